Source: an optimization exercise on an open RTL-to-GDS flow (aim: small area). Production flows keep margins and buffers that such runs may drop.
Only simulation tests tie the RTL to the original design; equivalence was not proved.
Order is by start time. A run may have started before the one above it ended, and the first run may already hold edits.
Not every run is shown, and edits may drop behaviour that the tests do not exercise.
Power and IR drop assume default switching activity.

===== flow/run.sh =====
#!/bin/bash
# synth_recipe.tcl (not shown) runs the flow's synth.tcl, then flattens the netlist and writes it again
# the make line also repeats each setting of config.mk as NAME=value (left out here)
make -C /OpenROAD-flow-scripts/flow DESIGN_CONFIG=/design/flow/config.mk WORK_HOME=/design/flow/orfs CLKGATE_MAP_FILE= SYNTH_SCRIPT=/design/flow/synth_recipe.tcl finish

===== flow/config.mk =====
export PLATFORM = sky130hd
export DESIGN_NAME = pmsm_top
export DESIGN_NICKNAME = pmsm_top
export VERILOG_FILES = /design/flow/design.v
export SDC_FILE = /design/flow/constraint.sdc
export NUM_CORES = 4
export LEC_CHECK = 0
export CAP_MARGIN = 20
export CORE_MARGIN = 2
export CORE_UTILIZATION = 40
export SLEW_MARGIN = 20

===== flow/constraint.sdc =====
create_clock -name core_clock -period 14.0 [get_ports {sys_clk_i}]
set_input_delay 2.8000 -clock core_clock [delete_from_list [all_inputs] [get_ports {sys_clk_i}]]
set_output_delay 2.8000 -clock core_clock [all_outputs]
set_load 0.01 [all_outputs]

===== flow/design.v =====
package pmsm_pkg;
  typedef logic signed [16-1:0] data_t;   
  typedef logic [16-1:0]        duty_t;   
  typedef struct packed {
    data_t a;   
    data_t b;   
  } phase_current_t;
  typedef struct packed {
    duty_t a;
    duty_t b;
    duty_t c;   
  } phase_duty_t;
  typedef struct packed {
    logic [7:0] kp;   
    logic [7:0] ki;   
  } pi_gain_t;
  typedef struct packed {
    logic a_hi;
    logic a_lo;
    logic b_hi;
    logic b_lo;
    logic c_hi;
    logic c_lo;
  } gate_drive_t;
  typedef enum logic [1:0] {
    IDLE,
    DRIVER_INIT,   
    RUN,
    FAULT          
  } ctrl_state_e;
endpackage
`timescale 1ns/1ps
module dead_time_inserter (
  input  logic sys_clk_i,
  input  logic reset_i,
  input  logic demand_i,   
  output logic high_o,
  output logic low_o
);
  localparam int CNT_W = $clog2(8 + 1);
  logic             demand_q;     
  logic [CNT_W-1:0] dead_cnt_q;   
  always_ff @(posedge sys_clk_i) begin
    if (reset_i) begin
      demand_q   <= 1'b0;
      dead_cnt_q <= '0;
    end else if (demand_i != demand_q) begin
      demand_q   <= demand_i;
      dead_cnt_q <= CNT_W'(8);
    end else if (dead_cnt_q != '0) begin
      dead_cnt_q <= dead_cnt_q - 1'b1;
    end
  end
  assign high_o = demand_q && (dead_cnt_q == '0);
  assign low_o  = !demand_q && (dead_cnt_q == '0);
endmodule
`timescale 1ns/1ps
module pmsm_top (
  input  logic                     sys_clk_i,
  input  logic                     reset_i,
  input  pmsm_pkg::phase_current_t current_set_i,   
  input  pmsm_pkg::pi_gain_t       gains_i,
  input  logic                     adc_a_sdata_i,   
  input  logic                     adc_a_ocd_n_i,
  output logic                     adc_a_sclk_o,
  output logic                     adc_a_cs_n_o,
  input  logic                     adc_b_sdata_i,   
  input  logic                     adc_b_ocd_n_i,
  output logic                     adc_b_sclk_o,
  output logic                     adc_b_cs_n_o,
  input  logic                     drv_nfault_i,    
  output logic                     drv_enable_o,
  output pmsm_pkg::gate_drive_t    gate_o,
  output logic                     brake_o,
  output logic                     fault_o,
  output pmsm_pkg::phase_duty_t    duty_o           
);
  localparam logic [14:0] INT_OFF = 15'd22784;           
  localparam logic [14:0] INT_MIN = 15'd14784;           
  localparam logic [14:0] INT_MAX = 15'd30784;           
  localparam logic [7:0]  DUTY_RST = 8'd100;
  logic [7:0] cnt;
  always_ff @(posedge sys_clk_i) begin
    if (reset_i || cnt == 8'd199)
      cnt <= '0;
    else
      cnt <= cnt + 8'd1;
  end
  logic at0, at64, at66, at199;
  assign at0   = (cnt == 8'd0);
  assign at64  = (cnt == 8'd64);
  assign at66  = (cnt == 8'd66);
  assign at199 = (cnt == 8'd199);
  logic [1:0] st;
  logic       run, en_q, frame, oc1_q, oc2_q;
  logic       mag_a, mag_b, fault_hit;
  logic [11:0] sh_a, sh_b;
  assign run = st[1] & st[0];
  assign mag_a = (sh_a > 12'd3548) || (sh_a < 12'd548);
  assign mag_b = (sh_b > 12'd3548) || (sh_b < 12'd548);
  assign fault_hit = !drv_nfault_i || oc2_q || (at66 && frame && (mag_a || mag_b));
  always_ff @(posedge sys_clk_i) begin
    if (reset_i) begin
      st    <= 2'b00;
      en_q  <= 1'b0;
      frame <= 1'b0;
      oc1_q <= 1'b0;
      oc2_q <= 1'b0;
    end else begin
      case (st)
        2'b00:   st <= 2'b01;
        2'b01:   st <= fault_hit ? 2'b10 : (at64 ? 2'b11 : 2'b01);
        2'b11:   st <= fault_hit ? 2'b10 : 2'b11;
        default: st <= 2'b10;
      endcase
      en_q  <= run;
      oc1_q <= !(adc_a_ocd_n_i && adc_b_ocd_n_i);
      oc2_q <= oc1_q;
      if (at0)
        frame <= run;
      else if (at66)
        frame <= frame & run;
    end
  end
  assign drv_enable_o = st[0];
  assign brake_o      = !run;
  assign fault_o      = st[1] & !st[0];
  logic in_frame, sclk, samp;
  assign in_frame = frame && (cnt != 8'd0) && (cnt <= 8'd65);
  assign sclk     = in_frame && (cnt != 8'd65) && (cnt[1] == cnt[0]);
  assign samp     = frame && (cnt[1:0] == 2'd2) && (cnt <= 8'd62);
  assign adc_a_sclk_o = sclk;
  assign adc_b_sclk_o = sclk;
  assign adc_a_cs_n_o = !in_frame;
  assign adc_b_cs_n_o = !in_frame;
  logic       single, cpass, dbl, clr, dph, iph, dig, rot;
  logic [1:0] sub;
  logic [3:0] i;
  logic       i15, ige11;
  assign single = (cnt[7:6] == 2'b01);
  assign cpass  = (cnt[7:6] == 2'b10);
  assign sub    = cnt[1:0];
  assign i      = cpass ? ~cnt[5:2] : ~cnt[3:0];
  assign i15    = (i == 4'd15);
  assign ige11  = (i >= 4'd11);
  assign dbl    = !cpass || (sub == 2'd0);
  assign clr    = (cnt[3:0] == 4'd0) && (!cpass || cnt[5:4] == 2'd0);
  assign dig    = !cpass || !sub[1];
  assign dph    = cpass ? sub[0] : cnt[5];
  assign iph    = cpass ? sub[1] : cnt[5];
  assign rot    = (single && (cnt[3] || cnt[2])) ||
                  (cpass && sub == 2'd3 && (cnt[5] || cnt[4]));
  always_ff @(posedge sys_clk_i) begin
    if (samp) begin
      sh_a <= {sh_a[10:0], adc_a_sdata_i};
      sh_b <= {sh_b[10:0], adc_b_sdata_i};
    end else if (rot) begin
      sh_a <= {sh_a[10:0], sh_a[11]};
      sh_b <= {sh_b[10:0], sh_b[11]};
    end
  end
  logic [14:0] integ_a, integ_b;
  logic [7:0]  duty_a, duty_b, duty_c;
  logic [15:0] acc;
  logic [7:0]  k;
  logic        s_bit, code_bit, c_bit, nz, ng;
  logic        i_bit, e_bit, r_bit, c3_bit;
  logic [17:0] op_a, op_b, sum;
  logic        cin, ovf;
  assign k        = (cpass || cnt[4]) ? gains_i.kp : gains_i.ki;
  assign s_bit    = dph ? current_set_i.b[i] : current_set_i.a[i];
  assign code_bit = dph ? sh_b[11] : sh_a[11];
  assign c_bit    = ige11 ? !code_bit : code_bit;   
  assign nz       = dig && (s_bit != c_bit);
  assign ng       = nz && (s_bit ^ !(i15 ^ cpass));
  assign i_bit  = i15 ? 1'b0 : (iph ? integ_b[i] : integ_a[i]);
  assign e_bit  = i15 ? 1'b0 : (i_bit ^ cpass);
  assign r_bit  = (i <= 4'd5) ? duty_c[i] : 1'b0;
  assign c3_bit = (i == 4'd0) || (i == 4'd6) || (i == 4'd8) || (i == 4'd9) || (i == 4'd11);
  always_comb begin
    if (clr)
      op_a = '0;
    else if (dbl)
      op_a = {acc[15], acc, e_bit};
    else
      op_a = {{2{acc[15]}}, acc};
    op_b      = {{10{ng}}, (k & {8{nz}}) ^ {8{ng}}};
    op_b[0]   = op_b[0] | (cpass && sub == 2'd3 && c3_bit);
    cin       = ng || (cpass && sub == 2'd2 && e_bit) || (cpass && sub == 2'd3 && r_bit);
  end
  assign sum = op_a + op_b + {17'd0, cin};
  assign ovf = !((sum[17:15] == 3'b000) || (sum[17:15] == 3'b111));
  always_ff @(posedge sys_clk_i) begin
    if (ovf)
      acc <= {sum[17], {9{!sum[17]}}, sum[5:0]};
    else
      acc <= sum[15:0];
  end
  logic [14:0] integ_new;
  logic [7:0]  duty_new;
  always_comb begin
    if ($signed(acc) < $signed({1'b0, INT_MIN}))
      integ_new = INT_MIN;
    else if ($signed(acc) > $signed({1'b0, INT_MAX}))
      integ_new = INT_MAX;
    else
      integ_new = acc[14:0];
  end
  always_comb begin
    if (acc[15] || !acc[14])
      duty_new = 8'd0;
    else if (acc[13:6] > 8'd200)
      duty_new = 8'd200;
    else
      duty_new = acc[13:6];
  end
  logic wr;
  assign wr = frame && (cnt[3:0] == 4'd0);
  always_ff @(posedge sys_clk_i) begin
    if (reset_i) begin
      integ_a <= INT_OFF;
      integ_b <= INT_OFF;
      duty_a  <= DUTY_RST;
      duty_b  <= DUTY_RST;
      duty_c  <= DUTY_RST;
    end else if (wr) begin
      if (cnt == 8'd80)  integ_a <= integ_new;
      if (cnt == 8'd112) integ_b <= integ_new;
      if (cnt == 8'd96) begin
        duty_a      <= duty_new;
        duty_c[5:0] <= acc[5:0];   
      end
      if (cnt == 8'd128) duty_b <= duty_new;
      if (cnt == 8'd192) duty_c <= duty_new;
    end
  end
  assign duty_o.a = {8'd0, duty_a};
  assign duty_o.b = {8'd0, duty_b};
  assign duty_o.c = {8'd0, duty_c};
  logic [7:0] act_a, act_b, act_c;
  logic [2:0] demand, high, low;
  always_ff @(posedge sys_clk_i) begin
    if (reset_i) begin
      act_a <= DUTY_RST;
      act_b <= DUTY_RST;
      act_c <= DUTY_RST;
    end else if (at199) begin
      act_a <= duty_a;
      act_b <= duty_b;
      act_c <= duty_c;
    end
  end
  assign demand[0] = (cnt < act_a);
  assign demand[1] = (cnt < act_b);
  assign demand[2] = (cnt < act_c);
  for (genvar p = 0; p < 3; p++) begin : g_phase
    dead_time_inserter i_dead_time (
      .sys_clk_i (sys_clk_i),
      .reset_i   (reset_i),
      .demand_i  (demand[p]),
      .high_o    (high[p]),
      .low_o     (low[p])
    );
  end
  assign gate_o.a_hi = high[0] && en_q;
  assign gate_o.a_lo = low[0]  && en_q;
  assign gate_o.b_hi = high[1] && en_q;
  assign gate_o.b_lo = low[1]  && en_q;
  assign gate_o.c_hi = high[2] && en_q;
  assign gate_o.c_lo = low[2]  && en_q;
endmodule

==> flow_metrics.py, run 1 <==
metrics = {
    "outcome": {
        "status": "finished clean",
    },
    "final_layout": {
        "layout-drive-gt1-share_pct": 6.21,
        "utilization_pct": 47.6,
        "diodes": 0,
        "area_growth_pct": 17.8,
        "nets": 1219,
    },
    "setup_path": {
        "critPathMostFrequentCell": "nor3_1",
        "path_max_fanout": 13,
        "critPathKind": "input port to flop",
        "path_buf_inv": 1,
        "cp_slowest_cell": "o22ai_1",
        "reg2reg_slack_ns": 7.25,
        "path_cells": "clkdlybuf4s50_1 -> mux2i_1 -> o22ai_1 -> nor3_1 -> or3_1 -> nand3_1 -> o22ai_1 -> ha_1 -> nand2_1 -> nor3_1 -> a221oi_1 -> a211oi_1 -> nor3_1 -> o21ai_0 -> a31oi_1 -> o211ai_1",
        "worstSetupEndpointType": "flop",
        "max_stage_delay_ns": 0.75,
        "path_delay_family": "compound AO/OA/AOI/OAI gates",
        "cp.required_ns": 14.26,
        "worstPathArrival_ns": 7.53,
        "cp-start-kind": "input port",
    },
    "pwr": {
        "vdd_drop_max_uv": 73.2,
        "p_seq_share_pct": 38.3,
        "power.share.switching_pct": 34.8,
        "p_int_mw": 0.889,
        "p_leak_nw": 4.34,
        "p_switching_mw": 0.475,
        "power_frac_clock_pct": 34.3,
        "combPwrFrac_pct": 27.3,
        "power.density_nw_per_um2": 132,
    },
    "sta": {
        "maxSlewViolCount": 0,
        "min_period_over_period_pct": 51.9,
        "worst_clock_skew_ns": 0.0133,
        "timing.slew.headroom_pct": 29.1,
        "rsz0062_at_grt": "no",
        "tightestPinTransition_ns": 1.06,
        "max_freq_mhz": 138,
        "final.setup.tns_ns": 0,
        "finalHoldViolations": 0,
        "setup_viol": 0,
        "layout_min_cycle_time_ns": 7.27,
    },
    "routing": {
        "routed_wirelength_um": 22600,
        "firstDrtPassIters": 7,
        "drt_iter0_markers": 572,
        "ant_nets": 0,
        "drcViolationCount": 0,
        "wl_per_cell_um": 16.0,
        "viasPerCell": 5.37,
        "vias": 7554,
    },
    "floorplanning": {
        "core_region_area_um2": 21700,
        "die_w_um": 152,
        "row_count": 54,
        "dieArea_um2": 23100,
        "fp.dieH_um": 152,
        "initial_utilization_pct": 40.4,
        "pin_count": 116,
    },
    "synthesis": {
        "synthDistinctLibCells": 64,
        "synthCells": 1055,
        "yosys_warnings": 2,
        "yosysMostFrequentCell": "nand2_1",
        "synth_seq_cells": 147,
        "synth_area_leaders": "dfxtp_1 (28%), edfxtp_1 (8.2%), ha_1 (6.7%)",
        "synth_top_area_share_pct": 28.1,
        "synthArstFlopShare_pct": 0,
        "synth.cell_area_um2": 8760,
        "synth_ff_type": "dfxtp_1",
        "synth-edff-count": 24,
        "synthTopCellsByCount": "nand2_1 (148), dfxtp_1 (123), a21oi_1 (99)",
        "yosys.area.top_type": "dfxtp_1",
        "syn_area_per_cell_um2": 8.30,
        "ys_seq_area_share_pct": 36.3,
    },
    "grt": {
        "grtUsageTotal_pct": 19.5,
        "overflow": 0,
        "grt_pass1_wl_um": 36900,
        "grt_max_degree": 58,
        "grt_antenna_before_repair": 0,
        "first_global_vias": 6990,
    },
    "cts": {
        "clk_latency_ns": 0.42,
        "htreeDepth": 4,
        "post_cts_buffers": 0,
        "clock_sinks": 147,
        "clkTransAtPathRegs_ns": 0.06,
        "hold_buffers": 0,
        "cts-resized-gates": 0,
        "cts_tree": "built",
        "max-clock-path-buffers": 2,
        "cts-root-buf": "clkbuf_16",
        "cts_buffers": 17,
    },
    "placed_design": {
        "gp_congestion": 0.814,
        "dp_hpwl_um": 16300,
        "port_buffers": 91,
    },
    "hold_path": {
        "holdCritPathClass": "flop to flop",
    },
    "run": {
        "maxCapViolCount": 0,
    },
}
-- power groups by stage --
stage / logic (mW) / clock network [mW] / registers, mW
final: 0.373 / 0.469 / 0.523
after global placement: 0.370 / 0 / 0.532
after CTS: 0.374 / 0.476 / 0.522
after global routing: 0.419 / 0.495 / 0.528
after floorplan: 0.294 / 0 / 0.499
after detailed placement: 0.373 / 0 / 0.531
-- through the flow --
stage / total power [mW] / setup WS (ns) / std cells / cell area, µm² / hold slack, ns
after floorplan: 0.793 / 7.59 / 1078 / 8840 / 0.414
after global placement: 0.902 / 6.52 / 1375 / 9690 / 0.435
after detailed placement: 0.905 / 6.37 / 1375 / 9700 / 0.441
after CTS: 1.37 / 6.81 / 1407 / 10300 / 0.449
after global routing: 1.44 / 6.32 / 1408 / 10300 / 0.462
final: 1.36 / 6.73 / 1408 / 10300 / 0.449
-- cells by family (layout without fill, tap and decap cells) --
kind of cell / count (synthesis) / count (layout) / synth area share [%]
simple gates: 385 / 385 / 20.0
compound gates: 266 / 266 / 19.6
flops: 147 / 147 / 36.3
buf+inv: 122 / 172 / 7.04
mux: 56 / 56 / 6.90
fa+ha+maj: 49 / 49 / 7.17
xor+xnor: 29 / 29 / 2.90
other cells: 1 / 24 / 0.0428
-- worst min-delay path: stages (launching register included) --
cell,delay (ns)
dfxtp_1,0.31
nand2_1,0.05
a21oi_1,0.05
-- path summary, 6_finish.rpt --
| path | from | end | cells past startpoint |
|---|---|---|---|
| min | integ_b[7]$_SDFFE_PP0P_ | integ_b[7]$_SDFFE_PP0P_ | 2 |
| max reg2reg | cnt[6]$_SDFF_PP0_ | acc[11]$_DFF_P_ | 15 |
| min reg2reg | integ_b[7]$_SDFFE_PP0P_ | integ_b[7]$_SDFFE_PP0P_ | 2 |
| max | current_set_i[19] | acc[11]$_DFF_P_ | 16 |
-- registers in the layout, summed over array words and instances, names as in the netlist, 2 cells and up --
signal / flops
duty_a: 8
act_c: 8
g_phase.i_dead_time.demand_q: 3
integ_a: 15
act_a: 8
duty_c: 8
duty_b: 8
g_phase.i_dead_time.dead_cnt_q: 12
sh_a: 12
st: 2
acc: 16
sh_b: 12
act_b: 8
integ_b: 15
cnt: 8
-- cell usage in the layout (no fill, tap or decap), types with 26 or more instances in the layout --
cell | synthesis | layout
nor2_1 | 96 | 96
clkdlybuf4s50_1 | 0 | 90
ha_1 | 47 | 47
dfxtp_1 | 123 | 123
inv_1 | 42 | 43
o211ai_1 | 41 | 41
nand3_1 | 26 | 26
a21oi_1 | 99 | 99
nor3_1 | 32 | 32
nand2_1 | 148 | 148
mux2i_1 | 35 | 35
-- metal layers --
layer | GRT usage, % | part of all wire [%]
met5 | 0 | 0
met4 | 6.01 | 1.8
met3 | 3.11 | 3.6
met2 | 31.6 | 47
met1 | 26.6 | 47
-- area by class of cell --
class                   count  area, µm²
repair buffers             98        962
well taps                 280        350
fillers                  2152      11400
clock buffers              18        439
clock inverters            14        163
inverters                  42        158
flip-flops and latches    147       3180
multi-input cells         809       5060
==> inputs of run 2 (changes only) <==
--- a/flow/config.mk
+++ b/flow/config.mk
@@ -7,5 +7,6 @@
 export LEC_CHECK = 0
 export CAP_MARGIN = 20
 export CORE_MARGIN = 2
-export CORE_UTILIZATION = 40
+export CORE_UTILIZATION = 70
+export CTS_BUF_LIST = sky130_fd_sc_hd__clkbuf_4 sky130_fd_sc_hd__clkbuf_8
 export SLEW_MARGIN = 20
==> flow_metrics.py, run 2 <==
metrics = {
    "outcome": {
        "status": "finished clean",
    },
    "pwr": {
        "power.density_nw_per_um2": 126,
        "p_leak_nw": 4.25,
        "vdd_drop_max_uv": 139,
    },
    "placed_design": {
        "port_buffers": 91,
        "dp_hpwl_um": 15300,
        "pre_cts_ws_ns": 6.32,
        "placed_cell_area_um2": 9550,
        "gp_congestion": 0.868,
    },
    "sta": {
        "final.setup.tns_ns": 0,
        "tightestPinTransition_ns": 1.07,
        "finalHoldViolations": 0,
        "setup_viol": 0,
        "worst_clock_skew_ns": 0.00983,
        "layout_min_cycle_time_ns": 7.35,
        "maxSlewViolCount": 0,
        "min_period_over_period_pct": 52.5,
        "setup_ws_ns": 6.65,
        "max_freq_mhz": 136,
        "rsz0062_at_grt": "no",
        "timing.slew.headroom_pct": 28.4,
        "fin_hold_ws_ns": 0.457,
    },
    "cts": {
        "cts-root-buf": "clkbuf_8",
        "cts_buffers": 17,
        "hold_buffers": 0,
        "cts-resized-gates": 0,
        "clk_latency_ns": 0.46,
        "post_cts_buffers": 0,
        "htreeDepth": 4,
        "clkTransAtPathRegs_ns": 0.09,
        "clock_sinks": 147,
        "cts_tree": "built",
        "max-clock-path-buffers": 2,
    },
    "final_layout": {
        "top_register": "acc",
        "utilization_pct": 82.6,
        "layout-drive-gt1-share_pct": 6.21,
        "diodes": 0,
        "layout_commonest_cell": "nand2_1",
        "nets": 1218,
        "area_growth_pct": 14.3,
        "reg_top3": "acc x16, integ_a x15, integ_b x15",
        "largest_reg_flops": 16,
        "final_cell_mix": "nand2_1 (148), dfxtp_1 (123), a21oi_1 (99)",
        "final_cell_area_um2": 10000,
    },
    "routing": {
        "wl_per_cell_um": 16.9,
        "vias": 7907,
        "ant_nets": 0,
        "firstDrtPassIters": 6,
        "drcViolationCount": 0,
        "routed_wirelength_um": 21900,
        "drt_iter0_markers": 779,
        "viasPerCell": 6.11,
    },
    "synthesis": {
        "synthArstFlopShare_pct": 0,
        "synth_seq_cells": 147,
        "synth_top_area_share_pct": 28.1,
        "synth_area_leaders": "dfxtp_1 (28%), edfxtp_1 (8.2%), ha_1 (6.7%)",
        "synthTopCellsByCount": "nand2_1 (148), dfxtp_1 (123), a21oi_1 (99)",
        "yosysMostFrequentCell": "nand2_1",
        "yosys.area.top_type": "dfxtp_1",
        "synth.cell_area_um2": 8760,
        "synth_ff_type": "dfxtp_1",
        "ys_seq_area_share_pct": 36.3,
        "synthCells": 1055,
        "synthDistinctLibCells": 64,
        "yosys_warnings": 2,
        "synth-edff-count": 24,
        "syn_area_per_cell_um2": 8.30,
    },
    "setup_path": {
        "cp.required_ns": 14.29,
        "critPathKind": "input port to flop",
        "cp_slowest_cell": "o22ai_1",
        "path_cells": "clkdlybuf4s50_1 -> mux2i_1 -> o22ai_1 -> nor3_1 -> or3_1 -> nand3_1 -> o22ai_1 -> ha_1 -> nand2_1 -> nor3_1 -> a221oi_1 -> a211oi_1 -> nor3_1 -> a2111oi_0 -> a31oi_1 -> o211ai_1",
        "worstSetupEndpointType": "flop",
        "critPathMostFrequentCell": "nor3_1",
        "path_buf_inv": 1,
        "cp-start-kind": "input port",
        "worstPathArrival_ns": 7.64,
        "path_delay_family": "compound AO/OA/AOI/OAI gates",
        "path_max_fanout": 13,
        "max_stage_delay_ns": 0.79,
    },
    "grt": {
        "grt_pass1_wl_um": 35200,
        "overflow": 0,
        "grt_antenna_before_repair": 0,
        "first_global_vias": 7249,
        "grt_max_degree": 79,
        "grtUsageTotal_pct": 33.0,
    },
    "floorplanning": {
        "core_region_area_um2": 12100,
        "fp.dieH_um": 116,
        "dieArea_um2": 13400,
        "pin_count": 116,
        "initial_utilization_pct": 72.3,
        "row_count": 40,
        "die_w_um": 116,
    },
    "hold_path": {
        "holdCritPathClass": "flop to flop",
    },
    "run": {
        "maxCapViolCount": 0,
    },
}
run 2: cells by family after synthesis:
logic type | after synthesis | share of synthesized area [%]
and+or+nand+nor | 385 | 20.0
AOI/OAI and AO/OA | 266 | 19.6
DFF | 147 | 36.3
buffers and inverters | 122 | 7.04
muxes | 56 | 6.90
adders and majority gates | 49 | 7.17
xor gates and xnor gates | 29 | 2.90
other | 1 | 0.0428
run 2: area by class of cell:
cell class / instances / area (µm²)
clock buffer: 20 / 263
multi-input combinational: 809 / 5060
inverter: 42 / 158
clock inverter: 12 / 179
fill: 835 / 2100
sequential: 147 / 3180
timing repair buffer: 97 / 958
tap: 168 / 210
run 2: worst min-delay path, stage by stage, from the launching register on:
cell and delay, ns:
dfxtp_1 0.31, nand2_1 0.05, a21oi_1 0.05
run 2: routing by layer:
| metal | track usage [%] | share of wire [%] | vias to the layer above |
|---|---|---|---|
| li1 | - | - | 3835 |
| met5 | 0 | 0 | - |
| met4 | 12.3 | 2.6 | 0 |
| met2 | 54.4 | 48 | 329 |
| met1 | 43.0 | 43 | 3684 |
| met3 | 6.90 | 6.8 | 59 |
run 2: through the flow:
stage | power (mW) | cells
5_1_grt | 1.33 | 1295
3_5_place_dp | 0.895 | 1262
4_1_cts | 1.26 | 1294
3_3_place_gp | 0.885 | 1262
6_report | 1.26 | 1295
2_1_floorplan | 0.793 | 1078
run 2: path summary, 6_finish.rpt:
path | from | endpoint | slack [ns] | depth (start not counted)
worst min register to register | act_a[1]$_SDFFE_PP0P_ | act_a[1]$_SDFFE_PP0P_ | 0.46 | 2
worst min-delay path | act_a[1]$_SDFFE_PP0P_ | act_a[1]$_SDFFE_PP0P_ | 0.46 | 2
worst max register to register | cnt[6]$_SDFF_PP0_ | acc[12]$_DFF_P_ | 7.18 | 15
worst max-delay path | current_set_i[1] | acc[12]$_DFF_P_ | 6.65 | 16
run 2: report_power, final:
part           switching (mW)  internal, mW
sequential             0.0582         0.462
combinational           0.225         0.153
clock                   0.163         0.204
==> inputs of run 3 (changes only) <==
--- a/flow/design.v
+++ b/flow/design.v
@@ -37,22 +37,24 @@
   output logic high_o,
   output logic low_o
 );
-  localparam int CNT_W = $clog2(8 + 1);
-  logic             demand_q;     
-  logic [CNT_W-1:0] dead_cnt_q;   
+  logic       demand_q;   
+  logic [3:0] dead_q;     
+  logic       change;
+  assign change = demand_i ^ demand_q;
   always_ff @(posedge sys_clk_i) begin
     if (reset_i) begin
-      demand_q   <= 1'b0;
-      dead_cnt_q <= '0;
-    end else if (demand_i != demand_q) begin
-      demand_q   <= demand_i;
-      dead_cnt_q <= CNT_W'(8);
-    end else if (dead_cnt_q != '0) begin
-      dead_cnt_q <= dead_cnt_q - 1'b1;
-    end
-  end
-  assign high_o = demand_q && (dead_cnt_q == '0);
-  assign low_o  = !demand_q && (dead_cnt_q == '0);
+      demand_q <= 1'b0;
+      dead_q   <= 4'b1000;
+    end else begin
+      demand_q  <= demand_i;
+      dead_q[0] <= !change && !dead_q[0];
+      dead_q[1] <= !change && (dead_q[1] ^ dead_q[0]);
+      dead_q[2] <= !change && (dead_q[2] ^ (dead_q[1] & dead_q[0]));
+      dead_q[3] <= !change && (dead_q[3] || (dead_q[2] & dead_q[1] & dead_q[0]));
+    end
+  end
+  assign high_o = demand_q && dead_q[3];
+  assign low_o  = !demand_q && dead_q[3];
 endmodule
 `timescale 1ns/1ps
 module pmsm_top (
@@ -79,12 +81,50 @@
   localparam logic [14:0] INT_MIN = 15'd14784;           
   localparam logic [14:0] INT_MAX = 15'd30784;           
   localparam logic [7:0]  DUTY_RST = 8'd100;
+  function automatic logic [17:0] add18(input logic [17:0] a, input logic [17:0] b,
+                                        input logic ci);
+    logic c;
+    c = ci;
+    for (int j = 0; j < 18; j++) begin
+      add18[j] = a[j] ^ b[j] ^ c;
+      c        = (a[j] & b[j]) | (c & (a[j] ^ b[j]));
+    end
+  endfunction
+  function automatic logic lt8(input logic [7:0] a, input logic [7:0] b);   
+    logic c;
+    c = 1'b0;
+    for (int j = 0; j < 8; j++)
+      c = (!a[j] & b[j]) | (!(a[j] ^ b[j]) & c);
+    lt8 = c;
+  endfunction
+  function automatic logic lt12(input logic [11:0] a, input logic [11:0] b);
+    logic c;
+    c = 1'b0;
+    for (int j = 0; j < 12; j++)
+      c = (!a[j] & b[j]) | (!(a[j] ^ b[j]) & c);
+    lt12 = c;
+  endfunction
+  function automatic logic lt15(input logic [14:0] a, input logic [14:0] b);
+    logic c;
+    c = 1'b0;
+    for (int j = 0; j < 15; j++)
+      c = (!a[j] & b[j]) | (!(a[j] ^ b[j]) & c);
+    lt15 = c;
+  endfunction
+  function automatic logic [7:0] inc8(input logic [7:0] a);
+    logic c;
+    c = 1'b1;
+    for (int j = 0; j < 8; j++) begin
+      inc8[j] = a[j] ^ c;
+      c       = a[j] & c;
+    end
+  endfunction
   logic [7:0] cnt;
   always_ff @(posedge sys_clk_i) begin
     if (reset_i || cnt == 8'd199)
       cnt <= '0;
     else
-      cnt <= cnt + 8'd1;
+      cnt <= inc8(cnt);
   end
   logic at0, at64, at66, at199;
   assign at0   = (cnt == 8'd0);
@@ -96,8 +136,8 @@
   logic       mag_a, mag_b, fault_hit;
   logic [11:0] sh_a, sh_b;
   assign run = st[1] & st[0];
-  assign mag_a = (sh_a > 12'd3548) || (sh_a < 12'd548);
-  assign mag_b = (sh_b > 12'd3548) || (sh_b < 12'd548);
+  assign mag_a = lt12(12'd3548, sh_a) || lt12(sh_a, 12'd548);
+  assign mag_b = lt12(12'd3548, sh_b) || lt12(sh_b, 12'd548);
   assign fault_hit = !drv_nfault_i || oc2_q || (at66 && frame && (mag_a || mag_b));
   always_ff @(posedge sys_clk_i) begin
     if (reset_i) begin
@@ -126,9 +166,11 @@
   assign brake_o      = !run;
   assign fault_o      = st[1] & !st[0];
   logic in_frame, sclk, samp;
-  assign in_frame = frame && (cnt != 8'd0) && (cnt <= 8'd65);
-  assign sclk     = in_frame && (cnt != 8'd65) && (cnt[1] == cnt[0]);
-  assign samp     = frame && (cnt[1:0] == 2'd2) && (cnt <= 8'd62);
+  logic lo64;   
+  assign lo64     = (cnt[7:6] == 2'b00) && (cnt != 8'd0);
+  assign in_frame = frame && (lo64 || (cnt[7:1] == 7'b0100000));
+  assign sclk     = frame && (lo64 || at64) && (cnt[1] == cnt[0]);
+  assign samp     = frame && (cnt[7:6] == 2'b00) && (cnt[1:0] == 2'd2);
   assign adc_a_sclk_o = sclk;
   assign adc_b_sclk_o = sclk;
   assign adc_a_cs_n_o = !in_frame;
@@ -142,7 +184,7 @@
   assign sub    = cnt[1:0];
   assign i      = cpass ? ~cnt[5:2] : ~cnt[3:0];
   assign i15    = (i == 4'd15);
-  assign ige11  = (i >= 4'd11);
+  assign ige11  = i[3] & (i[2] | (i[1] & i[0]));
   assign dbl    = !cpass || (sub == 2'd0);
   assign clr    = (cnt[3:0] == 4'd0) && (!cpass || cnt[5:4] == 2'd0);
   assign dig    = !cpass || !sub[1];
@@ -175,7 +217,7 @@
   assign ng       = nz && (s_bit ^ !(i15 ^ cpass));
   assign i_bit  = i15 ? 1'b0 : (iph ? integ_b[i] : integ_a[i]);
   assign e_bit  = i15 ? 1'b0 : (i_bit ^ cpass);
-  assign r_bit  = (i <= 4'd5) ? duty_c[i] : 1'b0;
+  assign r_bit  = (!i[3] && !(i[2] && i[1])) ? duty_c[i] : 1'b0;
   assign c3_bit = (i == 4'd0) || (i == 4'd6) || (i == 4'd8) || (i == 4'd9) || (i == 4'd11);
   always_comb begin
     if (clr)
@@ -188,7 +230,7 @@
     op_b[0]   = op_b[0] | (cpass && sub == 2'd3 && c3_bit);
     cin       = ng || (cpass && sub == 2'd2 && e_bit) || (cpass && sub == 2'd3 && r_bit);
   end
-  assign sum = op_a + op_b + {17'd0, cin};
+  assign sum = add18(op_a, op_b, cin);
   assign ovf = !((sum[17:15] == 3'b000) || (sum[17:15] == 3'b111));
   always_ff @(posedge sys_clk_i) begin
     if (ovf)
@@ -199,9 +241,9 @@
   logic [14:0] integ_new;
   logic [7:0]  duty_new;
   always_comb begin
-    if ($signed(acc) < $signed({1'b0, INT_MIN}))
+    if (acc[15] || lt15(acc[14:0], INT_MIN))
       integ_new = INT_MIN;
-    else if ($signed(acc) > $signed({1'b0, INT_MAX}))
+    else if (lt15(INT_MAX, acc[14:0]))
       integ_new = INT_MAX;
     else
       integ_new = acc[14:0];
@@ -209,7 +251,7 @@
   always_comb begin
     if (acc[15] || !acc[14])
       duty_new = 8'd0;
-    else if (acc[13:6] > 8'd200)
+    else if (lt8(8'd200, acc[13:6]))
       duty_new = 8'd200;
     else
       duty_new = acc[13:6];
@@ -250,9 +292,9 @@
       act_c <= duty_c;
     end
   end
-  assign demand[0] = (cnt < act_a);
-  assign demand[1] = (cnt < act_b);
-  assign demand[2] = (cnt < act_c);
+  assign demand[0] = lt8(cnt, act_a);
+  assign demand[1] = lt8(cnt, act_b);
+  assign demand[2] = lt8(cnt, act_c);
   for (genvar p = 0; p < 3; p++) begin : g_phase
     dead_time_inserter i_dead_time (
       .sys_clk_i (sys_clk_i),
==> flow/flow/run.sh (new file) <==
#!/bin/bash
# The standard layout (standard synthesis unchanged), with two changes:
#  - port buffers are sky130_fd_sc_hd__buf_1 instead of the resizer's pick;
#  - the clock tree uses small clock buffers and no dummy load cells.
# make's full output goes to flow_make.log; each step's own log stays under orfs/logs.
set -euo pipefail
export BUFFER_PORTS_ARGS="-buffer_cell sky130_fd_sc_hd__buf_1"
export CTS_ARGS="-sink_clustering_enable -repair_clock_nets -buf_list {sky130_fd_sc_hd__clkbuf_4} -dont_use_dummy_load"
bash standard.sh > flow_make.log 2>&1
==> flow/standard.sh (new file) <==
#!/bin/bash
# synth_recipe.tcl (not shown) runs the flow's synth.tcl, then flattens the netlist and writes it again
# the make line also repeats each setting of config.mk as NAME=value (left out here)
make -C /OpenROAD-flow-scripts/flow DESIGN_CONFIG=/design/flow/config.mk WORK_HOME=/design/flow/orfs CLKGATE_MAP_FILE= SYNTH_SCRIPT=/design/flow/synth_recipe.tcl "${@:-finish}"
--- a/flow/config.mk
+++ b/flow/config.mk
@@ -8,5 +8,4 @@
 export CAP_MARGIN = 20
 export CORE_MARGIN = 2
 export CORE_UTILIZATION = 70
-export CTS_BUF_LIST = sky130_fd_sc_hd__clkbuf_4 sky130_fd_sc_hd__clkbuf_8
 export SLEW_MARGIN = 20
removed: flow/run.sh
==> flow_metrics.py, run 3 <==
metrics = {
    "outcome": {
        "status": "finished clean",
    },
    "final_layout": {
        "reg_top3": "acc x16, integ_a x15, integ_b x15",
        "largest_reg_flops": 16,
        "layout-drive-gt1-share_pct": 4.72,
        "stdcell_count": 1118,
        "final_cell_mix": "dfxtp_1 (123), nand2_1 (120), nor2_1 (99)",
        "layout_commonest_cell": "dfxtp_1",
        "area_growth_pct": 4.78,
        "nets": 1081,
        "top_register": "acc",
        "diodes": 0,
    },
    "routing": {
        "drt_iter0_markers": 667,
        "routed_wirelength_um": 19500,
        "wl_per_cell_um": 17.4,
        "drcViolationCount": 0,
        "firstDrtPassIters": 5,
        "vias": 6891,
        "viasPerCell": 6.16,
        "ant_nets": 0,
    },
    "sta": {
        "finalHoldViolations": 0,
        "worst_clock_skew_ns": 0.0377,
        "setup_viol": 0,
        "max_freq_mhz": 95.9,
        "timing.slew.headroom_pct": 28.5,
        "rsz0062_at_grt": "no",
        "layout_min_cycle_time_ns": 10.43,
        "tightestPinTransition_ns": 1.07,
        "maxSlewViolCount": 0,
        "final.setup.tns_ns": 0,
        "min_period_over_period_pct": 74.5,
    },
    "run": {
        "maxCapViolCount": 0,
    },
    "pwr": {
        "power_frac_clock_pct": 18.8,
        "power.share.switching_pct": 36.0,
        "p_leak_nw": 3.37,
        "vdd_drop_max_uv": 152,
        "p_seq_share_pct": 53.3,
        "p_switching_mw": 0.348,
        "combPwrFrac_pct": 27.9,
        "power.density_nw_per_um2": 115,
        "p_int_mw": 0.620,
    },
    "synthesis": {
        "synthTopCellsByCount": "dfxtp_1 (123), nand2_1 (120), nor2_1 (100)",
        "synthArstFlopShare_pct": 0,
        "synthCells": 914,
        "yosysMostFrequentCell": "dfxtp_1",
        "yosys_warnings": 2,
        "synth.cell_area_um2": 8040,
        "yosys.area.top_type": "dfxtp_1",
        "synth_seq_cells": 147,
        "synth_top_area_share_pct": 30.6,
        "synth_area_leaders": "dfxtp_1 (31%), edfxtp_1 (9.0%), nand2_1 (5.6%)",
        "synth_ff_type": "dfxtp_1",
        "synth-edff-count": 24,
        "synthDistinctLibCells": 61,
        "ys_seq_area_share_pct": 39.6,
        "syn_area_per_cell_um2": 8.80,
    },
    "placed_design": {
        "port_buffers": 91,
        "dp_hpwl_um": 14400,
        "dp.cells": 1101,
        "gp_congestion": 0.898,
    },
    "cts": {
        "max-clock-path-buffers": 2,
        "clock_sinks": 147,
        "hold_buffers": 0,
        "cts-resized-gates": 0,
        "htreeDepth": 4,
        "clk_latency_ns": 0.56,
        "post_cts_buffers": 0,
        "cts_tree": "built",
        "cts-root-buf": "clkbuf_4",
        "cts_buffers": 17,
        "clkTransAtPathRegs_ns": 0.11,
    },
    "floorplanning": {
        "row_count": 39,
        "pin_count": 116,
        "die_w_um": 111,
        "fp.dieH_um": 111,
        "dieArea_um2": 12400,
        "initial_utilization_pct": 71.1,
        "core_region_area_um2": 11300,
    },
    "setup_path": {
        "cp-start-kind": "input port",
        "cp_slowest_cell": "mux2i_2",
        "reg2reg_slack_ns": 3.71,
        "path_max_fanout": 19,
        "critPathKind": "input port to flop",
        "max_stage_delay_ns": 0.81,
        "critPathMostFrequentCell": "fa_1",
        "worstSetupEndpointType": "flop",
        "worstPathArrival_ns": 10.90,
        "cp.required_ns": 14.48,
    },
    "grt": {
        "grtUsageTotal_pct": 32.0,
        "grt_antenna_before_repair": 0,
        "first_global_vias": 6536,
        "grt_pass1_wl_um": 32000,
        "overflow": 0,
        "grt_max_degree": 97,
    },
    "hold_path": {
        "holdCritPathClass": "flop to flop",
    },
}
==> run 3: changes by cell type after synthesis, moves of 8 or more <==
| cell | previous run | this run |
|---|---|---|
| a211o_1 | 9 | 17 |
| a21oi_1 | 99 | 68 |
| and3_1 | 12 | 4 |
| fa_1 | 2 | 17 |
| ha_1 | 47 | 32 |
| inv_1 | 42 | 31 |
| mux2i_1 | 35 | 43 |
| nand2_1 | 148 | 120 |
| nand2b_1 | 17 | 8 |
| nor3_1 | 32 | 10 |
| o211ai_1 | 41 | 6 |
| o21ai_1 | 1 | 9 |
| xor2_1 | 14 | 4 |
==> run 3: path summary, 6_finish.rpt <==
kind / endpoint / from / cells past startpoint
worst min register to register: oc2_q$_SDFF_PP0_ / oc1_q$_SDFF_PP0_ / 1
worst min-delay path: oc2_q$_SDFF_PP0_ / oc1_q$_SDFF_PP0_ / 1
worst max register to register: acc[10]$_DFF_P_ / cnt[6]$_SDFF_PP0_ / 29
worst max-delay path: acc[10]$_DFF_P_ / current_set_i[16] / 28
==> run 3: routing by layer <==
layer	vias up	part of all wire, %	track usage, %
met5	-	0	0
met4	0	2.8	11.5
met3	43	7.6	7.16
met2	304	49	52.8
met1	3277	41	41.5
li1	3267	-	-
==> run 3: through the flow <==
step / util [%] / instance area, µm² / total power, mW / setup slack, ns / hold slack [ns]
6_report: 74.4 / 8430 / 0.968 / 3.57 / 0.446
5_1_grt: 74.4 / 8430 / 1.02 / 3.03 / 0.445
2_1_floorplan: - / 8130 / 0.710 / 3.65 / 0.414
4_1_cts: 74.4 / 8420 / 0.963 / 3.59 / 0.443
3_3_place_gp: 73.2 / 8290 / 0.774 / 3.29 / 0.426
3_5_place_dp: 73.2 / 8290 / 0.788 / 3.02 / 0.435
==> run 3: cell type report <==
cell class	count	area [µm²]
Clock buffer	17	128
Fill cell	898	2890
Inverter	31	116
Multi-Input combinational cell	685	4450
Sequential cell	147	3180
Tap cell	143	179
Timing Repair Buffer	95	373
==> run 3: logic make-up (layout without fill, tap and decap cells) <==
kind of cell | count (synthesis) | count (layout) | share of synthesized area (%)
mux | 58 | 58 | 7.62
fa+ha+maj | 49 | 49 | 9.21
simple gates | 320 | 320 | 17.9
buf+inv | 105 | 143 | 6.39
xor+xnor | 18 | 18 | 1.96
flops | 147 | 147 | 39.6
other cells | 1 | 24 | 0.0466
compound gates | 216 | 216 | 17.3
==> run 3: power groups by stage <==
stage / Clock (mW) / Combinational, mW / Sequential, mW
3_5_place_dp: 0 / 0.266 / 0.522
2_1_floorplan: 0 / 0.216 / 0.493
6_report: 0.182 / 0.270 / 0.516
5_1_grt: 0.200 / 0.305 / 0.518
3_3_place_gp: 0 / 0.254 / 0.519
4_1_cts: 0.183 / 0.268 / 0.512
==> run 3: critical path: cells and delay by family <==
| family | cells | cell delay [ns] |
|---|---|---|
| fa+ha+maj | 17 | 5.45 |
| compound gates | 3 | 0.62 |
| mux | 2 | 0.88 |
| buf+inv | 3 | 0.20 |
| simple gates | 3 | 0.96 |
==> inputs of run 4 (changes only) <==
==> flow/run.sh (new file) <==
#!/bin/bash
# synth_recipe.tcl (not shown) runs the flow's synth.tcl, then flattens the netlist and writes it again
# the make line also repeats each setting of config.mk as NAME=value (left out here)
make -C /OpenROAD-flow-scripts/flow DESIGN_CONFIG=/design/flow/config.mk WORK_HOME=/design/flow/orfs CLKGATE_MAP_FILE= SYNTH_SCRIPT=/design/flow/synth_recipe.tcl finish
--- a/flow/config.mk
+++ b/flow/config.mk
@@ -8,4 +8,7 @@
 export CAP_MARGIN = 20
 export CORE_MARGIN = 2
 export CORE_UTILIZATION = 70
+export CTS_BUF_LIST = sky130_fd_sc_hd__clkbuf_8
+export CTS_CLUSTER_DIAMETER = 100
+export CTS_CLUSTER_SIZE = 30
 export SLEW_MARGIN = 20
removed: flow/flow/run.sh
removed: flow/standard.sh
==> flow_metrics.py, run 4 <==
metrics = {
    "synthesis": {
        "synthTopCellsByCount": "dfxtp_1 (123), nand2_1 (120), nor2_1 (100)",
        "synthCells": 914,
        "synth_top_area_share_pct": 30.6,
        "yosysMostFrequentCell": "dfxtp_1",
        "synthArstFlopShare_pct": 0,
        "synth_area_leaders": "dfxtp_1 (31%), edfxtp_1 (9.0%), nand2_1 (5.6%)",
        "yosys_warnings": 2,
        "synth_ff_type": "dfxtp_1",
        "syn_area_per_cell_um2": 8.80,
        "synth-edff-count": 24,
        "yosys.area.top_type": "dfxtp_1",
        "ys_seq_area_share_pct": 39.6,
        "synthDistinctLibCells": 61,
        "synth_seq_cells": 147,
        "synth.cell_area_um2": 8040,
    },
    "pwr": {
        "power.density_nw_per_um2": 125,
        "p_leak_nw": 3.76,
        "combPwrFrac_pct": 24.2,
        "power.share.switching_pct": 33.2,
        "p_switching_mw": 0.385,
        "p_seq_share_pct": 44.5,
        "power_frac_clock_pct": 31.3,
        "vdd_drop_max_uv": 163,
        "p_int_mw": 0.774,
    },
    "cts": {
        "clk_latency_ns": 0.47,
        "clock_sinks": 147,
        "cts-resized-gates": 0,
        "hold_buffers": 0,
        "cts_tree": "built",
        "clkTransAtPathRegs_ns": 0.08,
        "max-clock-path-buffers": 2,
        "cts_buffers": 17,
        "post_cts_buffers": 0,
        "htreeDepth": 4,
        "cts-root-buf": "clkbuf_8",
    },
    "sta": {
        "setup_viol": 0,
        "finalHoldViolations": 0,
        "final.setup.tns_ns": 0,
        "maxSlewViolCount": 0,
        "tightestPinTransition_ns": 1.05,
        "worst_clock_skew_ns": 0.0119,
        "timing.slew.headroom_pct": 30.0,
        "rsz0062_at_grt": "no",
        "max_freq_mhz": 91.3,
        "min_period_over_period_pct": 78.3,
        "layout_min_cycle_time_ns": 10.96,
    },
    "final_layout": {
        "reg_top3": "acc x16, integ_a x15, integ_b x15",
        "diodes": 0,
        "nets": 1080,
        "final_cell_mix": "dfxtp_1 (123), nand2_1 (120), nor2_1 (99)",
        "top_register": "acc",
        "largest_reg_flops": 16,
        "layout-drive-gt1-share_pct": 5.86,
        "fillCellCount": 724,
        "area_growth_pct": 15.5,
        "final_cell_area_um2": 9290,
        "layout_commonest_cell": "dfxtp_1",
    },
    "grt": {
        "grtUsageTotal_pct": 33.5,
        "overflow": 0,
        "grt_antenna_before_repair": 0,
        "grt_pass1_wl_um": 33100,
        "grt_max_degree": 97,
        "first_global_vias": 6729,
    },
    "routing": {
        "firstDrtPassIters": 7,
        "vias": 7007,
        "drt_iter0_markers": 934,
        "viasPerCell": 6.19,
        "drcViolationCount": 0,
        "wl_per_cell_um": 18.0,
        "routed_wirelength_um": 20400,
        "ant_nets": 0,
    },
    "placed_design": {
        "dp_hpwl_um": 14700,
        "gp_congestion": 0.873,
        "placed_cell_area_um2": 8840,
        "port_buffers": 91,
    },
    "floorplanning": {
        "die_w_um": 111,
        "core_region_area_um2": 11300,
        "row_count": 39,
        "dieArea_um2": 12400,
        "initial_utilization_pct": 71.1,
        "fp.dieH_um": 111,
        "pin_count": 116,
    },
    "setup_path": {
        "cp.required_ns": 14.40,
        "cp_slowest_cell": "mux2i_2",
        "critPathMostFrequentCell": "fa_1",
        "cp-start-kind": "input port",
        "worstSetupEndpointType": "flop",
        "worstPathArrival_ns": 11.35,
        "critPathKind": "input port to flop",
        "path_delay_family": "adder cells",
        "max_stage_delay_ns": 0.81,
        "path_max_fanout": 19,
        "path_buf_inv": 3,
    },
    "run": {
        "maxCapViolCount": 0,
    },
    "hold_path": {
        "holdCritPathClass": "flop to flop",
    },
    "outcome": {
        "status": "finished clean",
    },
}
## run 4: cell counts after synthesis
Identical to the previous run, type by type.
## run 4: worst paths after layout
kind	from	to	slack, ns	depth (start not counted)
hold / removal	integ_b[4]$_SDFFE_PP0P_	integ_b[4]$_SDFFE_PP0P_	0.46	2
hold reg to reg	integ_b[4]$_SDFFE_PP0P_	integ_b[4]$_SDFFE_PP0P_	0.46	2
setup / recovery	current_set_i[23]	acc[9]$_DFF_P_	3.04	28
setup reg to reg	cnt[6]$_SDFF_PP0_	acc[9]$_DFF_P_	3.75	29
## run 4: cells by family (layout without fill, tap and decap cells)
| family | count (synthesis) | in the layout | synth area share [%] |
|---|---|---|---|
| AOI/OAI and AO/OA | 216 | 216 | 17.3 |
| xor gates and xnor gates | 18 | 18 | 1.96 |
| adders and majority gates | 49 | 49 | 9.21 |
| buffers and inverters | 105 | 157 | 6.39 |
| DFF | 147 | 147 | 39.6 |
| muxes | 58 | 58 | 7.62 |
| other | 1 | 24 | 0.0466 |
| and+or+nand+nor | 320 | 320 | 17.9 |
## run 4: per-stage QoR
step / utilization (%) / std cells / worst slack [ns] / power [mW] / hold slack [ns]
finish: 82.1 / 1132 / 3.04 / 1.16 / 0.457
global route: 82.1 / 1132 / 2.57 / 1.21 / 0.470
CTS: 81.9 / 1131 / 3.07 / 1.15 / 0.458
detailed placement: 78.1 / 1099 / 2.63 / 0.797 / 0.438
global placement: 78.1 / 1099 / 2.88 / 0.782 / 0.422
floorplan: - / 937 / 3.65 / 0.710 / 0.414
## run 4: cell type report
class	instances	area, µm²	area share (%)
multi-input combinational	685	4450	47.9
sequential	147	3180	34.3
timing repair buffer	94	932	10.0
clock buffer	18	248	2.67
clock inverter	14	183	1.97
tap	143	179	1.93
inverter	31	116	1.25
## run 4: worst reg2reg max path, delay by kind of cell (launching register included)
kind | cells | cell delay, ns
simple gates | 5 | 2.18
buf+inv | 2 | 0.14
mux | 2 | 1.12
flops | 1 | 0.69
compound gates | 3 | 0.63
fa+ha+maj | 17 | 5.44
## run 4: power by group through the flow
stage / clock network, mW / registers (mW) / logic [mW]
after CTS: 0.363 / 0.511 / 0.278
after global placement: 0 / 0.519 / 0.263
final: 0.363 / 0.515 / 0.281
after floorplan: 0 / 0.493 / 0.216
after global routing: 0.379 / 0.520 / 0.315
after detailed placement: 0 / 0.522 / 0.275
## run 4: layer usage
metal	part of all wire [%]	routed length (µm)	GRT usage, %
met3	8.6	1750	7.87
met4	2.6	534	11.6
met2	49	10000	57.4
met5	0	0	0
met1	40	8060	41.5
==> inputs of run 5 (changes only) <==
==> flow/flow/run.sh (new file) <==
#!/bin/bash
# The standard layout (standard synthesis unchanged), with two changes:
#  - port buffers are sky130_fd_sc_hd__buf_1 instead of the resizer's pick;
#  - the clock tree uses small clock buffers and no dummy load cells.
# make's full output goes to flow_make.log; each step's own log stays under orfs/logs.
set -euo pipefail
export BUFFER_PORTS_ARGS="-buffer_cell sky130_fd_sc_hd__buf_1"
export CTS_ARGS="-sink_clustering_enable -repair_clock_nets -buf_list {sky130_fd_sc_hd__clkbuf_4 sky130_fd_sc_hd__clkbuf_8} -dont_use_dummy_load"
bash standard.sh > flow_make.log 2>&1
==> flow/standard.sh (new file) <==
#!/bin/bash
# synth_recipe.tcl (not shown) runs the flow's synth.tcl, then flattens the netlist and writes it again
# the make line also repeats each setting of config.mk as NAME=value (left out here)
make -C /OpenROAD-flow-scripts/flow DESIGN_CONFIG=/design/flow/config.mk WORK_HOME=/design/flow/orfs CLKGATE_MAP_FILE= SYNTH_SCRIPT=/design/flow/synth_recipe.tcl "${@:-finish}"
--- a/flow/config.mk
+++ b/flow/config.mk
@@ -8,7 +8,4 @@
 export CAP_MARGIN = 20
 export CORE_MARGIN = 2
 export CORE_UTILIZATION = 70
-export CTS_BUF_LIST = sky130_fd_sc_hd__clkbuf_8
-export CTS_CLUSTER_DIAMETER = 100
-export CTS_CLUSTER_SIZE = 30
 export SLEW_MARGIN = 20
removed: flow/run.sh
==> flow_metrics.py, run 5 <==
metrics = {
    "synthesis": {
        "synth_top_area_share_pct": 30.6,
        "yosysMostFrequentCell": "dfxtp_1",
        "synthDistinctLibCells": 61,
        "ys_seq_area_share_pct": 39.6,
        "synthArstFlopShare_pct": 0,
        "syn_area_per_cell_um2": 8.80,
        "synth_area_leaders": "dfxtp_1 (31%), edfxtp_1 (9.0%), nand2_1 (5.6%)",
        "synth.cell_area_um2": 8040,
        "synth_ff_type": "dfxtp_1",
        "synth_seq_cells": 147,
        "synth-edff-count": 24,
        "yosys_warnings": 2,
        "yosys.area.top_type": "dfxtp_1",
        "synthTopCellsByCount": "dfxtp_1 (123), nand2_1 (120), nor2_1 (100)",
        "synthCells": 914,
    },
    "cts": {
        "cts-resized-gates": 0,
        "hold_buffers": 0,
        "clk_latency_ns": 0.45,
        "cts_buffers": 17,
        "clkTransAtPathRegs_ns": 0.07,
        "htreeDepth": 4,
        "post_cts_buffers": 0,
        "cts-root-buf": "clkbuf_8",
        "max-clock-path-buffers": 2,
        "cts_tree": "built",
        "clock_sinks": 147,
    },
    "grt": {
        "grtUsageTotal_pct": 32.1,
        "grt_pass1_wl_um": 32000,
        "overflow": 0,
        "grt_antenna_before_repair": 0,
        "grt_max_degree": 97,
        "first_global_vias": 6553,
    },
    "sta": {
        "max_freq_mhz": 95.2,
        "worst_clock_skew_ns": 0.0140,
        "rsz0062_at_grt": "no",
        "setup_ws_ns": 3.50,
        "layout_min_cycle_time_ns": 10.50,
        "maxSlewViolCount": 0,
        "tightestPinTransition_ns": 1.05,
        "timing.slew.headroom_pct": 29.5,
        "min_period_over_period_pct": 75.0,
        "final.setup.tns_ns": 0,
        "setup_viol": 0,
        "finalHoldViolations": 0,
    },
    "floorplanning": {
        "row_count": 39,
        "fp.dieH_um": 111,
        "dieArea_um2": 12400,
        "die_w_um": 111,
        "initial_utilization_pct": 71.1,
        "core_region_area_um2": 11300,
        "pin_count": 116,
    },
    "routing": {
        "vias": 6889,
        "drcViolationCount": 0,
        "ant_nets": 0,
        "viasPerCell": 6.16,
        "firstDrtPassIters": 5,
        "wl_per_cell_um": 17.4,
        "drt_iter0_markers": 729,
        "routed_wirelength_um": 19500,
    },
    "setup_path": {
        "cp-start-kind": "input port",
        "worstPathArrival_ns": 10.87,
        "reg2reg_slack_ns": 3.73,
        "cp.required_ns": 14.36,
        "critPathLaunch": "current_set_i[5]",
        "path_max_fanout": 19,
        "critPathKind": "input port to flop",
        "rr_startpoint": "cnt[6]$_SDFF_PP0_",
        "worstSetupEndpointType": "flop",
        "reg2reg_depth": 29,
        "reg2reg_to": "acc[10]$_DFF_P_",
    },
    "final_layout": {
        "seqCellArea_um2": 3180,
        "top_register": "acc",
        "largest_reg_flops": 16,
        "fillCellCount": 875,
        "multi_input_area_um2": 4450,
        "reg_top3": "acc x16, integ_a x15, integ_b x15",
        "nets": 1081,
        "layout-drive-gt1-share_pct": 4.72,
        "area_growth_pct": 6.10,
        "layout_commonest_cell": "dfxtp_1",
        "final_cell_mix": "dfxtp_1 (123), nand2_1 (120), nor2_1 (99)",
        "utilization_pct": 75.4,
        "diodes": 0,
    },
    "pwr": {
        "p_leak_nw": 3.42,
        "power.density_nw_per_um2": 120,
        "total_power_mw": 1.03,
        "vdd_drop_max_uv": 151,
    },
    "hold_path": {
        "worstHoldStart": "g_phase[1].i_dead_time.dead_q[0]$_SDFF_PP0_",
        "hold_end": "g_phase[1].i_dead_time.dead_q[0]$_SDFF_PP0_",
        "holdCritPathClass": "flop to flop",
        "hold_depth": 1,
    },
    "outcome": {
        "status": "finished clean",
    },
    "placed_design": {
        "pre_cts_ws_ns": 3.02,
        "gp_congestion": 0.898,
        "dp_hpwl_um": 14400,
        "port_buffers": 91,
    },
    "run": {
        "maxCapViolCount": 0,
    },
}
run 5: cell counts after synthesis:
No cell type changed its count.
run 5: logic make-up after synthesis:
family | synth area share (%)
flip-flops | 39.6
other | 0.0466
multiplexers | 7.62
XOR/XNOR | 1.96
buffers and inverters | 6.39
AND/OR/NAND/NOR | 17.9
AO/OA/AOI/OAI | 17.3
adder cells (fa/ha/maj) | 9.21
run 5: final cells by class:
class                      count  area share [%]
tap                          143            2.10
timing repair buffer          95            4.37
inverter                      31            1.36
multi-input combinational    685            52.1
sequential                   147            37.3
clock buffer                  17            2.74
run 5: report_power, final:
part | internal [mW] | switching (mW) | total [mW]
Sequential | 0.459 | 0.0569 | 0.516
Clock | 0.107 | 0.135 | 0.241
Combinational | 0.106 | 0.164 | 0.270
run 5: how the worst max path moves through the flow:
stage / to / depth (start not counted) / slack (ns)
2_1_floorplan: acc[7]$_DFF_P_ / 30 / 3.65
3_3_place_gp: acc[11]$_DFF_P_ / 28 / 3.29
3_5_place_dp: acc[10]$_DFF_P_ / 28 / 3.02
4_1_cts: acc[10]$_DFF_P_ / 28 / 3.47
5_1_grt: acc[10]$_DFF_P_ / 28 / 2.92
6_report: acc[10]$_DFF_P_ / 28 / 3.50
run 5: routing by layer:
| metal | GRT usage, % | vias up | part of all wire (%) | routed length [µm] |
|---|---|---|---|---|
| met5 | 0 | - | 0 | 0 |
| met4 | 13.0 | 0 | 3.0 | 578 |
| met3 | 7.22 | 46 | 6.8 | 1330 |
| met2 | 52.6 | 310 | 49 | 9510 |
| met1 | 41.3 | 3264 | 41 | 8080 |
| li1 | - | 3269 | - | - |
run 5: worst max-delay path, stage by stage:
cell and delay (ns):
buf_1 0.11, mux2i_1 0.08, o22ai_1 0.15, nor3_1 0.10
or4_1 0.69, mux2i_2 0.80, nor2_1 0.15, fa_1 0.41
fa_1 0.38, fa_1 0.38, fa_1 0.38, fa_1 0.38
fa_1 0.39, fa_1 0.39, fa_1 0.38, inv_1 0.08
fa_1 0.18, fa_1 0.19, fa_1 0.18, fa_1 0.19
fa_1 0.20, fa_1 0.20, fa_1 0.16, inv_1 0.05
fa_1 0.38, fa_1 0.62, a21o_1 0.25, a21boi_0 0.18
run 5: metrics by stage:
| stage | hold slack (ns) | cells | area [µm²] |
|---|---|---|---|
| final | 0.443 | 1118 | 8530 |
| after floorplan | 0.414 | 937 | 8130 |
| after global placement | 0.426 | 1101 | 8290 |
| after global routing | 0.451 | 1118 | 8530 |
| after detailed placement | 0.435 | 1101 | 8290 |
| after CTS | 0.446 | 1118 | 8520 |
==> inputs of run 6 (changes only) <==
==> flow/flow/run.sh (replaced) <==
#!/bin/bash
# The standard layout with three changes:
#  - synthesis is the standard one, but ABC maps for area (flow/abc_area.script
#    replaces the speed script in a copy of the ORFS scripts); registers are
#    mapped before ABC runs, so they are the standard synthesis's;
#  - port buffers are sky130_fd_sc_hd__buf_1;
#  - the clock tree uses small clock buffers and no dummy load cells.
# Each make run's full output goes to its own log here; each step's log stays under orfs/logs.
set -euo pipefail
here=$(pwd)
rm -rf "$here/scripts_area"
cp -r "$FLOW_HOME/scripts" "$here/scripts_area"
cp "$here/flow/abc_area.script" "$here/scripts_area/abc_speed.script"
SCRIPTS_DIR="$here/scripts_area" bash standard.sh synth > flow_synth.log 2>&1
export BUFFER_PORTS_ARGS="-buffer_cell sky130_fd_sc_hd__buf_1"
export CTS_ARGS="-sink_clustering_enable -repair_clock_nets -root_buf sky130_fd_sc_hd__clkbuf_8 -buf_list {sky130_fd_sc_hd__clkbuf_4} -dont_use_dummy_load"
bash standard.sh > flow_make.log 2>&1
==> flow/flow/abc_area.script (new file) <==
strash
&get -n
&deepsyn -T 30
&put
dch -f
amap
topo
==> flow_metrics.py, run 6 <==
metrics = {
    "outcome": {
        "status": "finished clean",
    },
    "synthesis": {
        "synth-edff-count": 24,
        "yosysMostFrequentCell": "dfxtp_1",
        "yosys_warnings": 2,
        "synthTopCellsByCount": "dfxtp_1 (123), clkinv_1 (112), nor2_1 (109)",
        "synth.cell_area_um2": 7080,
        "synthCells": 785,
        "synthAdderAreaFrac_pct": 10.5,
        "yosys.area.top_type": "dfxtp_1",
        "synthDistinctLibCells": 45,
        "syn_area_per_cell_um2": 9.02,
        "yosys.area_share.xor_xnor_pct": 0,
        "synthArstFlopShare_pct": 0,
        "synth-simple-area-share_pct": 13.8,
        "ys_seq_area_share_pct": 44.9,
        "synth_comb_area_leader": "compound AO/OA/AOI/OAI gates",
        "synth_seq_cells": 147,
        "synth_compound_area_share_pct": 22.1,
        "synth_ff_type": "dfxtp_1",
        "synth_top_area_share_pct": 34.8,
        "synth_area_leaders": "dfxtp_1 (35%), edfxtp_1 (10%), clkinv_1 (5.9%)",
        "muxShareOfSynthArea_pct": 0,
    },
    "floorplanning": {
        "dieArea_um2": 10900,
        "pin_count": 116,
        "core_region_area_um2": 9820,
        "die_w_um": 105,
        "fp.dieH_um": 105,
        "initial_utilization_pct": 72.1,
        "row_count": 36,
    },
    "setup_path": {
        "worstSetupEndpointType": "flop",
        "cp-start-kind": "flop",
        "rr_startpoint": "cnt[7]$_SDFF_PP0_",
        "worstPathArrival_ns": 11.99,
        "reg2reg_to": "acc[7]$_DFF_P_",
        "critPathKind": "flop to flop",
        "critPathMostFrequentCell": "fa_1",
        "reg2reg_slack_ns": 2.38,
        "path_max_fanout": 13,
        "cp.required_ns": 14.38,
        "max_stage_delay_ns": 0.59,
        "reg2reg_depth": 38,
        "cp_slowest_cell": "nor2_1",
    },
    "final_layout": {
        "area_growth_pct": 8.27,
        "seqCellArea_um2": 3180,
        "largest_reg_flops": 16,
        "nets": 1001,
        "layout_commonest_cell": "dfxtp_1",
        "top_register": "acc",
        "fillCellCount": 703,
        "layout-drive-gt1-share_pct": 2.57,
        "multi_input_area_um2": 3380,
        "final_cell_mix": "dfxtp_1 (123), clkinv_1 (112), nor2_1 (109)",
        "final_cell_area_um2": 7670,
        "utilization_pct": 78.1,
        "reg_top3": "acc x16, integ_a x15, integ_b x15",
        "diodes": 0,
    },
    "sta": {
        "setup_viol": 0,
        "max_freq_mhz": 86.1,
        "worst_clock_skew_ns": 0.0366,
        "timing.slew.headroom_pct": 41.7,
        "final.setup.tns_ns": 0,
        "layout_min_cycle_time_ns": 11.62,
        "finalHoldViolations": 0,
        "tightestPinTransition_ns": 0.865,
        "min_period_over_period_pct": 83.0,
        "rsz0062_at_grt": "no",
        "maxSlewViolCount": 0,
    },
    "placed_design": {
        "port_buffers": 91,
        "gp_congestion": 0.982,
        "dp_hpwl_um": 13600,
        "placed_cell_area_um2": 7520,
    },
    "grt": {
        "grt_antenna_before_repair": 0,
        "grt_pass1_wl_um": 29500,
        "first_global_vias": 6094,
        "overflow": 0,
        "grtUsageTotal_pct": 34.0,
        "grt_max_degree": 32,
    },
    "pwr": {
        "p_seq_share_pct": 51.7,
        "vdd_drop_max_uv": 127,
        "p_switching_mw": 0.333,
        "power_frac_clock_pct": 19.8,
        "power.density_nw_per_um2": 122,
        "combPwrFrac_pct": 28.5,
        "total_power_mw": 0.936,
        "p_leak_nw": 2.74,
        "p_int_mw": 0.603,
        "power.share.switching_pct": 35.6,
    },
    "run": {
        "maxCapViolCount": 0,
    },
    "routing": {
        "drcViolationCount": 0,
        "ant_nets": 0,
        "drt_iter0_markers": 538,
        "firstDrtPassIters": 6,
        "vias": 6362,
        "wl_per_cell_um": 17.6,
        "viasPerCell": 6.19,
        "routed_wirelength_um": 18100,
    },
    "cts": {
        "clkTransAtPathRegs_ns": 0.12,
        "post_cts_buffers": 0,
        "cts_buffers": 17,
        "htreeDepth": 4,
        "clk_latency_ns": 0.44,
        "cts_tree": "built",
        "hold_buffers": 0,
        "clock_sinks": 147,
        "max-clock-path-buffers": 2,
        "cts-root-buf": "clkbuf_8",
        "cts-resized-gates": 0,
    },
    "hold_path": {
        "holdCritPathClass": "flop to flop",
        "hold_depth": 0,
        "hold_end": "sh_a[2]$_DFFE_PP_",
        "worstHoldStart": "sh_a[1]$_DFFE_PP_",
    },
}
## run 6: cell count changes after synthesis, moves of 13 or more
cell and change:
a21oi_1 -42, o22ai_1 +49, mux2i_1 -43, nand3_1 -21, mux2_2 -13, clkinv_1 +112
o22a_1 +24, xnor2_1 -14, nand2_1 -68, clkbuf_1 -41, inv_1 -31, a211o_1 -17
## run 6: cell families after synthesis
logic type / count (synthesis)
and+or+nand+nor: 223
buffers and inverters: 138
AOI/OAI and AO/OA: 227
adders and majority gates: 49
other: 1
DFF: 147
## run 6: stage by stage
step	hold WS [ns]	setup WS, ns	instances
after floorplan	0.414	2.60	808
after global placement	0.416	2.84	1010
after detailed placement	0.430	2.50	1010
after CTS	0.452	2.55	1027
after global routing	0.464	1.45	1028
final	0.449	2.38	1028
## run 6: power groups by stage
| stage | clock network, mW | logic [mW] | registers [mW] |
|---|---|---|---|
| global route | 0.201 | 0.297 | 0.487 |
| detailed placement | 0 | 0.257 | 0.493 |
| finish | 0.186 | 0.266 | 0.484 |
| global placement | 0 | 0.253 | 0.491 |
| CTS | 0.186 | 0.259 | 0.483 |
| floorplan | 0 | 0.186 | 0.485 |
## run 6: area by class of cell
cell class | instances | share of cell area [%]
multi-input cells | 523 | 44.1
flip-flops and latches | 147 | 41.5
inverters | 112 | 5.48
repair buffers | 96 | 4.99
well taps | 133 | 2.17
clock buffers | 17 | 1.75
## run 6: worst max path at each step
stage | startpoint | end | slack [ns] | cells past startpoint
after detailed placement | cnt[7]$_SDFF_PP0_ | acc[7]$_DFF_P_ | 2.50 | 38
final | cnt[7]$_SDFF_PP0_ | acc[7]$_DFF_P_ | 2.38 | 38
after global routing | cnt[7]$_SDFF_PP0_ | acc[7]$_DFF_P_ | 1.45 | 38
after floorplan | current_set_i[16] | acc[6]$_DFF_P_ | 2.60 | 32
after CTS | cnt[7]$_SDFF_PP0_ | acc[7]$_DFF_P_ | 2.55 | 38
after global placement | current_set_i[0] | acc[6]$_DFF_P_ | 2.84 | 34
## run 6: worst max-delay path, delay by kind of cell, from the launching register on
kind | cells | cell delay (ns)
buffers and inverters | 6 | 1.43
DFF | 1 | 0.45
AOI/OAI and AO/OA | 8 | 2.49
and+or+nand+nor | 7 | 1.99
adders and majority gates | 17 | 5.21
## run 6: layer usage
| layer | part of all wire [%] | routed length, µm | up-vias | global-route usage [%] |
|---|---|---|---|---|
| met1 | 41 | 7450 | 3022 | 44.0 |
| met2 | 47 | 8580 | 328 | 56.5 |
| met5 | 0 | 0 | - | 0 |
| met4 | 1.6 | 285 | 0 | 9.81 |
| met3 | 9.8 | 1770 | 34 | 8.80 |
| li1 | - | - | 2978 | - |
==> inputs of run 7 (changes only) <==
--- a/flow/design.v
+++ b/flow/design.v
@@ -34,6 +34,7 @@
   input  logic sys_clk_i,
   input  logic reset_i,
   input  logic demand_i,   
+  output logic granted_o,   
   output logic high_o,
   output logic low_o
 );
@@ -53,6 +54,7 @@
       dead_q[3] <= !change && (dead_q[3] || (dead_q[2] & dead_q[1] & dead_q[0]));
     end
   end
+  assign granted_o = demand_q;
   assign high_o = demand_q && dead_q[3];
   assign low_o  = !demand_q && dead_q[3];
 endmodule
@@ -215,7 +217,7 @@
   assign c_bit    = ige11 ? !code_bit : code_bit;   
   assign nz       = dig && (s_bit != c_bit);
   assign ng       = nz && (s_bit ^ !(i15 ^ cpass));
-  assign i_bit  = i15 ? 1'b0 : (iph ? integ_b[i] : integ_a[i]);
+  assign i_bit  = i15 ? 1'b0 : (iph ? integ_b[14] : integ_a[14]);
   assign e_bit  = i15 ? 1'b0 : (i_bit ^ cpass);
   assign r_bit  = (!i[3] && !(i[2] && i[1])) ? duty_c[i] : 1'b0;
   assign c3_bit = (i == 4'd0) || (i == 4'd6) || (i == 4'd8) || (i == 4'd9) || (i == 4'd11);
@@ -258,16 +260,27 @@
   end
   logic wr;
   assign wr = frame && (cnt[3:0] == 4'd0);
+  logic rot_i;   
+  assign rot_i = !i15 && (single || (cpass && sub == 2'd3));
   always_ff @(posedge sys_clk_i) begin
     if (reset_i) begin
       integ_a <= INT_OFF;
       integ_b <= INT_OFF;
+    end else if (wr && cnt == 8'd80)
+      integ_a <= integ_new;
+    else if (wr && cnt == 8'd112)
+      integ_b <= integ_new;
+    else if (rot_i) begin
+      integ_a <= {integ_a[13:0], integ_a[14]};
+      integ_b <= {integ_b[13:0], integ_b[14]};
+    end
+  end
+  always_ff @(posedge sys_clk_i) begin
+    if (reset_i) begin
       duty_a  <= DUTY_RST;
       duty_b  <= DUTY_RST;
       duty_c  <= DUTY_RST;
     end else if (wr) begin
-      if (cnt == 8'd80)  integ_a <= integ_new;
-      if (cnt == 8'd112) integ_b <= integ_new;
       if (cnt == 8'd96) begin
         duty_a      <= duty_new;
         duty_c[5:0] <= acc[5:0];   
@@ -292,14 +305,16 @@
       act_c <= duty_c;
     end
   end
-  assign demand[0] = lt8(cnt, act_a);
-  assign demand[1] = lt8(cnt, act_b);
-  assign demand[2] = lt8(cnt, act_c);
+  logic [2:0] granted;   
+  assign demand[0] = at0 ? (act_a != 8'd0) : (granted[0] && (cnt != act_a));
+  assign demand[1] = at0 ? (act_b != 8'd0) : (granted[1] && (cnt != act_b));
+  assign demand[2] = at0 ? (act_c != 8'd0) : (granted[2] && (cnt != act_c));
   for (genvar p = 0; p < 3; p++) begin : g_phase
     dead_time_inserter i_dead_time (
       .sys_clk_i (sys_clk_i),
       .reset_i   (reset_i),
       .demand_i  (demand[p]),
+      .granted_o (granted[p]),
       .high_o    (high[p]),
       .low_o     (low[p])
     );
--- a/flow/flow/run.sh
+++ b/flow/flow/run.sh
@@ -13,5 +13,5 @@
 cp "$here/flow/abc_area.script" "$here/scripts_area/abc_speed.script"
 SCRIPTS_DIR="$here/scripts_area" bash standard.sh synth > flow_synth.log 2>&1
 export BUFFER_PORTS_ARGS="-buffer_cell sky130_fd_sc_hd__buf_1"
-export CTS_ARGS="-sink_clustering_enable -repair_clock_nets -root_buf sky130_fd_sc_hd__clkbuf_8 -buf_list {sky130_fd_sc_hd__clkbuf_4} -dont_use_dummy_load"
+export CTS_ARGS="-sink_clustering_enable -repair_clock_nets -buf_list {sky130_fd_sc_hd__clkbuf_8} -dont_use_dummy_load"
 bash standard.sh > flow_make.log 2>&1
==> flow_metrics.py, run 7 <==
metrics = {
    "pwr": {
        "vdd_drop_max_uv": 182,
        "p_leak_nw": 2.69,
        "total_power_mw": 1.02,
        "power.density_nw_per_um2": 135,
    },
    "synthesis": {
        "synth_seq_cells": 147,
        "synth-edff-count": 24,
        "yosys.area.top_type": "dfxtp_1",
        "synth.cell_area_um2": 6900,
        "synthCells": 781,
        "synthArstFlopShare_pct": 0,
        "synthTopCellsByCount": "clkinv_1 (123), dfxtp_1 (123), nor2_1 (115)",
        "synth_area_leaders": "dfxtp_1 (36%), edfxtp_1 (10%), clkinv_1 (6.7%)",
        "synth_top_area_share_pct": 35.7,
        "synth_ff_type": "dfxtp_1",
        "synthDistinctLibCells": 43,
        "ys_seq_area_share_pct": 46.1,
        "yosys_warnings": 2,
        "syn_area_per_cell_um2": 8.84,
    },
    "final_layout": {
        "utilization_pct": 78.3,
        "top_register": "acc",
        "final_cell_mix": "clkinv_1 (123), dfxtp_1 (123), nor2_1 (115)",
        "largest_reg_flops": 16,
        "layout-drive-gt1-share_pct": 2.59,
        "nets": 974,
        "reg_top3": "acc x16, integ_a x15, integ_b x15",
        "fillCellCount": 736,
        "final_cell_area_um2": 7580,
        "diodes": 0,
        "area_growth_pct": 9.83,
    },
    "routing": {
        "ant_nets": 0,
        "drcViolationCount": 0,
        "firstDrtPassIters": 6,
        "drt_iter0_markers": 603,
        "vias": 6369,
        "wl_per_cell_um": 17.5,
        "routed_wirelength_um": 17900,
        "viasPerCell": 6.23,
    },
    "setup_path": {
        "reg2reg_depth": 38,
        "cp-start-kind": "flop",
        "max_stage_delay_ns": 0.62,
        "cp_slowest_cell": "nor2_1",
        "endpoint": "acc[10]$_DFF_P_",
        "worstPathArrival_ns": 11.39,
        "worstSetupEndpointType": "flop",
        "critPathKind": "flop to flop",
        "path_max_fanout": 11,
        "rr_startpoint": "cnt[7]$_SDFF_PP0_",
        "reg2reg_slack_ns": 2.92,
        "cp.required_ns": 14.32,
        "reg2reg_to": "acc[10]$_DFF_P_",
        "critPathLaunch": "cnt[7]$_SDFF_PP0_",
        "critPathMostFrequentCell": "fa_1",
    },
    "sta": {
        "rsz0062_at_grt": "no",
        "setup_viol": 0,
        "max_freq_mhz": 90.3,
        "finalHoldViolations": 0,
        "final.setup.tns_ns": 0,
        "worst_clock_skew_ns": 0.0352,
        "tightestPinTransition_ns": 0.916,
        "fin_hold_ws_ns": 0.448,
        "timing.slew.headroom_pct": 38.9,
        "min_period_over_period_pct": 79.1,
        "maxSlewViolCount": 0,
        "layout_min_cycle_time_ns": 11.08,
    },
    "placed_design": {
        "dp_hpwl_um": 13600,
        "port_buffers": 91,
        "gp_congestion": 0.997,
        "placed_cell_area_um2": 7330,
    },
    "floorplanning": {
        "fp.dieH_um": 103,
        "initial_utilization_pct": 71.3,
        "pin_count": 116,
        "core_region_area_um2": 9680,
        "die_w_um": 103,
        "dieArea_um2": 10700,
        "row_count": 36,
    },
    "cts": {
        "cts-resized-gates": 0,
        "cts_tree": "built",
        "post_cts_buffers": 0,
        "clock_sinks": 147,
        "cts-root-buf": "clkbuf_8",
        "hold_buffers": 0,
        "clk_latency_ns": 0.47,
        "htreeDepth": 4,
        "clkTransAtPathRegs_ns": 0.07,
        "cts_buffers": 17,
        "max-clock-path-buffers": 2,
    },
    "grt": {
        "grtUsageTotal_pct": 34.1,
        "grt_pass1_wl_um": 27500,
        "grt_max_degree": 32,
        "overflow": 0,
        "first_global_vias": 5799,
        "grt_antenna_before_repair": 0,
    },
    "run": {
        "maxCapViolCount": 0,
    },
    "hold_path": {
        "holdCritPathClass": "flop to flop",
        "worstHoldStart": "sh_b[0]$_DFFE_PP_",
        "hold_depth": 0,
    },
    "outcome": {
        "status": "finished clean",
    },
}
[run 7: cell types whose count changed after synthesis, sizes merged, moves of 8 or more]
cell / change
nand2: -12
a21o: -14
a222oi: +10
nor3: +8
a22oi: +10
a21oi: +13
or3: -8
o22a: -8
clkinv: +11
ha: -21
[run 7: stage by stage]
stage	setup WS (ns)	instances
after CTS	3.16	1022
after global routing	2.17	1022
after global placement	3.37	1005
after detailed placement	2.97	1005
after floorplan	3.79	804
final	2.92	1022
[run 7: metal layers]
layer  track usage, %  routed length, µm  share of wire [%]  up-vias
met1             39.8               6920                 39     3007
met2             59.8               9130                 51      305
met5                0                  0                  0        -
met3             7.86               1150                6.4       71
li1                 -                  -                  -     2986
met4             15.4                709                4.0        0
[run 7: final cells by class]
| class | count | area [µm²] | area share (%) |
|---|---|---|---|
| inverters | 123 | 462 | 6.09 |
| clock buffers | 17 | 234 | 3.09 |
| multi-input cells | 508 | 3170 | 41.8 |
| flip-flops and latches | 147 | 3180 | 42.0 |
| repair buffers | 94 | 364 | 4.80 |
| well taps | 133 | 166 | 2.20 |
[run 7: cells by family (layout without fill, tap and decap cells)]
kind of cell               count (synthesis)  count (layout)  synth area share, %
DFF                                      147             147                 46.1
and+or+nand+nor                          224             224                 14.2
other                                      1              24               0.0543
adders and majority gates                 28              28                 6.93
buffers and inverters                    149             234                 9.52
AOI/OAI and AO/OA                        232             232                 23.2
[run 7: how the worst min path moves through the flow]
stage                                             endpoint  slack (ns)
2_1_floorplan                             oc2_q$_SDFF_PP0_        0.41
3_3_place_gp   g_phase[1].i_dead_time.dead_q[0]$_SDFF_PP0_        0.43
3_5_place_dp                             sh_b[1]$_DFFE_PP_        0.43
4_1_cts                                  sh_b[1]$_DFFE_PP_        0.45
5_1_grt                                   oc2_q$_SDFF_PP0_        0.46
6_report                                 sh_b[1]$_DFFE_PP_        0.45
[run 7: critical path: cells and delay by family (launching register included)]
kind	cells	cell delay (ns)
AND/OR/NAND/NOR	5	1.43
buffers and inverters	5	1.02
adder cells (fa/ha/maj)	17	5.35
AO/OA/AOI/OAI	11	2.62
flip-flops	1	0.53
[run 7: power by group]
group | internal, mW | switching, mW | leakage (nW)
logic | 0.0936 | 0.189 | 1.35
registers | 0.464 | 0.0338 | 1.22
clock network | 0.107 | 0.133 | 0.122
==> inputs of run 8 (changes only) <==
--- a/flow/flow/run.sh
+++ b/flow/flow/run.sh
@@ -4,6 +4,7 @@
 #    replaces the speed script in a copy of the ORFS scripts); registers are
 #    mapped before ABC runs, so they are the standard synthesis's;
 #  - port buffers are sky130_fd_sc_hd__buf_1;
+#  - one tie cell drives all constant outputs (no per-port tie cells);
 #  - the clock tree uses small clock buffers and no dummy load cells.
 # Each make run's full output goes to its own log here; each step's log stays under orfs/logs.
 set -euo pipefail
@@ -12,6 +13,7 @@
 cp -r "$FLOW_HOME/scripts" "$here/scripts_area"
 cp "$here/flow/abc_area.script" "$here/scripts_area/abc_speed.script"
 SCRIPTS_DIR="$here/scripts_area" bash standard.sh synth > flow_synth.log 2>&1
+export SKIP_REPAIR_TIE_FANOUT=1
 export BUFFER_PORTS_ARGS="-buffer_cell sky130_fd_sc_hd__buf_1"
 export CTS_ARGS="-sink_clustering_enable -repair_clock_nets -buf_list {sky130_fd_sc_hd__clkbuf_8} -dont_use_dummy_load"
 bash standard.sh > flow_make.log 2>&1
==> flow/flow/abc_area.script (replaced) <==
strash
&get -n
&deepsyn -T 30
&put
dch -f
amap -F 4 -A 8
topo
==> flow_metrics.py, run 8 <==
metrics = {
    "outcome": {
        "status": "finished clean",
    },
    "sta": {
        "layout_min_cycle_time_ns": 11.17,
        "setup_ws_ns": 2.83,
        "tightestPinTransition_ns": 1.02,
        "finalHoldViolations": 0,
        "min_period_over_period_pct": 79.8,
        "rsz0062_at_grt": "no",
        "final.setup.tns_ns": 0,
        "worst_clock_skew_ns": 0.0326,
        "setup_viol": 0,
        "timing.slew.headroom_pct": 31.3,
        "maxSlewViolCount": 0,
        "max_freq_mhz": 89.5,
    },
    "floorplanning": {
        "dieArea_um2": 10500,
        "pin_count": 116,
        "fp.dieH_um": 103,
        "row_count": 35,
        "die_w_um": 103,
        "core_region_area_um2": 9330,
        "initial_utilization_pct": 73.0,
    },
    "cts": {
        "clkTransAtPathRegs_ns": 0.07,
        "post_cts_buffers": 0,
        "cts-root-buf": "clkbuf_8",
        "htreeDepth": 4,
        "clock_sinks": 147,
        "clk_latency_ns": 0.45,
        "cts_tree": "built",
        "cts_buffers": 17,
        "hold_buffers": 0,
        "cts-resized-gates": 0,
        "max-clock-path-buffers": 2,
    },
    "pwr": {
        "power.density_nw_per_um2": 136,
        "vdd_drop_max_uv": 138,
        "p_leak_nw": 2.56,
        "total_power_mw": 1.01,
    },
    "grt": {
        "first_global_vias": 5867,
        "grt_pass1_wl_um": 28800,
        "overflow": 0,
        "grtUsageTotal_pct": 35.7,
        "grt_antenna_before_repair": 0,
        "grt_max_degree": 29,
    },
    "final_layout": {
        "stdcell_count": 950,
        "layout_commonest_cell": "clkinv_1",
        "reg_top3": "acc x16, integ_a x15, integ_b x15",
        "largest_reg_flops": 16,
        "fillCellCount": 637,
        "layout-drive-gt1-share_pct": 3.17,
        "nets": 906,
        "seqCellArea_um2": 3180,
        "area_growth_pct": 8.95,
        "top_register": "acc",
        "final_cell_mix": "clkinv_1 (128), dfxtp_1 (123), buf_1 (91)",
        "multi_input_area_um2": 2980,
        "diodes": 0,
        "final_cell_area_um2": 7420,
    },
    "synthesis": {
        "synth_seq_cells": 147,
        "synthTopCellsByCount": "clkinv_1 (128), dfxtp_1 (123), nor2_1 (78)",
        "synthCells": 734,
        "synth_ff_type": "dfxtp_1",
        "syn_area_per_cell_um2": 9.27,
        "synth_area_leaders": "dfxtp_1 (36%), edfxtp_1 (11%), clkinv_1 (7.1%)",
        "synthDistinctLibCells": 48,
        "synth.cell_area_um2": 6810,
        "synthArstFlopShare_pct": 0,
        "yosys.area.top_type": "dfxtp_1",
        "yosys_warnings": 2,
        "synth_top_area_share_pct": 36.2,
        "yosysMostFrequentCell": "clkinv_1",
        "synth-edff-count": 24,
        "ys_seq_area_share_pct": 46.8,
    },
    "placed_design": {
        "placed_cell_area_um2": 7170,
        "gp_congestion": 0.907,
        "dp_hpwl_um": 13700,
        "pre_cts_ws_ns": 2.96,
        "dp.cells": 933,
        "port_buffers": 91,
    },
    "routing": {
        "wl_per_cell_um": 19.2,
        "routed_wirelength_um": 18200,
        "ant_nets": 0,
        "vias": 6218,
        "firstDrtPassIters": 6,
        "viasPerCell": 6.55,
        "drt_iter0_markers": 710,
        "drcViolationCount": 0,
    },
    "setup_path": {
        "critPathKind": "flop to flop",
        "cp-start-kind": "flop",
        "cp_slowest_cell": "nor2_1",
        "worstPathArrival_ns": 11.52,
        "max_stage_delay_ns": 0.59,
        "path_max_fanout": 11,
        "worstSetupEndpointType": "flop",
        "cp.required_ns": 14.35,
        "critPathMostFrequentCell": "fa_1",
    },
    "run": {
        "maxCapViolCount": 0,
    },
    "hold_path": {
        "holdCritPathClass": "flop to flop",
    },
}
==> run 8: cell count changes in the layout (fill, tap and decap cells not counted), moves of 3 or more <==
cell      before  now
a21oi_1       39   42
a222oi_1      11   27
a22o_1         0    3
clkinv_1     123  128
conb_1        24    1
nand2_1       40   23
nand4_1        6    1
nor2_1       115   78
nor3_1        19   16
o2111a_1       0    3
o21ai_0       30   27
o22ai_1       53   58
==> run 8: where the power goes <==
group | switching, mW | total [mW] | internal [mW]
logic | 0.174 | 0.268 | 0.0939
registers | 0.0396 | 0.503 | 0.464
clock network | 0.129 | 0.236 | 0.107
total | 0.343 | 1.01 | 0.664
==> run 8: worst paths after layout <==
path | from | end | slack, ns | cells after the start
setup / recovery | cnt[7]$_SDFF_PP0_ | acc[11]$_DFF_P_ | 2.83 | 40
hold / removal | sh_a[0]$_DFFE_PP_ | sh_a[1]$_DFFE_PP_ | 0.44 | 0
setup reg to reg | cnt[7]$_SDFF_PP0_ | acc[11]$_DFF_P_ | 2.83 | 40
hold reg to reg | sh_a[0]$_DFFE_PP_ | sh_a[1]$_DFFE_PP_ | 0.44 | 0
==> run 8: layout make-up <==
class                      count  area share (%)
timing repair buffer          96            5.11
tap                          129            2.18
multi-input combinational    433            40.2
clock buffer                  17            3.16
inverter                     128            6.48
sequential                   147            42.9
==> run 8: routing by layer <==
| layer | track usage (%) | share of wire [%] |
|---|---|---|
| met1 | 46.9 | 40 |
| met5 | 0 | 0 |
| met4 | 14.1 | 2.8 |
| met3 | 8.00 | 11 |
| met2 | 57.7 | 47 |
==> run 8: critical path, delay by kind of cell (launching register included) <==
kind	cells	cell delay, ns
flops	1	0.57
buf+inv	6	1.32
simple gates	6	1.38
fa+ha+maj	17	5.32
compound gates	11	2.47
==> run 8: logic make-up after synthesis <==
logic type	after synthesis	synth area share, %
AO/OA/AOI/OAI	249	26.1
AND/OR/NAND/NOR	155	10.2
buffers and inverters	154	9.93
flip-flops	147	46.8
adder cells (fa/ha/maj)	28	7.02
other	1	0.0551
==> run 8: metrics by stage <==
step                utilization [%]  hold slack [ns]
global route                   79.5            0.456
CTS                            79.4            0.447
detailed placement             76.9            0.442
global placement               76.8            0.425
floorplan                         -            0.414
finish                         79.5            0.439
==> inputs of run 9 (changes only) <==
--- a/flow/design.v
+++ b/flow/design.v
@@ -208,7 +208,7 @@
   logic [15:0] acc;
   logic [7:0]  k;
   logic        s_bit, code_bit, c_bit, nz, ng;
-  logic        i_bit, e_bit, r_bit, c3_bit;
+  logic        i_bit, e_bit, ins;
   logic [17:0] op_a, op_b, sum;
   logic        cin, ovf;
   assign k        = (cpass || cnt[4]) ? gains_i.kp : gains_i.ki;
@@ -219,8 +219,7 @@
   assign ng       = nz && (s_bit ^ !(i15 ^ cpass));
   assign i_bit  = i15 ? 1'b0 : (iph ? integ_b[14] : integ_a[14]);
   assign e_bit  = i15 ? 1'b0 : (i_bit ^ cpass);
-  assign r_bit  = (!i[3] && !(i[2] && i[1])) ? duty_c[i] : 1'b0;
-  assign c3_bit = (i == 4'd0) || (i == 4'd6) || (i == 4'd8) || (i == 4'd9) || (i == 4'd11);
+  assign ins    = cpass && (sub == 2'd3);   
   always_comb begin
     if (clr)
       op_a = '0;
@@ -229,8 +228,11 @@
     else
       op_a = {{2{acc[15]}}, acc};
     op_b      = {{10{ng}}, (k & {8{nz}}) ^ {8{ng}}};
-    op_b[0]   = op_b[0] | (cpass && sub == 2'd3 && c3_bit);
-    cin       = ng || (cpass && sub == 2'd2 && e_bit) || (cpass && sub == 2'd3 && r_bit);
+    if (ins && i == 4'd6)
+      op_b[5:0] = 6'd45;
+    if (ins && i == 4'd0)
+      op_b[5:0] = duty_c[5:0];
+    cin       = ng || (cpass && sub == 2'd2 && e_bit) || (ins && i == 4'd0);
   end
   assign sum = add18(op_a, op_b, cin);
   assign ovf = !((sum[17:15] == 3'b000) || (sum[17:15] == 3'b111));
==> flow/flow/run.sh (replaced) <==
#!/bin/bash
# The standard layout with four changes:
#  - synthesis is the standard one, but ABC maps for area (flow/abc_area.script
#    replaces the speed script in a copy of the ORFS scripts); registers are
#    mapped before ABC runs, so they are the standard synthesis's;
#  - port buffers are sky130_fd_sc_hd__buf_1;
#  - one tie cell drives all constant outputs (no per-port tie cells);
#  - the clock tree uses sky130_fd_sc_hd__buf_6 buffers and no dummy load cells.
# Each make run's full output goes to its own log here; each step's log stays under orfs/logs.
set -euo pipefail
here=$(pwd)
rm -rf "$here/scripts_area"
cp -r "$FLOW_HOME/scripts" "$here/scripts_area"
cp "$here/flow/abc_area.script" "$here/scripts_area/abc_speed.script"
SCRIPTS_DIR="$here/scripts_area" bash standard.sh synth > flow_synth.log 2>&1
export SKIP_REPAIR_TIE_FANOUT=1
export BUFFER_PORTS_ARGS="-buffer_cell sky130_fd_sc_hd__buf_1"
export CTS_ARGS="-sink_clustering_enable -repair_clock_nets -buf_list {sky130_fd_sc_hd__buf_6} -dont_use_dummy_load"
bash standard.sh > flow_make.log 2>&1
==> flow_metrics.py, run 9 <==
metrics = {
    "outcome": {
        "status": "finished clean",
    },
    "floorplanning": {
        "fp.dieH_um": 103,
        "die_w_um": 103,
        "initial_utilization_pct": 70.8,
        "pin_count": 116,
        "core_region_area_um2": 9640,
        "dieArea_um2": 10600,
        "row_count": 36,
    },
    "setup_path": {
        "worstSetupEndpointType": "flop",
        "cp-start-kind": "flop",
        "reg2reg_to": "acc[14]$_DFF_P_",
        "reg2reg_depth": 35,
        "cp.required_ns": 14.25,
        "worstPathArrival_ns": 13.15,
        "critPathMostFrequentCell": "fa_1",
        "critPathKind": "flop to flop",
        "reg2reg_slack_ns": 1.11,
        "rr_startpoint": "cnt[7]$_SDFF_PP0_",
        "max_stage_delay_ns": 0.72,
        "path_max_fanout": 11,
        "cp_slowest_cell": "o21ai_0",
    },
    "synthesis": {
        "synthCells": 749,
        "yosysMostFrequentCell": "dfxtp_1",
        "synth.cell_area_um2": 6830,
        "yosys.area.top_type": "dfxtp_1",
        "synth_seq_cells": 147,
        "synthDistinctLibCells": 45,
        "ys_seq_area_share_pct": 46.6,
        "synth-edff-count": 24,
        "synthArstFlopShare_pct": 0,
        "synthTopCellsByCount": "dfxtp_1 (123), clkinv_1 (121), nor2_1 (86)",
        "syn_area_per_cell_um2": 9.12,
        "synth_area_leaders": "dfxtp_1 (36%), edfxtp_1 (11%), clkinv_1 (6.7%)",
        "yosys_warnings": 2,
        "synth_ff_type": "dfxtp_1",
        "synth_top_area_share_pct": 36.1,
    },
    "cts": {
        "htreeDepth": 4,
        "cts-root-buf": "buf_6",
        "clkTransAtPathRegs_ns": 0.07,
        "hold_buffers": 0,
        "max-clock-path-buffers": 2,
        "cts-resized-gates": 0,
        "cts_buffers": 17,
        "post_cts_buffers": 0,
        "clk_latency_ns": 0.43,
        "clock_sinks": 147,
        "cts_tree": "built",
    },
    "routing": {
        "viasPerCell": 6.38,
        "vias": 6176,
        "ant_nets": 0,
        "wl_per_cell_um": 18.3,
        "firstDrtPassIters": 5,
        "drt_iter0_markers": 572,
        "routed_wirelength_um": 17700,
        "drcViolationCount": 0,
    },
    "grt": {
        "first_global_vias": 5561,
        "grtUsageTotal_pct": 34.4,
        "grt_pass1_wl_um": 27400,
        "overflow": 0,
        "grt_antenna_before_repair": 0,
        "grt_max_degree": 28,
    },
    "hold_path": {
        "worstHoldStart": "oc1_q$_SDFF_PP0_",
        "holdCritPathClass": "flop to flop",
        "hold_depth": 1,
        "hold_end": "oc2_q$_SDFF_PP0_",
    },
    "sta": {
        "max_freq_mhz": 77.6,
        "rsz0062_at_grt": "no",
        "maxSlewViolCount": 0,
        "tightestPinTransition_ns": 0.900,
        "worst_clock_skew_ns": 0.0195,
        "layout_min_cycle_time_ns": 12.89,
        "final.setup.tns_ns": 0,
        "setup_viol": 0,
        "finalHoldViolations": 0,
        "timing.slew.headroom_pct": 39.4,
        "min_period_over_period_pct": 92.1,
    },
    "final_layout": {
        "area_growth_pct": 8.08,
        "utilization_pct": 76.6,
        "final_cell_mix": "dfxtp_1 (123), clkinv_1 (121), buf_1 (91)",
        "diodes": 0,
        "layout-drive-gt1-share_pct": 2.75,
        "reg_top3": "acc x16, integ_a x15, integ_b x15",
        "layout_commonest_cell": "dfxtp_1",
        "nets": 920,
        "largest_reg_flops": 16,
        "top_register": "acc",
    },
    "placed_design": {
        "dp_hpwl_um": 13200,
        "gp_congestion": 1.00,
        "port_buffers": 91,
    },
    "run": {
        "maxCapViolCount": 0,
    },
    "pwr": {
        "p_leak_nw": 2.49,
        "power.density_nw_per_um2": 130,
        "vdd_drop_max_uv": 139,
    },
}
==> run 9: cell count changes after synthesis, sizes merged, moves of 7 or more <==
cell / previous run / this run
a21oi: 42 / 32
a22oi: 10 / 17
clkinv: 128 / 121
nor2: 78 / 86
o21ai: 28 / 44
o22ai: 58 / 65
==> run 9: worst max-delay path, delay by kind of cell (launching register included) <==
kind / cells / cell delay (ns)
AO/OA/AOI/OAI: 10 / 2.93
flip-flops: 1 / 0.48
AND/OR/NAND/NOR: 4 / 1.65
adder cells (fa/ha/maj): 17 / 6.60
buffers and inverters: 4 / 1.09
==> run 9: report_power, final <==
part           internal [mW]  total, mW  switching, mW
registers              0.465      0.512         0.0473
logic                 0.0806      0.225          0.144
clock network         0.0919      0.226          0.134
total                  0.637      0.963          0.326
==> run 9: how the worst max path moves through the flow <==
stage                 startpoint         endpoint  slack [ns]  cells past startpoint
2_1_floorplan   current_set_i[4]  acc[14]$_DFF_P_        2.28                     30
3_3_place_gp    current_set_i[4]  acc[14]$_DFF_P_        1.67                     31
3_5_place_dp    current_set_i[4]  acc[14]$_DFF_P_        1.30                     31
4_1_cts        cnt[7]$_SDFF_PP0_  acc[14]$_DFF_P_        1.40                     35
5_1_grt        cnt[7]$_SDFF_PP0_  acc[14]$_DFF_P_        0.50                     35
6_report       cnt[7]$_SDFF_PP0_  acc[14]$_DFF_P_        1.11                     35
==> run 9: cell type report <==
type | count | area (µm²)
fillers | 765 | 2260
repair buffers | 95 | 372
clock buffers | 17 | 191
inverters | 121 | 454
well taps | 133 | 166
multi-input cells | 455 | 3010
flip-flops and latches | 147 | 3180
==> run 9: cell families after synthesis <==
group	Yosys count	synth area share, %
AOI/OAI and AO/OA	250	25.3
adders and majority gates	28	7.00
buffers and inverters	147	9.51
DFF	147	46.6
other	1	0.0549
and+or+nand+nor	176	11.6
==> run 9: per-layer routing <==
| metal | vias to the layer above | share of wire [%] | track usage, % |
|---|---|---|---|
| li1 | 2912 | - | - |
| met1 | 2861 | 42 | 47.4 |
| met2 | 370 | 45 | 51.7 |
| met3 | 33 | 11 | 10.2 |
| met4 | 0 | 2.0 | 13.1 |
| met5 | - | 0 | 0 |
==> run 9: per-stage QoR <==
stage / std cells / cell area [µm²] / hold WS (ns) / power, mW / setup slack (ns)
6_report: 968 / 7380 / 0.446 / 0.963 / 1.11
5_1_grt: 968 / 7380 / 0.455 / 1.02 / 0.505
4_1_cts: 968 / 7370 / 0.443 / 0.959 / 1.40
3_5_place_dp: 951 / 7180 / 0.433 / 0.738 / 1.30
3_3_place_gp: 951 / 7180 / 0.427 / 0.726 / 1.67
2_1_floorplan: 749 / 6830 / 0.414 / 0.667 / 2.28
==> inputs of run 10 (changes only) <==
==> flow/flow/abc_area.script (replaced) <==
strash
&get -n
&deepsyn -T 300
&put
dch -f
amap -F 4 -A 8
topo
==> flow_metrics.py, run 10 <==
metrics = {
    "outcome": {
        "status": "finished clean",
    },
    "sta": {
        "rsz0062_at_grt": "no",
        "finalHoldViolations": 0,
        "maxSlewViolCount": 0,
        "fin_hold_ws_ns": 0.447,
        "timing.slew.headroom_pct": 25.4,
        "setup_viol": 0,
        "final.setup.tns_ns": 0,
        "tightestPinTransition_ns": 1.11,
        "max_freq_mhz": 79.2,
        "worst_clock_skew_ns": 0.0373,
        "layout_min_cycle_time_ns": 12.62,
        "min_period_over_period_pct": 90.2,
    },
    "hold_path": {
        "holdCritPathClass": "flop to flop",
    },
    "synthesis": {
        "synth_comb_area_leader": "compound AO/OA/AOI/OAI gates",
        "synth_top_area_share_pct": 36.1,
        "synth_ff_type": "dfxtp_1",
        "synthArstFlopShare_pct": 0,
        "synthAdderAreaFrac_pct": 7.00,
        "synth-simple-area-share_pct": 12.1,
        "synth_compound_area_share_pct": 24.3,
        "synth-edff-count": 24,
        "synth_area_leaders": "dfxtp_1 (36%), edfxtp_1 (11%), clkinv_1 (6.9%)",
        "yosys.area_share.xor_xnor_pct": 0.128,
        "synth.cell_area_um2": 6830,
        "synth_seq_cells": 147,
        "synthTopCellsByCount": "clkinv_1 (126), dfxtp_1 (123), nor2_1 (91)",
        "syn_area_per_cell_um2": 9.08,
        "yosysMostFrequentCell": "clkinv_1",
        "muxShareOfSynthArea_pct": 0,
        "yosys.area.top_type": "dfxtp_1",
        "synthCells": 752,
        "ys_seq_area_share_pct": 46.6,
        "synthDistinctLibCells": 44,
        "yosys_warnings": 2,
    },
    "grt": {
        "grtUsageTotal_pct": 34.3,
        "first_global_vias": 5790,
        "grt_pass1_wl_um": 27600,
        "overflow": 0,
        "grt_antenna_before_repair": 0,
        "grt_max_degree": 27,
    },
    "setup_path": {
        "max_stage_delay_ns": 0.67,
        "cp-start-kind": "flop",
        "cp_slowest_cell": "o311ai_0",
        "endpoint": "acc[7]$_DFF_P_",
        "critPathLaunch": "cnt[7]$_SDFF_PP0_",
        "reg2reg_depth": 35,
        "worstSetupEndpointType": "flop",
        "critPathKind": "flop to flop",
        "rr_startpoint": "cnt[7]$_SDFF_PP0_",
        "reg2reg_slack_ns": 1.38,
        "reg2reg_to": "acc[7]$_DFF_P_",
        "path_max_fanout": 11,
        "worstPathArrival_ns": 12.88,
        "critPathMostFrequentCell": "fa_1",
        "cp.required_ns": 14.26,
    },
    "floorplanning": {
        "die_w_um": 103,
        "initial_utilization_pct": 70.8,
        "fp.dieH_um": 103,
        "core_region_area_um2": 9640,
        "dieArea_um2": 10600,
        "pin_count": 116,
        "row_count": 36,
    },
    "final_layout": {
        "utilization_pct": 76.5,
        "fillCellCount": 732,
        "reg_top3": "acc x16, integ_a x15, integ_b x15",
        "top_register": "acc",
        "layout-drive-gt1-share_pct": 2.75,
        "diodes": 0,
        "nets": 922,
        "largest_reg_flops": 16,
        "area_growth_pct": 8.01,
        "final_cell_mix": "clkinv_1 (126), dfxtp_1 (123), buf_1 (91)",
        "layout_commonest_cell": "clkinv_1",
    },
    "run": {
        "maxCapViolCount": 0,
    },
    "routing": {
        "firstDrtPassIters": 9,
        "routed_wirelength_um": 17900,
        "wl_per_cell_um": 18.5,
        "drt_iter0_markers": 650,
        "vias": 6210,
        "ant_nets": 0,
        "drcViolationCount": 0,
        "viasPerCell": 6.40,
    },
    "cts": {
        "cts_buffers": 17,
        "cts-resized-gates": 0,
        "cts-root-buf": "buf_6",
        "clkTransAtPathRegs_ns": 0.08,
        "hold_buffers": 0,
        "cts_tree": "built",
        "post_cts_buffers": 0,
        "htreeDepth": 4,
        "clock_sinks": 147,
        "max-clock-path-buffers": 2,
        "clk_latency_ns": 0.43,
    },
    "placed_design": {
        "port_buffers": 91,
        "dp_hpwl_um": 13300,
        "gp_congestion": 0.943,
    },
    "pwr": {
        "p_leak_nw": 2.49,
        "power.density_nw_per_um2": 134,
        "vdd_drop_max_uv": 132,
    },
}
[run 10: critical path: cells and delay by family, from the launching register on]
kind / cells / cell delay (ns)
AOI/OAI and AO/OA: 8 / 2.46
buffers and inverters: 3 / 0.84
adders and majority gates: 17 / 6.59
DFF: 1 / 0.46
and+or+nand+nor: 6 / 1.90
xor gates and xnor gates: 1 / 0.20
[run 10: worst min path at each step]
stage                     slack (ns)                                           to                                         from  depth (start not counted)
after global routing            0.47                            sh_a[1]$_DFFE_PP_                            sh_a[0]$_DFFE_PP_                          0
after CTS                       0.44                           sh_a[11]$_DFFE_PP_                           sh_a[10]$_DFFE_PP_                          0
after global placement          0.43  g_phase[2].i_dead_time.dead_q[0]$_SDFF_PP0_  g_phase[2].i_dead_time.dead_q[0]$_SDFF_PP0_                          1
after detailed placement        0.44                      integ_b[6]$_SDFFE_PP0P_                      integ_b[6]$_SDFFE_PP0P_                          2
final                           0.45                           sh_a[11]$_DFFE_PP_                           sh_a[10]$_DFFE_PP_                          0
after floorplan                 0.41                             oc2_q$_SDFF_PP0_                             oc1_q$_SDFF_PP0_                          1
[run 10: logic make-up after synthesis]
logic type,count (synthesis)
and+or+nand+nor,186
adders and majority gates,28
DFF,147
buffers and inverters,152
AOI/OAI and AO/OA,237
xor gates and xnor gates,1
other,1
[run 10: area by class of cell]
class	instances	area (µm²)	area share (%)
clock buffer	17	191	2.60
inverter	126	473	6.41
multi-input combinational	453	3000	40.6
sequential	147	3180	43.2
tap	133	166	2.26
timing repair buffer	94	364	4.94
[run 10: through the flow]
| stage | instance area (µm²) | std cells | power, mW | worst slack [ns] |
|---|---|---|---|---|
| after floorplan | 6830 | 752 | 0.686 | 2.23 |
| after global placement | 7170 | 953 | 0.758 | 1.50 |
| after detailed placement | 7170 | 953 | 0.767 | 1.24 |
| after CTS | 7370 | 970 | 0.983 | 1.63 |
| after global routing | 7380 | 970 | 1.04 | 0.810 |
| final | 7380 | 970 | 0.989 | 1.38 |
[run 10: per-layer routing]
layer  vias up  GRT usage, %  share of wire, %
met5         -             0                 0
met3        60          8.68                10
li1       2918             -                 -
met1      2873          43.9                40
met4         0          12.9               2.8
met2       359          56.5                47
[run 10: where the power goes]
group / internal [mW] / switching [mW]
Combinational: 0.0940 / 0.160
Clock: 0.0919 / 0.131
Sequential: 0.464 / 0.0470
Total: 0.650 / 0.339
==> inputs of run 11 (changes only) <==
--- a/flow/design.v
+++ b/flow/design.v
@@ -297,20 +297,16 @@
   logic [7:0] act_a, act_b, act_c;
   logic [2:0] demand, high, low;
   always_ff @(posedge sys_clk_i) begin
-    if (reset_i) begin
-      act_a <= DUTY_RST;
-      act_b <= DUTY_RST;
-      act_c <= DUTY_RST;
-    end else if (at199) begin
+    if (at0) begin
       act_a <= duty_a;
       act_b <= duty_b;
       act_c <= duty_c;
     end
   end
   logic [2:0] granted;   
-  assign demand[0] = at0 ? (act_a != 8'd0) : (granted[0] && (cnt != act_a));
-  assign demand[1] = at0 ? (act_b != 8'd0) : (granted[1] && (cnt != act_b));
-  assign demand[2] = at0 ? (act_c != 8'd0) : (granted[2] && (cnt != act_c));
+  assign demand[0] = at0 ? (duty_a != 8'd0) : (granted[0] && (cnt != act_a));
+  assign demand[1] = at0 ? (duty_b != 8'd0) : (granted[1] && (cnt != act_b));
+  assign demand[2] = at0 ? (duty_c != 8'd0) : (granted[2] && (cnt != act_c));
   for (genvar p = 0; p < 3; p++) begin : g_phase
     dead_time_inserter i_dead_time (
       .sys_clk_i (sys_clk_i),
==> flow_metrics.py, run 11 <==
metrics = {
    "cts": {
        "cts_tree": "built",
        "htreeDepth": 4,
        "clk_latency_ns": 0.42,
        "hold_buffers": 0,
        "post_cts_buffers": 0,
        "max-clock-path-buffers": 2,
        "clkTransAtPathRegs_ns": 0.07,
        "cts-root-buf": "buf_6",
        "cts-resized-gates": 0,
        "cts_buffers": 17,
        "clock_sinks": 147,
    },
    "synthesis": {
        "synthCells": 706,
        "synth_seq_cells": 147,
        "synthTopCellsByCount": "clkinv_1 (105), dfxtp_1 (99), nor2_1 (73)",
        "synth.cell_area_um2": 6880,
        "synth_ff_type": "dfxtp_1",
        "synth_area_leaders": "dfxtp_1 (29%), edfxtp_1 (21%), clkinv_1 (5.7%)",
        "yosys_warnings": 2,
        "ys_seq_area_share_pct": 49.8,
        "synth_top_area_share_pct": 28.8,
        "synthDistinctLibCells": 46,
        "yosys.area.top_type": "dfxtp_1",
        "syn_area_per_cell_um2": 9.74,
        "synthArstFlopShare_pct": 0,
        "yosysMostFrequentCell": "clkinv_1",
        "synth-edff-count": 48,
    },
    "setup_path": {
        "cp-start-kind": "input port",
        "worstPathArrival_ns": 12.58,
        "max_stage_delay_ns": 0.76,
        "worstSetupEndpointType": "flop",
        "cp.required_ns": 14.25,
        "path_max_fanout": 9,
        "critPathMostFrequentCell": "fa_1",
        "cp_slowest_cell": "o311ai_0",
        "critPathKind": "input port to flop",
    },
    "sta": {
        "rsz0062_at_grt": "no",
        "max_freq_mhz": 81.2,
        "finalHoldViolations": 0,
        "min_period_over_period_pct": 88.0,
        "worst_clock_skew_ns": 0.0299,
        "maxSlewViolCount": 0,
        "layout_min_cycle_time_ns": 12.32,
        "tightestPinTransition_ns": 1.01,
        "timing.slew.headroom_pct": 32.3,
        "setup_viol": 0,
        "final.setup.tns_ns": 0,
    },
    "grt": {
        "grt_max_degree": 31,
        "first_global_vias": 5379,
        "overflow": 0,
        "grt_antenna_before_repair": 0,
        "grtUsageTotal_pct": 32.1,
        "grt_pass1_wl_um": 25700,
    },
    "run": {
        "maxCapViolCount": 0,
    },
    "placed_design": {
        "placed_cell_area_um2": 7240,
        "dp_hpwl_um": 12400,
        "gp_congestion": 0.957,
        "port_buffers": 91,
    },
    "pwr": {
        "vdd_drop_max_uv": 110,
        "power.density_nw_per_um2": 138,
        "p_leak_nw": 2.58,
    },
    "routing": {
        "ant_nets": 0,
        "drt_iter0_markers": 633,
        "firstDrtPassIters": 8,
        "routed_wirelength_um": 16800,
        "wl_per_cell_um": 18.1,
        "drcViolationCount": 0,
        "vias": 5877,
        "viasPerCell": 6.34,
    },
    "floorplanning": {
        "dieArea_um2": 10600,
        "initial_utilization_pct": 71.3,
        "die_w_um": 103,
        "pin_count": 116,
        "fp.dieH_um": 103,
        "core_region_area_um2": 9640,
        "row_count": 36,
    },
    "final_layout": {
        "reg_top3": "acc x16, integ_a x15, integ_b x15",
        "final_cell_area_um2": 7440,
        "nets": 879,
        "largest_reg_flops": 16,
        "area_growth_pct": 8.26,
        "top_register": "acc",
        "diodes": 0,
        "layout_commonest_cell": "clkinv_1",
        "layout-drive-gt1-share_pct": 3.27,
        "fillCellCount": 703,
        "final_cell_mix": "clkinv_1 (105), dfxtp_1 (99), buf_1 (91)",
    },
    "outcome": {
        "status": "finished clean",
    },
    "hold_path": {
        "holdCritPathClass": "flop to flop",
    },
}
==> run 11: area by class of cell <==
| class | count | area [µm²] | share of cell area [%] |
|---|---|---|---|
| inverters | 105 | 394 | 5.30 |
| multi-input cells | 428 | 2880 | 38.7 |
| clock buffers | 17 | 191 | 2.57 |
| repair buffers | 97 | 387 | 5.19 |
| well taps | 133 | 166 | 2.24 |
| flip-flops and latches | 147 | 3420 | 46.0 |
==> run 11: per-layer routing <==
metal  vias up  GRT usage (%)  routed length, µm
met2       312           49.2               7640
li1       2784              -                  -
met5         -              0                  0
met1      2744           43.2               7050
met3        37           8.68               1640
met4         0           14.3                462
==> run 11: power by group <==
group          switching [mW]  internal [mW]  total, mW
registers              0.0498          0.482      0.532
clock network           0.131         0.0919      0.223
logic                   0.177         0.0991      0.276
total                   0.358          0.673       1.03
==> run 11: final timing paths <==
check	from	to	slack, ns	cells past startpoint
setup / recovery	current_set_i[31]	acc[11]$_DFF_P_	1.68	30
hold / removal	sh_b[1]$_DFFE_PP_	sh_b[2]$_DFFE_PP_	0.44	0
setup reg to reg	cnt[7]$_SDFF_PP0_	acc[11]$_DFF_P_	1.82	34
hold reg to reg	sh_b[1]$_DFFE_PP_	sh_b[2]$_DFFE_PP_	0.44	0
==> run 11: logic make-up after synthesis <==
family	Yosys count	share of synthesized area, %
simple gates	188	12.4
other cells	1	0.0545
buf+inv	131	8.57
fa+ha+maj	28	6.95
flops	147	49.8
compound gates	211	22.2
==> run 11: through the flow <==
stage / worst slack [ns] / hold slack, ns / std cells / total power [mW] / utilization (%)
3_5_place_dp: 1.49 / 0.428 / 910 / 0.804 / 75.1
2_1_floorplan: 2.41 / 0.414 / 706 / 0.724 / -
5_1_grt: 0.977 / 0.439 / 927 / 1.08 / 77.2
3_3_place_gp: 1.73 / 0.425 / 910 / 0.796 / 75.1
6_report: 1.68 / 0.437 / 927 / 1.03 / 77.2
4_1_cts: 1.92 / 0.438 / 927 / 1.03 / 77.1
==> run 11: worst max-delay path: cells and delay by family <==
family	cells	cell delay, ns
buffers and inverters	2	0.15
AO/OA/AOI/OAI	6	2.17
adder cells (fa/ha/maj)	17	6.61
AND/OR/NAND/NOR	5	0.84
==> inputs of run 12 (changes only) <==
--- a/flow/design.v
+++ b/flow/design.v
@@ -79,16 +79,15 @@
   output logic                     fault_o,
   output pmsm_pkg::phase_duty_t    duty_o           
 );
-  localparam logic [14:0] INT_OFF = 15'd22784;           
-  localparam logic [14:0] INT_MIN = 15'd14784;           
-  localparam logic [14:0] INT_MAX = 15'd30784;           
+  localparam logic [13:0] INT_OFF = 14'd8000;            
+  localparam logic [13:0] INT_MAX = 14'd16000;           
   localparam logic [7:0]  DUTY_RST = 8'd100;
-  function automatic logic [17:0] add18(input logic [17:0] a, input logic [17:0] b,
+  function automatic logic [16:0] add17(input logic [16:0] a, input logic [16:0] b,
                                         input logic ci);
     logic c;
     c = ci;
-    for (int j = 0; j < 18; j++) begin
-      add18[j] = a[j] ^ b[j] ^ c;
+    for (int j = 0; j < 17; j++) begin
+      add17[j] = a[j] ^ b[j] ^ c;
       c        = (a[j] & b[j]) | (c & (a[j] ^ b[j]));
     end
   endfunction
@@ -106,12 +105,22 @@
       c = (!a[j] & b[j]) | (!(a[j] ^ b[j]) & c);
     lt12 = c;
   endfunction
-  function automatic logic lt15(input logic [14:0] a, input logic [14:0] b);
+  function automatic logic lt14(input logic [13:0] a, input logic [13:0] b);
     logic c;
     c = 1'b0;
-    for (int j = 0; j < 15; j++)
+    for (int j = 0; j < 14; j++)
       c = (!a[j] & b[j]) | (!(a[j] ^ b[j]) & c);
-    lt15 = c;
+    lt14 = c;
+  endfunction
+  function automatic logic [7:0] sub25(input logic [7:0] a);   
+    logic [7:0] b;
+    logic       c;
+    b = 8'd25;
+    c = 1'b0;   
+    for (int j = 0; j < 8; j++) begin
+      sub25[j] = a[j] ^ b[j] ^ c;
+      c        = (!a[j] & b[j]) | (!(a[j] ^ b[j]) & c);
+    end
   endfunction
   function automatic logic [7:0] inc8(input logic [7:0] a);
     logic c;
@@ -203,13 +212,13 @@
       sh_b <= {sh_b[10:0], sh_b[11]};
     end
   end
-  logic [14:0] integ_a, integ_b;
+  logic [13:0] integ_a, integ_b;
   logic [7:0]  duty_a, duty_b, duty_c;
-  logic [15:0] acc;
+  logic [14:0] acc;
   logic [7:0]  k;
   logic        s_bit, code_bit, c_bit, nz, ng;
   logic        i_bit, e_bit, ins;
-  logic [17:0] op_a, op_b, sum;
+  logic [16:0] op_a, op_b, sum;
   logic        cin, ovf;
   assign k        = (cpass || cnt[4]) ? gains_i.kp : gains_i.ki;
   assign s_bit    = dph ? current_set_i.b[i] : current_set_i.a[i];
@@ -217,53 +226,55 @@
   assign c_bit    = ige11 ? !code_bit : code_bit;   
   assign nz       = dig && (s_bit != c_bit);
   assign ng       = nz && (s_bit ^ !(i15 ^ cpass));
-  assign i_bit  = i15 ? 1'b0 : (iph ? integ_b[14] : integ_a[14]);
-  assign e_bit  = i15 ? 1'b0 : (i_bit ^ cpass);
+  logic i14;
+  assign i14    = (i == 4'd14);
+  assign i_bit  = iph ? integ_b[13] : integ_a[13];
+  assign e_bit  = (i15 || i14) ? 1'b0 : (i_bit ^ cpass);
   assign ins    = cpass && (sub == 2'd3);   
   always_comb begin
     if (clr)
       op_a = '0;
     else if (dbl)
-      op_a = {acc[15], acc, e_bit};
+      op_a = {acc[14], acc, e_bit};
     else
-      op_a = {{2{acc[15]}}, acc};
-    op_b      = {{10{ng}}, (k & {8{nz}}) ^ {8{ng}}};
+      op_a = {{2{acc[14]}}, acc};
+    op_b      = {{9{ng}}, (k & {8{nz}}) ^ {8{ng}}};
     if (ins && i == 4'd6)
-      op_b[5:0] = 6'd45;
+      op_b = -17'sd136;
     if (ins && i == 4'd0)
       op_b[5:0] = duty_c[5:0];
     cin       = ng || (cpass && sub == 2'd2 && e_bit) || (ins && i == 4'd0);
   end
-  assign sum = add18(op_a, op_b, cin);
-  assign ovf = !((sum[17:15] == 3'b000) || (sum[17:15] == 3'b111));
+  assign sum = add17(op_a, op_b, cin);
+  assign ovf = !((sum[16:14] == 3'b000) || (sum[16:14] == 3'b111));
   always_ff @(posedge sys_clk_i) begin
     if (ovf)
-      acc <= {sum[17], {9{!sum[17]}}, sum[5:0]};
+      acc <= {sum[16], {8{!sum[16]}}, sum[5:0]};
     else
-      acc <= sum[15:0];
+      acc <= sum[14:0];
   end
-  logic [14:0] integ_new;
+  logic [13:0] integ_new;
   logic [7:0]  duty_new;
   always_comb begin
-    if (acc[15] || lt15(acc[14:0], INT_MIN))
-      integ_new = INT_MIN;
-    else if (lt15(INT_MAX, acc[14:0]))
+    if (acc[14])
+      integ_new = 14'd0;
+    else if (lt14(INT_MAX, acc[13:0]))
       integ_new = INT_MAX;
     else
-      integ_new = acc[14:0];
+      integ_new = acc[13:0];
   end
   always_comb begin
-    if (acc[15] || !acc[14])
+    if (acc[14] || lt8(acc[13:6], 8'd25))
       duty_new = 8'd0;
-    else if (lt8(8'd200, acc[13:6]))
+    else if (lt8(8'd225, acc[13:6]))
       duty_new = 8'd200;
     else
-      duty_new = acc[13:6];
+      duty_new = sub25(acc[13:6]);
   end
   logic wr;
   assign wr = frame && (cnt[3:0] == 4'd0);
   logic rot_i;   
-  assign rot_i = !i15 && (single || (cpass && sub == 2'd3));
+  assign rot_i = !i15 && !i14 && (single || (cpass && sub == 2'd3));
   always_ff @(posedge sys_clk_i) begin
     if (reset_i) begin
       integ_a <= INT_OFF;
@@ -273,8 +284,8 @@
     else if (wr && cnt == 8'd112)
       integ_b <= integ_new;
     else if (rot_i) begin
-      integ_a <= {integ_a[13:0], integ_a[14]};
-      integ_b <= {integ_b[13:0], integ_b[14]};
+      integ_a <= {integ_a[12:0], integ_a[13]};
+      integ_b <= {integ_b[12:0], integ_b[13]};
     end
   end
   always_ff @(posedge sys_clk_i) begin
@@ -297,16 +308,20 @@
   logic [7:0] act_a, act_b, act_c;
   logic [2:0] demand, high, low;
   always_ff @(posedge sys_clk_i) begin
-    if (at0) begin
+    if (reset_i) begin
+      act_a <= DUTY_RST;
+      act_b <= DUTY_RST;
+      act_c <= DUTY_RST;
+    end else if (at199) begin
       act_a <= duty_a;
       act_b <= duty_b;
       act_c <= duty_c;
     end
   end
   logic [2:0] granted;   
-  assign demand[0] = at0 ? (duty_a != 8'd0) : (granted[0] && (cnt != act_a));
-  assign demand[1] = at0 ? (duty_b != 8'd0) : (granted[1] && (cnt != act_b));
-  assign demand[2] = at0 ? (duty_c != 8'd0) : (granted[2] && (cnt != act_c));
+  assign demand[0] = at0 ? (act_a != 8'd0) : (granted[0] && (cnt != act_a));
+  assign demand[1] = at0 ? (act_b != 8'd0) : (granted[1] && (cnt != act_b));
+  assign demand[2] = at0 ? (act_c != 8'd0) : (granted[2] && (cnt != act_c));
   for (genvar p = 0; p < 3; p++) begin : g_phase
     dead_time_inserter i_dead_time (
       .sys_clk_i (sys_clk_i),
==> flow_metrics.py, run 12 <==
metrics = {
    "synthesis": {
        "ys_seq_area_share_pct": 45.4,
        "synthArstFlopShare_pct": 0,
        "synth_ff_type": "dfxtp_1",
        "yosys_warnings": 2,
        "synthCells": 762,
        "yosysMostFrequentCell": "clkinv_1",
        "yosys.area.top_type": "dfxtp_1",
        "muxShareOfSynthArea_pct": 0,
        "synth_seq_cells": 144,
        "synth_area_leaders": "dfxtp_1 (35%), edfxtp_1 (10%), clkinv_1 (7.6%)",
        "synth-simple-area-share_pct": 11.7,
        "synthTopCellsByCount": "clkinv_1 (139), dfxtp_1 (120), nor2_1 (95)",
        "synthDistinctLibCells": 43,
        "synth_compound_area_share_pct": 24.5,
        "synth-edff-count": 24,
        "yosys.area_share.xor_xnor_pct": 0,
        "synthAdderAreaFrac_pct": 7.93,
        "syn_area_per_cell_um2": 9.03,
        "synth.cell_area_um2": 6880,
        "synth_comb_area_leader": "compound AO/OA/AOI/OAI gates",
        "synth_top_area_share_pct": 34.9,
    },
    "final_layout": {
        "nets": 937,
        "top_register": "acc",
        "layout_commonest_cell": "clkinv_1",
        "layout-drive-gt1-share_pct": 2.36,
        "diodes": 0,
        "reg_top3": "acc x15, integ_a x14, integ_b x14",
        "largest_reg_flops": 15,
        "final_cell_mix": "clkinv_1 (139), dfxtp_1 (120), nor2_1 (95)",
        "fillCellCount": 737,
        "area_growth_pct": 7.71,
        "seqCellArea_um2": 3120,
        "multi_input_area_um2": 3050,
    },
    "floorplanning": {
        "fp.dieH_um": 103,
        "core_region_area_um2": 9640,
        "die_w_um": 103,
        "initial_utilization_pct": 71.4,
        "dieArea_um2": 10600,
        "pin_count": 116,
        "row_count": 36,
    },
    "routing": {
        "viasPerCell": 6.43,
        "wl_per_cell_um": 18.7,
        "ant_nets": 0,
        "vias": 6298,
        "routed_wirelength_um": 18300,
        "drt_iter0_markers": 670,
        "firstDrtPassIters": 6,
        "drcViolationCount": 0,
    },
    "grt": {
        "grt_max_degree": 25,
        "grt_antenna_before_repair": 0,
        "first_global_vias": 5821,
        "grtUsageTotal_pct": 35.3,
        "grt_pass1_wl_um": 28300,
        "overflow": 0,
    },
    "pwr": {
        "p_leak_nw": 2.54,
        "vdd_drop_max_uv": 148,
        "power.density_nw_per_um2": 132,
    },
    "placed_design": {
        "gp_congestion": 0.948,
        "pre_cts_ws_ns": 3.19,
        "dp_hpwl_um": 13800,
        "port_buffers": 91,
    },
    "setup_path": {
        "max_stage_delay_ns": 0.65,
        "cp-start-kind": "flop",
        "critPathKind": "flop to flop",
        "reg2reg_to": "acc[6]$_DFF_P_",
        "worstSetupEndpointType": "flop",
        "rr_startpoint": "cnt[7]$_SDFF_PP0_",
        "reg2reg_slack_ns": 3.03,
        "path_max_fanout": 12,
        "reg2reg_depth": 38,
        "critPathMostFrequentCell": "fa_1",
        "worstPathArrival_ns": 11.33,
        "cp_slowest_cell": "o21ai_0",
        "cp.required_ns": 14.36,
    },
    "sta": {
        "maxSlewViolCount": 0,
        "setup_ws_ns": 3.03,
        "timing.slew.headroom_pct": 32.2,
        "min_period_over_period_pct": 78.4,
        "max_freq_mhz": 91.1,
        "setup_viol": 0,
        "tightestPinTransition_ns": 1.01,
        "layout_min_cycle_time_ns": 10.97,
        "fin_hold_ws_ns": 0.441,
        "worst_clock_skew_ns": 0.0275,
        "rsz0062_at_grt": "no",
        "final.setup.tns_ns": 0,
        "finalHoldViolations": 0,
    },
    "cts": {
        "clk_latency_ns": 0.43,
        "cts_buffers": 17,
        "cts-resized-gates": 0,
        "post_cts_buffers": 0,
        "clock_sinks": 144,
        "htreeDepth": 4,
        "cts_tree": "built",
        "cts-root-buf": "buf_6",
        "clkTransAtPathRegs_ns": 0.07,
        "hold_buffers": 0,
        "max-clock-path-buffers": 2,
    },
    "hold_path": {
        "holdCritPathClass": "flop to flop",
        "hold_depth": 1,
        "worstHoldStart": "oc1_q$_SDFF_PP0_",
        "hold_end": "oc2_q$_SDFF_PP0_",
    },
    "outcome": {
        "status": "finished clean",
    },
    "run": {
        "maxCapViolCount": 0,
    },
}
run 12: cell types whose count changed after synthesis, moves of 12 or more:
cell / delta
nand2_1: -21
edfxtp_1: -24
a222oi_1: -14
nor2_1: +22
a22oi_1: -12
o22ai_1: +24
clkinv_1: +34
dfxtp_1: +21
run 12: worst max-delay path by stage:
stage                      startpoint              end  slack (ns)  cells past startpoint
floorplan           current_set_i[21]  acc[10]$_DFF_P_        3.99                     31
global route        cnt[7]$_SDFF_PP0_  acc[13]$_DFF_P_        2.16                     38
finish              cnt[7]$_SDFF_PP0_   acc[6]$_DFF_P_        3.03                     38
global placement    current_set_i[21]   acc[7]$_DFF_P_        3.55                     32
detailed placement  current_set_i[22]   acc[7]$_DFF_P_        3.19                     32
CTS                 cnt[7]$_SDFF_PP0_   acc[6]$_DFF_P_        3.24                     38
run 12: layout make-up:
cell class,instances,area share (%)
flip-flops and latches,144,42.1
inverters,139,7.04
clock buffers,17,2.58
well taps,133,2.25
multi-input cells,453,41.2
repair buffers,93,4.81
run 12: cells by family after synthesis:
kind of cell	count (synthesis)
AO/OA/AOI/OAI	236
adder cells (fa/ha/maj)	34
buffers and inverters	165
flip-flops	144
other	1
AND/OR/NAND/NOR	182
run 12: stage by stage:
step | cells | power, mW | area, µm² | utilization [%]
2_1_floorplan | 762 | 0.675 | 6880 | -
3_3_place_gp | 962 | 0.739 | 7210 | 74.8
3_5_place_dp | 962 | 0.755 | 7210 | 74.8
4_1_cts | 979 | 0.976 | 7400 | 76.8
5_1_grt | 979 | 1.03 | 7410 | 76.9
6_report | 979 | 0.979 | 7410 | 76.9
run 12: power by group:
| group | leakage, nW | total, mW | internal [mW] | switching (mW) |
|---|---|---|---|---|
| Combinational | 1.25 | 0.262 | 0.0949 | 0.167 |
| Sequential | 1.20 | 0.494 | 0.454 | 0.0400 |
| Clock | 0.103 | 0.224 | 0.0917 | 0.132 |
run 12: per-layer routing:
metal  up-vias  global-route usage [%]  wire, µm
met5         -                       0         0
met4         0                    14.3       566
met3        56                    8.27      1740
met2       377                    56.0      8290
met1      2943                    46.8      7690
li1       2922                       -         -
run 12: worst max-delay path: cells and delay by family (launching register included):
family                   cells  cell delay, ns
AND/OR/NAND/NOR              6            1.68
AO/OA/AOI/OAI                9            2.22
buffers and inverters        7            1.52
flip-flops                   1            0.54
adder cells (fa/ha/maj)     16            4.96

==> afterwards: timing with drivers on the ports <==
The flow's constraints put no driver on any port. The routed layouts listed below were extracted and timed again, unchanged, in two steps. Step 1 sets driving cells, clkbuf_16 on the clock port and buf_2 on the other inputs (assumed; they add their load-dependent delay and slew). Step 2 adds t to the input delays and takes it off the output delays; t is the mean of the earliest and latest rising clock arrival at the registers after step 1. Input paths then give back, and output paths get back, about the clock's delay inside the block. a / b / c = ideal ports / drivers / drivers and shift; a / b = the first two.
| run | t, ns | slack for setup (ns) | slew at the worst register clock pin (ns) | pins driven straight from the clock port |
|---|---|---|---|---|
| run 1 | 0.465 | 6.733 / 6.759 / 6.294 | 0.07 / 0.07 | 1 |
| run 2 | 0.486 | 6.653 / 6.658 / 6.172 | 0.09 / 0.09 | 1 |
| run 3 | 0.582 | 3.573 / 3.585 / 3.003 | 0.13 / 0.13 | 1 |
| run 4 | 0.502 | 3.043 / 3.056 / 2.555 | 0.09 / 0.09 | 1 |
| run 5 | 0.478 | 3.497 / 3.512 / 3.034 | 0.08 / 0.08 | 1 |
| run 6 | 0.454 | 2.384 / 2.384 / 2.384 | 0.12 / 0.12 | 1 |
| run 7 | 0.484 | 2.924 / 2.924 / 2.805 | 0.10 / 0.10 | 1 |
| run 8 | 0.465 | 2.828 / 2.828 / 2.828 | 0.09 / 0.09 | 1 |
| run 9 | 0.461 | 1.105 / 1.105 / 1.105 | 0.09 / 0.09 | 1 |
| run 10 | 0.445 | 1.377 / 1.377 / 1.072 | 0.11 / 0.11 | 1 |
| run 11 | 0.445 | 1.677 / 1.687 / 1.243 | 0.09 / 0.09 | 1 |
| run 12 | 0.458 | 3.025 / 3.025 / 3.025 | 0.08 / 0.08 | 1 |
After both steps setup and hold are still met in every run listed. The setup slack of run 3, which loses most, moves by +0.012 ns with the drivers and by -0.570 ns with both steps.
